This is an optimization exercise on Yosys and OpenROAD, whose aim is small area, a short achievable clock period and few clock cycles, not a production implementation.
Function was checked by simulation only, so behaviour that the tests miss may differ from the original.
Order is by start time. A run may have started before the one above it ended, and the first run may already hold edits.
Not every run is shown, and edits may drop behaviour that the tests do not exercise.
Power is estimated from default activity; no workload was simulated.

==> flow/design.v <==
package dcache_pkg;
  localparam int OFFSET_BITS = 2;
  typedef logic [31:0] addr_t;
  typedef logic [31:0] word_t;
  typedef enum logic [2:0] {
    ACC_B  = 3'd0,  
    ACC_H  = 3'd1,  
    ACC_W  = 3'd2,
    ACC_BU = 3'd4,
    ACC_HU = 3'd5
  } access_t;
  typedef enum logic [2:0] {
    ST_IDLE,
    ST_LOOKUP,
    ST_WB,         
    ST_WB_WAIT,    
    ST_FILL,       
    ST_FILL_WAIT,
    ST_RESP
  } ctrl_state_t;
endpackage
`timescale 1ns/1ps
module dcache_tag_array #(
  parameter int INDEX_BITS = 6,
  localparam int SETS = 1 << INDEX_BITS,
  localparam int TAG_BITS = 30 - INDEX_BITS
) (
  input  logic                  clock,
  input  logic                  reset,
  input  logic [INDEX_BITS-1:0] lookup_index,
  input  logic [TAG_BITS-1:0]   lookup_tag,
  input  logic                  tag_update,
  input  logic                  tag_way,
  input  logic                  tag_dirty,
  output logic                  hit,
  output logic                  hit_way,
  output logic                  victim_way,
  output logic                  victim_dirty,
  output logic [TAG_BITS-1:0]   victim_tag
);
  logic [TAG_BITS-1:0]    tags_q [SETS][2];
  logic [SETS-1:0][1:0]   valid_q;
  logic [SETS-1:0][1:0]   dirty_q;
  logic [SETS-1:0]        lru_q;    
  logic                   hit0;
  logic                   hit1;
  logic                   keep_dirty;
  assign hit0 = valid_q[lookup_index][0] && (tags_q[lookup_index][0] == lookup_tag);
  assign hit1 = valid_q[lookup_index][1] && (tags_q[lookup_index][1] == lookup_tag);
  assign hit     = hit0 || hit1;
  assign hit_way = hit1;
  assign victim_way = !valid_q[lookup_index][0] ? 1'b0 :
                      !valid_q[lookup_index][1] ? 1'b1 : lru_q[lookup_index];
  assign victim_dirty = valid_q[lookup_index][victim_way] && dirty_q[lookup_index][victim_way];
  assign victim_tag   = tags_q[lookup_index][victim_way];
  assign keep_dirty = hit && (hit_way == tag_way) && dirty_q[lookup_index][tag_way];
  always_ff @(posedge clock or posedge reset) begin
    if (reset) begin
      valid_q <= '0;
      dirty_q <= '0;
      lru_q   <= '0;
    end else if (tag_update) begin
      valid_q[lookup_index][tag_way] <= 1'b1;
      dirty_q[lookup_index][tag_way] <= tag_dirty || keep_dirty;
      lru_q[lookup_index]            <= ~tag_way;
    end
  end
  always_ff @(posedge clock) begin
    if (tag_update) begin
      tags_q[lookup_index][tag_way] <= lookup_tag;
    end
  end
endmodule
`timescale 1ns/1ps
module dcache_data_array
#(
  parameter int INDEX_BITS = 6,
  localparam int SETS = 1 << INDEX_BITS
) (
  input  logic                  clock,
  input  logic [INDEX_BITS-1:0] lookup_index,
  input  logic                  data_we,
  input  logic                  data_way,
  input  dcache_pkg::word_t                 data_wdata,
  output dcache_pkg::word_t                 way0_rdata,
  output dcache_pkg::word_t                 way1_rdata
);
  dcache_pkg::word_t mem_q [2][SETS];
  assign way0_rdata = mem_q[0][lookup_index];
  assign way1_rdata = mem_q[1][lookup_index];
  always_ff @(posedge clock) begin
    if (data_we) begin
      mem_q[data_way][lookup_index] <= data_wdata;
    end
  end
endmodule
`timescale 1ns/1ps
module dcache_byte_lane
(
  input  dcache_pkg::word_t                  line_word,
  input  logic [dcache_pkg::OFFSET_BITS-1:0] byte_offset,
  input  dcache_pkg::access_t                access,
  input  dcache_pkg::word_t                  store_data,
  output dcache_pkg::word_t                  load_data,
  output dcache_pkg::word_t                  merged_data
);
  logic [7:0]  byte_sel;
  logic [15:0] half_sel;
  assign byte_sel = line_word[{byte_offset, 3'b000} +: 8];
  assign half_sel = line_word[{byte_offset[1], 4'b0000} +: 16];
  always_comb begin
    case (access)
      dcache_pkg::ACC_B:   load_data = {{24{byte_sel[7]}}, byte_sel};
      dcache_pkg::ACC_BU:  load_data = {24'b0, byte_sel};
      dcache_pkg::ACC_H:   load_data = {{16{half_sel[15]}}, half_sel};
      dcache_pkg::ACC_HU:  load_data = {16'b0, half_sel};
      default: load_data = line_word;
    endcase
  end
  always_comb begin
    merged_data = line_word;
    case (access)
      dcache_pkg::ACC_B, dcache_pkg::ACC_BU: begin
        merged_data[{byte_offset, 3'b000} +: 8] = store_data[7:0];
      end
      dcache_pkg::ACC_H, dcache_pkg::ACC_HU: begin
        merged_data[{byte_offset[1], 4'b0000} +: 16] = store_data[15:0];
      end
      default: begin
        merged_data = store_data;
      end
    endcase
  end
endmodule
`timescale 1ns/1ps
module dcache_ctrl
#(
  parameter int INDEX_BITS = 6,
  localparam int TAG_BITS = 30 - INDEX_BITS
) (
  input  logic                  clock,
  input  logic                  reset,
  input  logic                  req_valid,
  input  logic                  req_write,
  input  dcache_pkg::addr_t                 req_addr,
  input  dcache_pkg::access_t               req_access,
  input  dcache_pkg::word_t                 req_wdata,
  input  logic                  rsp_ready,
  input  logic                  mem_req_ready,
  input  logic                  mem_rsp_valid,
  input  dcache_pkg::word_t                 mem_rsp_rdata,
  input  logic                  hit,
  input  logic                  hit_way,
  input  logic                  victim_way,
  input  logic                  victim_dirty,
  input  logic [TAG_BITS-1:0]   victim_tag,
  input  dcache_pkg::word_t                 way_rdata,
  input  dcache_pkg::word_t                 load_data,
  input  dcache_pkg::word_t                 merged_data,
  output logic                  req_ready,
  output logic                  rsp_valid,
  output dcache_pkg::word_t                 rsp_rdata,
  output logic                  mem_req_valid,
  output logic                  mem_req_write,
  output dcache_pkg::addr_t                 mem_req_addr,
  output dcache_pkg::word_t                 mem_req_wdata,
  output logic [INDEX_BITS-1:0] lookup_index,
  output logic [TAG_BITS-1:0]   lookup_tag,
  output logic                  tag_update,
  output logic                  tag_way,
  output logic                  tag_dirty,
  output logic                  data_we,
  output logic                  data_way,
  output dcache_pkg::word_t                 data_wdata,
  output dcache_pkg::addr_t                 cur_addr,
  output dcache_pkg::access_t               cur_access,
  output dcache_pkg::word_t                 cur_wdata,
  output dcache_pkg::word_t                 fill_word
);
  dcache_pkg::ctrl_state_t state_q;
  dcache_pkg::ctrl_state_t state_d;
  logic        cur_write;
  logic        miss_way;     
  dcache_pkg::word_t       rsp_data_q;
  logic        lookup_hit;
  logic        refill_done;
  assign req_ready = (state_q == dcache_pkg::ST_IDLE);
  assign rsp_valid = (state_q == dcache_pkg::ST_RESP);
  assign rsp_rdata = rsp_data_q;
  assign lookup_index = cur_addr[dcache_pkg::OFFSET_BITS +: INDEX_BITS];
  assign lookup_tag   = cur_addr[dcache_pkg::OFFSET_BITS + INDEX_BITS +: TAG_BITS];
  assign mem_req_valid = (state_q == dcache_pkg::ST_WB) || (state_q == dcache_pkg::ST_FILL);
  assign mem_req_write = (state_q == dcache_pkg::ST_WB);
  assign mem_req_addr  = mem_req_write ? {victim_tag, lookup_index, {dcache_pkg::OFFSET_BITS{1'b0}}}
                                       : {cur_addr[31:dcache_pkg::OFFSET_BITS], {dcache_pkg::OFFSET_BITS{1'b0}}};
  assign mem_req_wdata = way_rdata;
  assign fill_word   = mem_rsp_rdata;
  assign lookup_hit  = (state_q == dcache_pkg::ST_LOOKUP) && hit;
  assign refill_done = (state_q == dcache_pkg::ST_FILL_WAIT) && mem_rsp_valid;
  assign data_way   = (state_q == dcache_pkg::ST_LOOKUP) ? hit_way : miss_way;
  assign data_we    = (lookup_hit && cur_write) || refill_done;
  assign data_wdata = cur_write ? merged_data : fill_word;
  assign tag_update = lookup_hit || refill_done;
  assign tag_way    = data_way;
  assign tag_dirty  = cur_write;
  always_comb begin
    state_d = state_q;
    case (state_q)
      dcache_pkg::ST_IDLE:      if (req_valid) state_d = dcache_pkg::ST_LOOKUP;
      dcache_pkg::ST_LOOKUP: begin
        if (hit) begin
          state_d = dcache_pkg::ST_RESP;
        end else if (victim_dirty) begin
          state_d = dcache_pkg::ST_WB;
        end else begin
          state_d = dcache_pkg::ST_FILL;
        end
      end
      dcache_pkg::ST_WB:        if (mem_req_ready) state_d = dcache_pkg::ST_WB_WAIT;
      dcache_pkg::ST_WB_WAIT:   if (mem_rsp_valid) state_d = dcache_pkg::ST_FILL;   
      dcache_pkg::ST_FILL:      if (mem_req_ready) state_d = dcache_pkg::ST_FILL_WAIT;
      dcache_pkg::ST_FILL_WAIT: if (mem_rsp_valid) state_d = dcache_pkg::ST_RESP;
      dcache_pkg::ST_RESP:      if (rsp_ready) state_d = dcache_pkg::ST_IDLE;
      default:      state_d = dcache_pkg::ST_IDLE;
    endcase
  end
  always_ff @(posedge clock or posedge reset) begin
    if (reset) begin
      state_q  <= dcache_pkg::ST_IDLE;
      miss_way <= 1'b0;
    end else begin
      state_q <= state_d;
      if (state_q == dcache_pkg::ST_LOOKUP) miss_way <= victim_way;
    end
  end
  always_ff @(posedge clock) begin
    if (req_valid && req_ready) begin
      cur_addr   <= req_addr;
      cur_access <= req_access;
      cur_wdata  <= req_wdata;
      cur_write  <= req_write;
    end
    if (lookup_hit || refill_done) begin
      rsp_data_q <= cur_write ? '0 : load_data;   
    end
  end
endmodule
`timescale 1ns/1ps
module dcache_top
#(
  parameter int INDEX_BITS = 5,
  localparam int TAG_BITS = 30 - INDEX_BITS
) (
  input  logic    clock,
  input  logic    reset,
  input  logic    req_valid,
  output logic    req_ready,
  input  logic    req_write,
  input  dcache_pkg::addr_t   req_addr,
  input  dcache_pkg::access_t req_access,
  input  dcache_pkg::word_t   req_wdata,
  output logic    rsp_valid,
  input  logic    rsp_ready,
  output dcache_pkg::word_t   rsp_rdata,
  output logic    mem_req_valid,
  input  logic    mem_req_ready,
  output logic    mem_req_write,
  output dcache_pkg::addr_t   mem_req_addr,
  output dcache_pkg::word_t   mem_req_wdata,
  input  logic    mem_rsp_valid,
  input  dcache_pkg::word_t   mem_rsp_rdata
);
  logic [INDEX_BITS-1:0] lookup_index;
  logic [TAG_BITS-1:0]   lookup_tag;
  logic [TAG_BITS-1:0]   victim_tag;
  logic                  hit;
  logic                  hit_way;
  logic                  victim_way;
  logic                  victim_dirty;
  logic                  tag_update;
  logic                  tag_way;
  logic                  tag_dirty;
  logic                  data_we;
  logic                  data_way;
  dcache_pkg::word_t                 data_wdata;
  dcache_pkg::word_t                 way0_rdata;
  dcache_pkg::word_t                 way1_rdata;
  dcache_pkg::word_t                 way_rdata;
  dcache_pkg::word_t                 line_word;
  dcache_pkg::word_t                 load_data;
  dcache_pkg::word_t                 merged_data;
  dcache_pkg::word_t                 fill_word;
  dcache_pkg::addr_t                 cur_addr;
  dcache_pkg::access_t               cur_access;
  dcache_pkg::word_t                 cur_wdata;
  assign way_rdata = data_way ? way1_rdata : way0_rdata;
  assign line_word = hit ? way_rdata : fill_word;
  dcache_ctrl #(.INDEX_BITS(INDEX_BITS)) u_ctrl (
    .clock        (clock),
    .reset        (reset),
    .req_valid    (req_valid),
    .req_write    (req_write),
    .req_addr     (req_addr),
    .req_access   (req_access),
    .req_wdata    (req_wdata),
    .rsp_ready    (rsp_ready),
    .mem_req_ready(mem_req_ready),
    .mem_rsp_valid(mem_rsp_valid),
    .mem_rsp_rdata(mem_rsp_rdata),
    .hit          (hit),
    .hit_way      (hit_way),
    .victim_way   (victim_way),
    .victim_dirty (victim_dirty),
    .victim_tag   (victim_tag),
    .way_rdata    (way_rdata),
    .load_data    (load_data),
    .merged_data  (merged_data),
    .req_ready    (req_ready),
    .rsp_valid    (rsp_valid),
    .rsp_rdata    (rsp_rdata),
    .mem_req_valid(mem_req_valid),
    .mem_req_write(mem_req_write),
    .mem_req_addr (mem_req_addr),
    .mem_req_wdata(mem_req_wdata),
    .lookup_index (lookup_index),
    .lookup_tag   (lookup_tag),
    .tag_update   (tag_update),
    .tag_way      (tag_way),
    .tag_dirty    (tag_dirty),
    .data_we      (data_we),
    .data_way     (data_way),
    .data_wdata   (data_wdata),
    .cur_addr     (cur_addr),
    .cur_access   (cur_access),
    .cur_wdata    (cur_wdata),
    .fill_word    (fill_word)
  );
  dcache_tag_array #(.INDEX_BITS(INDEX_BITS)) u_tag_array (
    .clock       (clock),
    .reset       (reset),
    .lookup_index(lookup_index),
    .lookup_tag  (lookup_tag),
    .tag_update  (tag_update),
    .tag_way     (tag_way),
    .tag_dirty   (tag_dirty),
    .hit         (hit),
    .hit_way     (hit_way),
    .victim_way  (victim_way),
    .victim_dirty(victim_dirty),
    .victim_tag  (victim_tag)
  );
  dcache_data_array #(.INDEX_BITS(INDEX_BITS)) u_data_array (
    .clock       (clock),
    .lookup_index(lookup_index),
    .data_we     (data_we),
    .data_way    (data_way),
    .data_wdata  (data_wdata),
    .way0_rdata  (way0_rdata),
    .way1_rdata  (way1_rdata)
  );
  dcache_byte_lane u_byte_lane (
    .line_word  (line_word),
    .byte_offset(cur_addr[dcache_pkg::OFFSET_BITS-1:0]),
    .access     (cur_access),
    .store_data (cur_wdata),
    .load_data  (load_data),
    .merged_data(merged_data)
  );
endmodule
==> flow/run.sh <==
#!/bin/bash
# synth_recipe.tcl (not shown) runs the flow's synth.tcl, then flattens the netlist and writes it again
# the make line also repeats each setting of config.mk as NAME=value (left out here)
make -C /OpenROAD-flow-scripts/flow DESIGN_CONFIG=/design/flow/config.mk WORK_HOME=/design/flow/orfs CLKGATE_MAP_FILE= SYNTH_SCRIPT=/design/flow/synth_recipe.tcl finish
==> flow/config.mk <==
export PLATFORM = sky130hd
export DESIGN_NAME = dcache_top
export DESIGN_NICKNAME = dcache_top
export VERILOG_FILES = /design/flow/design.v
export SDC_FILE = /design/flow/constraint.sdc
export NUM_CORES = 4
export LEC_CHECK = 0
export CAP_MARGIN = 20
export CORE_MARGIN = 2
export CORE_UTILIZATION = 40
export SETUP_SLACK_MARGIN = 0.3
export SLEW_MARGIN = 20
==> flow/constraint.sdc <==
create_clock -name core_clock -period 10.0 [get_ports {clock}]
set_input_delay 2.0000 -clock core_clock [delete_from_list [all_inputs] [get_ports {clock}]]
set_output_delay 2.0000 -clock core_clock [all_outputs]
set_load 0.01 [all_outputs]
==> run_results.csv, run 1 <==
group,metric,value,unit
yosys,synth_area_leader_cell,"edfxtp_1",
yosys,avgSynthCellArea,18.5,µm²
timing,fin_crit_sh,98.7,%
place,hpwl,371000,µm
timing,hold_slack,0.498,ns
worst_setup_path,reg2reg_depth,15,
yosys,synthCells,9030,
floorplan,initial_core_util,40.1,%
yosys,synthTopCellsByCount,"3748 x edfxtp_1, 966 x mux4_2, 774 x mux2i_1",
yosys,syn_area,167000,µm²
floorplan,die_width,649,µm
routing,dr.pass1.iters,10,
worst_setup_path,critical_path.endpoint,"mem_req_wdata[8]",
cells_and_area,nFillCells,34700,
clocking,post_cts_hold_buffer_count,0,
timing,finalCriticalPeriod,9.87,ns
yosys,ys_types,96,
floorplan,core,416000,µm²
place,placedCellCount,14600,
routing,drc,0,
routing,viasPerCell,6.62,
timing,finalHoldViolCount,0,
yosys,async_flop_share,4.19,%
clocking,numCtsBuffers,405,
floorplan,dieArea,422000,µm²
place,place_congestion,0.947,
yosys,synth.area.top_cells,"edfxtp_1 68%, mux4_2 13%, mux2i_1 4.7%",
yosys,yosysWarnings,4,
worst_setup_path,worstSetupStartpointType,"flop",
yosys,synth_edf_count,3748,
cells_and_area,instances_no_fill,15400,
timing,drv_slew,0,
timing,setup_violations,0,
clocking,worstSkewPairLatency,1.05,ns
routing,wl,615000,µm
global_route,gr-usage-all-layers,28.4,%
place,placed_area,179000,µm²
worst_setup_path,cp_data_required_time,8.00,ns
routing,ant_nets,0,
cells_and_area,finalNetCount,9619,
clocking,clock_sinks,3917,
global_route,grt_pass1_wl,835000,µm
floorplan,die-height,649,µm
flow_run,drv_cap,0,
worst_setup_path,path_class,"flop to output pin",
worst_setup_path,arrival,7.87,ns
power,power.leakage,62.4,nW
power,ir_worst_vdd,0.196,mV
worst_setup_path,timing.rr.start,"u_ctrl.cur_addr[4]$_DFFE_PP_",
global_route,grt_remaining_overflow,0,
yosys,yosysMostFrequentCell,"edfxtp_1",
yosys,ys_seq_area_share,70.1,%
cells_and_area,layout-drive-gt1-share,24.6,%
floorplan,fp-row-count,237,
worst_hold_path,hp-class,"flop to flop",
floorplan,boundaryPins,206,
global_route,grt_max_degree,145,
global_route,antenna_found_initial,31,
routing,wl_per_cell,40.1,µm
timing,rsz0062_at_grt,"no",
worst_setup_path,ff2ff_setup_slack,1.46,ns
timing,timing.fmax,0.101,GHz
clocking,clk_pin_slew,0.06,ns
routing,dr_total_vias,102000,
worst_setup_path,reg2reg_to,"u_tag_array.tags_q[49][19]$_DFFE_PP_",
worst_setup_path,crit_fanout,66,
yosys,synth_ff_type,"edfxtp_1",
clocking,root_buffer,"clkbuf_16",
cells_and_area,fin_area,192000,µm²
worst_setup_path,crit_path_end_kind,"output pin",
cells_and_area,areaGrowthSynthToFinish,15.5,%
status,status,"timing/DRC/antenna clean",
yosys,synth_top_area_share,67.6,%
routing,drtIter0Drc,17200,
clocking,cts_tree,"built",
timing,worst_pin_slew,1.25,ns
timing,finalClockSkew,0.0994,ns
timing,maxSlewHeadroom,16.6,%
power,p_per_area,228,nW/µm²
worst_setup_path,crit_start,"u_ctrl.cur_addr[4]$_DFFE_PP_",
global_route,grt_pass1_vias,99000,
place,port-buffer-count,203,
timing,finalSetupTns,0,ns
clocking,cts_buffer_depth,4,
yosys,synth_seq_cells,3917,
clocking,htree_levels,5,
==> registers in the layout (all words and copies together), names as in the netlist, 32 cells and up, named ones only <==
register / count
u_tag_array.dirty_q: 64
u_ctrl.rsp_data_q: 32
u_ctrl.cur_addr: 32
u_tag_array.lru_q: 32
u_data_array.mem_q: 2048
u_tag_array.tags_q: 1600
u_tag_array.valid_q: 64
u_ctrl.cur_wdata: 32
==> layout make-up <==
type	count	area [µm²]	share of cell area (%)
Clock inverter	230	2360	1.23
Inverter	46	193	0.100
Antenna cell	18	45.0	0.0234
Multi-Input combinational cell	4445	48600	25.2
Timing Repair Buffer	687	6970	3.62
Tap cell	5497	6880	3.57
Clock buffer	515	10700	5.55
Sequential cell	3917	117000	60.7
==> power by group <==
part	switching, W	leakage, nW	total (W)	internal (W)
clock	0.00661	6.30	0.0151	0.00852
combinational	0.00587	20.2	0.00947	0.00360
sequential	0.000381	35.9	0.0192	0.0188
==> cells by family (layout without fill, tap and decap cells) <==
kind of cell	after synthesis	in the layout	share of synthesized area (%)
other	1	20	0.00225
AND/OR/NAND/NOR	1172	1172	3.26
AO/OA/AOI/OAI	1333	1334	5.81
multiplexers	1870	1870	18.6
XOR/XNOR	55	55	0.289
adder cells (fa/ha/maj)	12	12	0.0886
buffers and inverters	670	1478	1.88
flip-flops	3917	3917	70.1
==> per-stage QoR <==
| stage | setup WS, ns | power (W) | utilization (%) |
|---|---|---|---|
| floorplan | 3.25 | 0.0249 | - |
| global placement | 1.16 | 0.0287 | 43.0 |
| detailed placement | 1.24 | 0.0288 | 43.1 |
| CTS | 0.310 | 0.0437 | 46.2 |
| global route | 0.312 | 0.0448 | 46.3 |
| finish | 0.127 | 0.0438 | 46.3 |
==> routing by layer <==
layer | vias to the layer above | wire length (µm) | global-route usage (%)
met2 | 8027 | 284000 | 44.4
met3 | 1705 | 69900 | 6.68
met1 | 53200 | 220000 | 36.6
met5 | - | 113 | 0
li1 | 38700 | - | -
met4 | 14 | 41200 | 16.0
==> critical path, cell delays in order (launching register included) <==
cell and delay (ns):
edfxtp_1 0.65, buf_4 0.25, buf_12 0.32, nand2_1 0.85
o22ai_1 0.86, nor4_1 0.20, xnor2_1 0.30, and4_1 0.25
nand2b_1 0.08, or4b_4 0.67, nand2_4 0.37, buf_4 0.50
mux2i_2 0.61, clkdlybuf4s50_1 0.68
==> what timing repair did <==
item,in CTS,in global routing
setup buffers,0,6
gates cloned,1,0
resized for setup,5,7
pin swaps,0,0
endpoints found under the setup margin,14,17
==> worst min-delay path by stage <==
stage / start / to / slack (ns) / depth (start not counted)
after global placement: u_tag_array.valid_q[37]$_DFFE_PP0P_ / u_tag_array.valid_q[37]$_DFFE_PP0P_ / 0.47 / 1
final: u_tag_array.valid_q[22]$_DFFE_PP0P_ / u_tag_array.valid_q[22]$_DFFE_PP0P_ / 0.50 / 1
after CTS: u_tag_array.valid_q[37]$_DFFE_PP0P_ / u_tag_array.valid_q[37]$_DFFE_PP0P_ / 0.50 / 1
after floorplan: u_tag_array.valid_q[53]$_DFFE_PP0P_ / u_tag_array.valid_q[53]$_DFFE_PP0P_ / 0.45 / 1
after global routing: u_tag_array.valid_q[28]$_DFFE_PP0P_ / u_tag_array.valid_q[28]$_DFFE_PP0P_ / 0.51 / 1
after detailed placement: u_tag_array.valid_q[28]$_DFFE_PP0P_ / u_tag_array.valid_q[28]$_DFFE_PP0P_ / 0.48 / 1
==> cell usage in the layout (no fill, tap or decap), types with 36 or more instances in the layout <==
cell type,instances
edfxtp_1,3748
mux4_2,966
mux2i_1,765
clkbuf_16,409
nand2_1,398
a22oi_1,389
buf_4,385
clkdlybuf4s50_1,202
nor2_1,187
a221oi_1,166
dfrtp_1,164
nor2_4,149
o21ai_0,138
a21oi_1,115
mux2_2,115
a22o_1,106
o22ai_1,105
clkbuf_1,101
buf_12,91
nand3_1,82
nand4_1,79
clkinv_1,77
nand2b_1,69
clkinv_2,62
xnor2_1,46
o211ai_1,44
inv_1,37
o21ai_1,36
bufinv_16,36
Testbench counts, summed over its fixed seeds: cycles 171,800.
==> run 2, diff against run 1 <==
==> flow/design.v (replaced) <==
package dcache_pkg;
  localparam int OFFSET_BITS = 2;
  typedef logic [31:0] addr_t;
  typedef logic [31:0] word_t;
  typedef enum logic [2:0] {
    ACC_B  = 3'd0,  
    ACC_H  = 3'd1,  
    ACC_W  = 3'd2,
    ACC_BU = 3'd4,
    ACC_HU = 3'd5
  } access_t;
  typedef enum logic [2:0] {
    ST_IDLE,
    ST_LOOKUP,
    ST_WB,         
    ST_WB_WAIT,    
    ST_FILL,       
    ST_FILL_WAIT,
    ST_RESP
  } ctrl_state_t;
endpackage
`timescale 1ns/1ps
module dcache_byte_lane
(
  input  dcache_pkg::word_t                  line_word,
  input  logic [dcache_pkg::OFFSET_BITS-1:0] byte_offset,
  input  dcache_pkg::access_t                access,
  input  dcache_pkg::word_t                  store_data,
  output dcache_pkg::word_t                  load_data,
  output dcache_pkg::word_t                  merged_data
);
  logic [7:0]  byte_sel;
  logic [15:0] half_sel;
  assign byte_sel = line_word[{byte_offset, 3'b000} +: 8];
  assign half_sel = line_word[{byte_offset[1], 4'b0000} +: 16];
  always_comb begin
    case (access)
      dcache_pkg::ACC_B:   load_data = {{24{byte_sel[7]}}, byte_sel};
      dcache_pkg::ACC_BU:  load_data = {24'b0, byte_sel};
      dcache_pkg::ACC_H:   load_data = {{16{half_sel[15]}}, half_sel};
      dcache_pkg::ACC_HU:  load_data = {16'b0, half_sel};
      default: load_data = line_word;
    endcase
  end
  always_comb begin
    merged_data = line_word;
    case (access)
      dcache_pkg::ACC_B, dcache_pkg::ACC_BU: begin
        merged_data[{byte_offset, 3'b000} +: 8] = store_data[7:0];
      end
      dcache_pkg::ACC_H, dcache_pkg::ACC_HU: begin
        merged_data[{byte_offset[1], 4'b0000} +: 16] = store_data[15:0];
      end
      default: begin
        merged_data = store_data;
      end
    endcase
  end
endmodule
`timescale 1ns/1ps
module dcache_top
#(
  parameter int INDEX_BITS = 5,
  localparam int TAG_BITS = 30 - INDEX_BITS
) (
  input  logic    clock,
  input  logic    reset,
  input  logic    req_valid,
  output logic    req_ready,
  input  logic    req_write,
  input  dcache_pkg::addr_t   req_addr,
  input  dcache_pkg::access_t req_access,
  input  dcache_pkg::word_t   req_wdata,
  output logic    rsp_valid,
  input  logic    rsp_ready,
  output dcache_pkg::word_t   rsp_rdata,
  output logic    mem_req_valid,
  input  logic    mem_req_ready,
  output logic    mem_req_write,
  output dcache_pkg::addr_t   mem_req_addr,
  output dcache_pkg::word_t   mem_req_wdata,
  input  logic    mem_rsp_valid,
  input  dcache_pkg::word_t   mem_rsp_rdata
);
  localparam int SETS = 1 << INDEX_BITS;
  localparam int OB   = dcache_pkg::OFFSET_BITS;
  localparam int RQD  = 8;    
  localparam int RQW  = 3;
  typedef logic [INDEX_BITS-1:0] set_t;
  typedef logic [TAG_BITS-1:0]   tag_t;
  typedef dcache_pkg::word_t     word_t;
  logic              l0_valid, l1_valid, rdy_q;
  logic              l0_write, l1_write;
  dcache_pkg::addr_t l0_addr,  l1_addr;
  logic [2:0]        l0_acc,   l1_acc;
  word_t             l0_wdata, l1_wdata;
  logic [SETS-1:0]   l0_sel;    
  logic accept, r_advance, c_advance;
  assign req_ready = rdy_q;
  assign accept    = req_valid && !l1_valid;
  tag_t            tag_q  [2][SETS];
  word_t           data_q [2][SETS];
  logic [SETS-1:0] val0_q, val1_q, dty0_q, dty1_q, lru_q;
  set_t r_set;
  tag_t r_tag;
  assign r_set = l0_addr[OB +: INDEX_BITS];
  assign r_tag = l0_addr[OB + INDEX_BITS +: TAG_BITS];
  tag_t  r_t0, r_t1;
  word_t r_d0, r_d1;
  logic  r_v0, r_v1, r_y0, r_y1, r_lru, r_victim;
  always_comb begin
    r_t0 = '0;  r_t1 = '0;  r_d0 = '0;  r_d1 = '0;
    r_v0 = 1'b0; r_v1 = 1'b0; r_y0 = 1'b0; r_y1 = 1'b0; r_lru = 1'b0;
    for (int s = 0; s < SETS; s++) begin
      r_t0  = r_t0 | (tag_q[0][s]  & {TAG_BITS{l0_sel[s]}});
      r_t1  = r_t1 | (tag_q[1][s]  & {TAG_BITS{l0_sel[s]}});
      r_d0  = r_d0 | (data_q[0][s] & {32{l0_sel[s]}});
      r_d1  = r_d1 | (data_q[1][s] & {32{l0_sel[s]}});
      r_v0  = r_v0  | (val0_q[s] & l0_sel[s]);
      r_v1  = r_v1  | (val1_q[s] & l0_sel[s]);
      r_y0  = r_y0  | (dty0_q[s] & l0_sel[s]);
      r_y1  = r_y1  | (dty1_q[s] & l0_sel[s]);
      r_lru = r_lru | (lru_q[s]  & l0_sel[s]);
    end
  end
  assign r_victim = !r_v0 ? 1'b0 : !r_v1 ? 1'b1 : r_lru;
  logic              c_valid, c_write;
  dcache_pkg::addr_t c_addr;
  logic [2:0]        c_acc;
  word_t             c_wdata;
  logic              c_hit0, c_hit1, c_victim, c_vdirty, c_y0, c_y1;
  tag_t              c_vtag;
  word_t             c_d0, c_d1;
  set_t c_set;
  tag_t c_tag;
  assign c_set = c_addr[OB +: INDEX_BITS];
  assign c_tag = c_addr[OB + INDEX_BITS +: TAG_BITS];
  logic c_hit, c_way;
  assign c_hit = c_hit0 || c_hit1;
  assign c_way = c_hit ? c_hit1 : c_victim;
  word_t line, load_data, merged, c_resp;
  assign line   = c_hit1 ? c_d1 : c_d0;
  assign c_resp = c_write ? '0 : load_data;    
  dcache_byte_lane u_lane (
    .line_word  (line),
    .byte_offset(c_addr[OB-1:0]),
    .access     (dcache_pkg::access_t'(c_acc)),
    .store_data (c_wdata),
    .load_data  (load_data),
    .merged_data(merged)
  );
  logic  ts_valid, ts_way, ts_miss, ts_dirty;
  set_t  ts_set;
  tag_t  ts_tag;
  logic  fw_valid, fw_way;
  set_t  fw_set;
  word_t fw_data;
  logic  ds_valid, ds_way;
  set_t  ds_set;
  word_t ds_data;
  logic          iss_valid, iss_idle, iss_wb, mreq_write_q;
  tag_t          iss_mem_tag, iss_fill_tag;
  word_t         iss_wb_data;
  set_t          iss_set;
  logic          iss_way, iss_write;
  logic [2:0]    iss_acc;
  logic [OB-1:0] iss_off;
  word_t         iss_wdata;
  logic [RQW-1:0] iss_rq;
  logic          fl_valid;
  set_t          fl_set;
  logic          fl_way, fl_write;
  logic [2:0]    fl_acc;
  logic [OB-1:0] fl_off;
  word_t         fl_wdata;
  logic [RQW-1:0] fl_rq;
  logic          fill_due;    
  assign mem_req_valid = iss_valid;
  assign mem_req_write = mreq_write_q;
  assign mem_req_addr  = {iss_mem_tag, iss_set, {OB{1'b0}}};
  assign mem_req_wdata = iss_wb_data;
  logic iss_fill_acc, iss_wb_acc, iss_load, fill_rsp;
  assign iss_fill_acc = !iss_idle && !iss_wb && mem_req_ready;
  assign iss_wb_acc   = !iss_idle && iss_wb && mem_req_ready;
  assign iss_load     = iss_idle || (!iss_wb && mem_req_ready);    
  assign fill_rsp     = mem_rsp_valid && fill_due;
  word_t fill_load, fill_merged;
  dcache_byte_lane u_fill_lane (
    .line_word  (mem_rsp_rdata),
    .byte_offset(fl_off),
    .access     (dcache_pkg::access_t'(fl_acc)),
    .store_data (fl_wdata),
    .load_data  (fill_load),
    .merged_data(fill_merged)
  );
  logic [RQD-1:0] rq_ready;
  word_t          rq_data [RQD];
  logic [RQW-1:0] rq_head, rq_tail;
  logic [RQW:0]   rq_count;
  logic           rq_full;
  logic  out_valid;
  word_t out_data;
  assign rsp_valid = out_valid;
  assign rsp_rdata = out_data;
  logic out_take;
  assign out_take = (!out_valid || rsp_ready) && rq_ready[rq_head];
  logic hit_block;
  assign hit_block = rq_full || (c_write && ds_valid && fw_valid);
  assign c_advance = c_valid && !c_pend && (c_hit ? !hit_block : (!rq_full && iss_load));
  logic r_conflict;
  assign r_conflict = (ds_valid && ds_set == r_set) ||
                      (ts_valid && ts_set == r_set) ||
                      (c_valid  && c_set  == r_set);
  logic c_pend;
  assign c_pend = (iss_valid && iss_set == c_set && iss_way == c_way) ||
                  (fl_valid  && fl_set  == c_set && fl_way  == c_way) ||
                  (fw_valid  && fw_set  == c_set && fw_way  == c_way);
  assign r_advance = l0_valid && !r_conflict && (!c_valid || c_advance);
  logic c_lk_hit, c_lk_miss, c_lk_store;
  assign c_lk_hit   = c_advance && c_hit;
  assign c_lk_miss  = c_advance && !c_hit;
  assign c_lk_store = c_lk_hit && c_write;
  logic [RQW:0] rq_count_d;
  assign rq_count_d = rq_count + (c_advance ? 1'b1 : 1'b0) - (out_take ? 1'b1 : 1'b0);
  always_ff @(posedge clock or posedge reset) begin
    if (reset) begin
      l0_valid     <= 1'b0;
      l1_valid     <= 1'b0;
      rdy_q        <= 1'b1;
      c_valid      <= 1'b0;
      val0_q       <= '0;
      val1_q       <= '0;
      ts_valid     <= 1'b0;
      fw_valid     <= 1'b0;
      ds_valid     <= 1'b0;
      iss_valid    <= 1'b0;
      iss_idle     <= 1'b1;
      fl_valid     <= 1'b0;
      fill_due     <= 1'b0;
      rq_ready     <= '0;
      rq_head      <= '0;
      rq_tail      <= '0;
      rq_count     <= '0;
      rq_full      <= 1'b0;
      out_valid    <= 1'b0;
    end else begin
      if (!l0_valid || r_advance) begin
        l0_valid <= l1_valid || accept;
        l1_valid <= 1'b0;
        rdy_q    <= 1'b1;
      end else if (accept) begin
        l1_valid <= 1'b1;
        rdy_q    <= 1'b0;
      end
      if (r_advance)      c_valid <= 1'b1;
      else if (c_advance) c_valid <= 1'b0;
      ts_valid <= c_advance;
      fw_valid <= fill_rsp;
      ds_valid <= c_lk_store || (ds_valid && fw_valid);
      if (ts_valid && ts_miss) begin
        if (ts_way) val1_q[ts_set] <= 1'b1;
        else        val0_q[ts_set] <= 1'b1;
      end
      if (c_lk_miss) begin
        iss_valid <= 1'b1;
        iss_idle  <= 1'b0;
      end else if (iss_fill_acc) begin
        iss_valid <= 1'b0;
        iss_idle  <= 1'b1;
      end
      if (iss_fill_acc)  fl_valid <= 1'b1;
      else if (fill_rsp) fl_valid <= 1'b0;
      if (iss_fill_acc)       fill_due <= 1'b1;
      else if (mem_rsp_valid) fill_due <= 1'b0;
      if (c_advance) rq_tail <= rq_tail + 1'b1;
      if (fill_rsp)  rq_ready[fl_rq] <= 1'b1;
      if (c_lk_hit)  rq_ready[rq_tail] <= 1'b1;
      if (out_take) begin
        rq_ready[rq_head] <= 1'b0;
        rq_head   <= rq_head + 1'b1;
        out_valid <= 1'b1;
      end else if (rsp_ready) begin
        out_valid <= 1'b0;
      end
      rq_count <= rq_count_d;
      rq_full  <= (rq_count_d == RQD);
    end
  end
  always_ff @(posedge clock) begin
    if (!l0_valid || r_advance) begin
      if (l1_valid) begin
        l0_write <= l1_write;
        l0_addr  <= l1_addr;
        l0_acc   <= l1_acc;
        l0_wdata <= l1_wdata;
        for (int s = 0; s < SETS; s++) l0_sel[s] <= (l1_addr[OB +: INDEX_BITS] == s);
      end else begin
        l0_write <= req_write;
        l0_addr  <= req_addr;
        l0_acc   <= req_access;
        l0_wdata <= req_wdata;
        for (int s = 0; s < SETS; s++) l0_sel[s] <= (req_addr[OB +: INDEX_BITS] == s);
      end
    end
    if (accept) begin
      l1_write <= req_write;
      l1_addr  <= req_addr;
      l1_acc   <= req_access;
      l1_wdata <= req_wdata;
    end
    if (r_advance) begin
      c_write  <= l0_write;
      c_addr   <= l0_addr;
      c_acc    <= l0_acc;
      c_wdata  <= l0_wdata;
      c_hit0   <= r_v0 && (r_t0 == r_tag);
      c_hit1   <= r_v1 && (r_t1 == r_tag);
      c_victim <= r_victim;
      c_vdirty <= r_victim ? (r_v1 && r_y1) : (r_v0 && r_y0);
      c_y0     <= r_y0;
      c_y1     <= r_y1;
      c_vtag   <= r_victim ? r_t1 : r_t0;
    end
    if (r_advance) begin
      c_d0 <= (fw_valid && fw_set == r_set && !fw_way) ? fw_data : r_d0;
      c_d1 <= (fw_valid && fw_set == r_set &&  fw_way) ? fw_data : r_d1;
    end else if (fw_valid && fw_set == c_set) begin
      if (fw_way) c_d1 <= fw_data;
      else        c_d0 <= fw_data;
    end
    ts_set   <= c_set;
    ts_way   <= c_way;
    ts_miss  <= !c_hit;
    ts_tag   <= c_tag;
    ts_dirty <= c_write || (c_hit && (c_way ? c_y1 : c_y0));
    if (ts_valid) begin
      lru_q[ts_set] <= !ts_way;
      if (ts_way) dty1_q[ts_set] <= ts_dirty;
      else        dty0_q[ts_set] <= ts_dirty;
      if (ts_miss) tag_q[ts_way][ts_set] <= ts_tag;
    end
    if (fill_rsp) begin
      fw_set  <= fl_set;
      fw_way  <= fl_way;
      fw_data <= fl_write ? fill_merged : mem_rsp_rdata;
    end
    if (!(ds_valid && fw_valid)) begin
      ds_set  <= c_set;
      ds_way  <= c_way;
      ds_data <= merged;
    end
    if (fw_valid)      data_q[fw_way][fw_set] <= fw_data;
    else if (ds_valid) data_q[ds_way][ds_set] <= ds_data;
    if (iss_load) begin
      iss_wb       <= c_vdirty;
      mreq_write_q <= c_vdirty;
      iss_mem_tag  <= c_vdirty ? c_vtag : c_tag;
      iss_wb_data  <= c_victim ? c_d1 : c_d0;
      iss_fill_tag <= c_tag;
      iss_set      <= c_set;
      iss_way      <= c_way;
      iss_write    <= c_write;
      iss_acc      <= c_acc;
      iss_off      <= c_addr[OB-1:0];
      iss_wdata    <= c_wdata;
      iss_rq       <= rq_tail;
    end else if (iss_wb_acc) begin
      iss_wb       <= 1'b0;
      mreq_write_q <= 1'b0;
      iss_mem_tag  <= iss_fill_tag;
    end
    if (iss_fill_acc) begin
      fl_set   <= iss_set;
      fl_way   <= iss_way;
      fl_write <= iss_write;
      fl_acc   <= iss_acc;
      fl_off   <= iss_off;
      fl_wdata <= iss_wdata;
      fl_rq    <= iss_rq;
    end
    for (int k = 0; k < RQD; k++) begin
      if (fill_rsp && fl_rq == k)           rq_data[k] <= fl_write ? '0 : fill_load;
      else if (!rq_full && rq_tail == k)    rq_data[k] <= c_resp;
    end
    if (out_take) out_data <= rq_data[rq_head];
  end
endmodule
==> flow/flow/run.sh (new file) <==
#!/bin/bash
set -euo pipefail
MARGIN=6.3
EXTRA="SETUP_SLACK_MARGIN=$MARGIN 'BUFFER_PORTS_ARGS=-buffer_cell sky130_fd_sc_hd__buf_4'"
sed "s|\"\${@:-finish}\"|$EXTRA \"\${@:-finish}\"|" standard.sh > standard_tuned.sh
grep -q "SETUP_SLACK_MARGIN=$MARGIN" standard_tuned.sh
bash standard_tuned.sh > make.log 2>&1
==> flow/standard.sh (new file) <==
#!/bin/bash
# synth_recipe.tcl (not shown) runs the flow's synth.tcl, then flattens the netlist and writes it again
# the make line also repeats each setting of config.mk as NAME=value (left out here)
make -C /OpenROAD-flow-scripts/flow DESIGN_CONFIG=/design/flow/config.mk WORK_HOME=/design/flow/orfs CLKGATE_MAP_FILE= SYNTH_SCRIPT=/design/flow/synth_recipe.tcl "${@:-finish}"
--- a/flow/config.mk
+++ b/flow/config.mk
@@ -8,5 +8,6 @@
 export CAP_MARGIN = 20
 export CORE_MARGIN = 2
 export CORE_UTILIZATION = 40
-export SETUP_SLACK_MARGIN = 0.3
+export SETUP_SLACK_MARGIN = 5
 export SLEW_MARGIN = 20
+export TNS_END_PERCENT = 5
removed: flow/run.sh
==> run 2 against run 1 <==
  * Still clean
  * Clock power increased by 13%
  * Wire length increased by 3.6%
  * Sequential cell count increased by 827
  * Synthesized cell count increased by 13%
  * Critical path type is now flop to flop
==> run_results.csv, run 2 <==
group,metric,value,unit
status,status,"timing/DRC/antenna clean",
worst_setup_path,cp_top_family,"buffers and inverters",
cells_and_area,final_util,46.0,%
timing,finalClockSkew,0.0806,ns
clocking,worstSkewPairLatency,1.04,ns
global_route,grt_pass1_wl,860000,µm
worst_setup_path,path_class,"flop to flop",
worst_setup_path,timing.rr.start,"l0_sel[6]$_DFFE_PN_",
worst_setup_path,arrival,4.76,ns
worst_setup_path,cp_data_required_time,10.68,ns
place,placedCellCount,16100,
yosys,async_flop_share,2.00,%
yosys,syn_area,178000,µm²
timing,finalCriticalPeriod,4.09,ns
yosys,synth_top_area_share,77.7,%
power,p_per_area,323,nW/µm²
worst_hold_path,min_path_cells,0,
routing,viasPerCell,6.54,
global_route,grt_remaining_overflow,0,
clocking,post_cts_hold_buffer_count,0,
worst_setup_path,crit_path_end_kind,"flop",
yosys,yosysWarnings,3,
cells_and_area,mostFrequentLayoutCell,"edfxtp_1",
timing,finalHoldViolCount,0,
power,seq_power_share,43.8,%
yosys,synthCells,10200,
clocking,clock_sinks,4744,
routing,drtIter0Drc,19000,
place,place_congestion,0.913,
clocking,numCtsBuffers,444,
clocking,root_buffer,"clkbuf_16",
floorplan,dieArea,452000,µm²
power,switchingPower,0.0240,W
cells_and_area,instances_no_fill,17000,
floorplan,core,445000,µm²
clocking,clk_pin_slew,0.06,ns
worst_hold_path,min_from,"l0_wdata[31]$_DFFE_PN_",
worst_setup_path,max_stage_delay,0.71,ns
routing,wl,638000,µm
yosys,synth_seq_cells,4744,
power,ir_worst_vdd,0.324,mV
place,port-buffer-count,203,
worst_setup_path,ff2ff_setup_slack,5.91,ns
cells_and_area,areaGrowthSynthToFinish,14.5,%
cells_and_area,regMostFlops,"data_q",
global_route,gr-usage-all-layers,27.3,%
flow_run,drv_cap,0,
clocking,cts_buffer_depth,4,
timing,timing.fmax,0.245,GHz
yosys,synthTopCellsByCount,"4616 x edfxtp_1, 1556 x a22oi_1, 450 x nand2_1",
yosys,yosysMostFrequentCell,"edfxtp_1",
global_route,grt_pass1_vias,105000,
floorplan,die_width,672,µm
timing,fin_crit_sh,40.9,%
timing,drv_slew,0,
yosys,ys_seq_area_share,79.4,%
yosys,synth_ff_type,"edfxtp_1",
worst_setup_path,reg2reg_depth,11,
timing,maxSlewHeadroom,19.8,%
routing,dr.pass1.iters,9,
cells_and_area,layout_common_cells,"4616 x edfxtp_1, 1555 x a22oi_1, 526 x buf_4, 447 x clkbuf_16, 436 x nand2_1",
timing,setup_violations,0,
cells_and_area,register_area,142000,µm²
power,power.leakage,65.7,nW
floorplan,initial_core_util,40.1,%
yosys,synth.area.top_cells,"edfxtp_1 78%, a22oi_1 6.5%, dfrtp_1 1.3%",
global_route,antenna_found_initial,40,
worst_setup_path,crit_fanout,25,
cells_and_area,multi_input_comb_area,35300,µm²
cells_and_area,layout-drive-gt1-share,15.2,%
routing,wl_per_cell,37.5,µm
cells_and_area,nFillCells,37500,
place,hpwl,334000,µm
power,p_int,0.0421,W
routing,dr_total_vias,111000,
worst_setup_path,path_cells,"buf_4 > buf_6 > a22oi_1 > nand4_1 > nor4_4 > or4_1 > buf_4 > nand2_2 > buf_4 > inv_2 > a21oi_1",
yosys,avgSynthCellArea,17.5,µm²
power,switching_share,36.3,%
cells_and_area,top_regs,"data_q x2048, tag_q x1600, rq_data x256",
worst_setup_path,reg2reg_to,"c_vtag[9]$_DFFE_PP_",
worst_setup_path,slowest_stage,"nor4_4",
power,combPwrFrac,30.5,%
floorplan,fp-row-count,245,
worst_setup_path,path_common_cell,"buf_4",
yosys,ys_types,81,
floorplan,die-height,672,µm
timing,rsz0062_at_grt,"yes",
yosys,synth_edf_count,4616,
floorplan,boundaryPins,206,
clocking,htree_levels,5,
clocking,cts_tree,"built",
routing,drc,0,
worst_setup_path,worstSetupStartpointType,"flop",
yosys,synth_area_leader_cell,"edfxtp_1",
global_route,grt_max_degree,82,
cells_and_area,finalNetCount,10800,
worst_hold_path,holdPathEnd,"c_wdata[31]$_DFFE_PP_",
timing,finalSetupTns,0,ns
worst_setup_path,crit_buf_inv,5,
routing,ant_nets,0,
worst_hold_path,hp-class,"flop to flop",
timing,worst_pin_slew,1.19,ns
power,clkPwrFrac,25.7,%
cells_and_area,largest_register_ffs,2048,
-- run 2: cell types whose count changed in the layout (fill, tap and decap cells not counted), moves of 76 or more --
cell	delta
a22o_1	+133
a22oi_1	+1166
buf_4	+141
clkdlybuf4s50_1	-202
edfxtp_1	+868
mux2_2	+76
mux2i_1	-586
mux4_2	-955
nand3_1	+88
nand4_1	+243
-- run 2: final cells by class --
type                       count  area share [%]
antenna                       48          0.0588
clock buffer                 551            5.69
clock inverter               275            1.38
inverter                      78           0.151
multi-input combinational   4765            17.3
sequential                  4744            69.3
tap                         5928            3.63
timing repair buffer         602            2.52
timing repair inverter         2         0.00612
-- run 2: how the worst max path moves through the flow --
| stage | from | cells after the start | to | slack [ns] |
|---|---|---|---|---|
| after floorplan | mem_req_ready | 6 | c_acc[0]$_DFFE_PP_ | 5.37 |
| after global placement | mem_req_ready | 9 | c_vtag[17]$_DFFE_PP_ | 4.14 |
| after detailed placement | mem_req_ready | 9 | c_vtag[17]$_DFFE_PP_ | 4.12 |
| after CTS | fw_valid$_DFF_PP0_ | 6 | data_q[12][2]$_DFFE_PP_ | 5.86 |
| after global routing | fw_valid$_DFF_PP0_ | 6 | data_q[26][30]$_DFFE_PP_ | 5.94 |
| final | l0_sel[6]$_DFFE_PN_ | 11 | c_vtag[9]$_DFFE_PP_ | 5.91 |
-- run 2: metal layers --
metal,vias to the layer above,GRT usage [%],share of wire (%)
li1,43100,-,-
met1,57200,36.3,36
met2,9004,43.7,47
met3,1746,5.23,13
met4,8,12.4,5.3
met5,-,0,0.0086
-- run 2: power by group through the flow --
stage,Clock (W),Sequential (W),Combinational [W]
5_1_grt,0.0178,0.0291,0.0208
3_5_place_dp,0,0.0294,0.0191
3_3_place_gp,0,0.0292,0.0187
6_report,0.0170,0.0289,0.0201
4_1_cts,0.0170,0.0289,0.0195
2_1_floorplan,0,0.0291,0.00995
-- run 2: cells by family (layout without fill, tap and decap cells) --
group	Yosys count	in the layout	synth area share, %
simple gates	1503	1503	4.19
flops	4744	4744	79.4
compound gates	2675	2675	11.2
other cells	1	50	0.00210
buf+inv	713	1508	1.62
mux	470	470	2.91
xor+xnor	73	73	0.358
fa+ha+maj	42	42	0.299
-- run 2: metrics by stage --
step                      instance area [µm²]  hold WS [ns]  setup slack [ns]  power (W)
after floorplan                        179000         0.365              5.37     0.0390
after global placement                 189000         0.368              4.14     0.0479
after detailed placement               189000         0.376              4.12     0.0484
after CTS                              204000         0.373              5.86     0.0654
after global routing                   204000         0.384              5.94     0.0676
final                                  204000         0.379              5.91     0.0661
-- run 2: worst reg2reg max path, cell delays in order, from the launching register on --
cell,delay (ns)
edfxtp_1,0.43
buf_4,0.29
buf_6,0.35
a22oi_1,0.31
nand4_1,0.17
nor4_4,0.71
or4_1,0.24
buf_4,0.22
nand2_2,0.08
buf_4,0.25
inv_2,0.53
a21oi_1,0.21
-- run 2: repair_timing --
| action | 4_1_cts | 5_1_grt |
|---|---|---|
| setup buffers | 24 | 16 |
| gates cloned | 4 | 0 |
| pin swaps | 7 | 3 |
| setup endpoints to repair | 1435 | 2543 |
| resized for setup | 68 | 19 |
Testbench counts for the RTL of run 2, summed over its fixed seeds: cycles 83,327.
==> run 3, diff against run 2 <==
--- a/flow/design.v
+++ b/flow/design.v
@@ -95,6 +95,7 @@
   logic [2:0]        l0_acc,   l1_acc;
   word_t             l0_wdata, l1_wdata;
   logic [SETS-1:0]   l0_sel;    
+  logic [SETS-1:0]   l0_seln;   
   logic accept, r_advance, c_advance;
   assign req_ready = rdy_q;
   assign accept    = req_valid && !l1_valid;
@@ -109,13 +110,13 @@
   word_t r_d0, r_d1;
   logic  r_v0, r_v1, r_y0, r_y1, r_lru, r_victim;
   always_comb begin
-    r_t0 = '0;  r_t1 = '0;  r_d0 = '0;  r_d1 = '0;
+    r_t0 = '0;  r_t1 = '0;  r_d0 = '1;  r_d1 = '1;
     r_v0 = 1'b0; r_v1 = 1'b0; r_y0 = 1'b0; r_y1 = 1'b0; r_lru = 1'b0;
     for (int s = 0; s < SETS; s++) begin
       r_t0  = r_t0 | (tag_q[0][s]  & {TAG_BITS{l0_sel[s]}});
       r_t1  = r_t1 | (tag_q[1][s]  & {TAG_BITS{l0_sel[s]}});
-      r_d0  = r_d0 | (data_q[0][s] & {32{l0_sel[s]}});
-      r_d1  = r_d1 | (data_q[1][s] & {32{l0_sel[s]}});
+      r_d0  = r_d0 & (data_q[0][s] | {32{l0_seln[s]}});
+      r_d1  = r_d1 & (data_q[1][s] | {32{l0_seln[s]}});
       r_v0  = r_v0  | (val0_q[s] & l0_sel[s]);
       r_v1  = r_v1  | (val1_q[s] & l0_sel[s]);
       r_y0  = r_y0  | (dty0_q[s] & l0_sel[s]);
@@ -158,6 +159,36 @@
   logic  ds_valid, ds_way;
   set_t  ds_set;
   word_t ds_data;
+  localparam int LOB = 3;
+  localparam int HIB = INDEX_BITS - LOB + 1;
+  logic [(1<<HIB)-1:0] ts_hi, fw_hi, ds_hi;
+  logic [(1<<LOB)-1:0] ts_lo, fw_lo, ds_lo;
+  function automatic logic [(1<<HIB)-1:0] dec_hi(input logic w, input set_t st);
+    dec_hi = '0;
+    dec_hi[{w, st[INDEX_BITS-1:LOB]}] = 1'b1;
+  endfunction
+  function automatic logic [(1<<LOB)-1:0] dec_lo(input set_t st);
+    dec_lo = '0;
+    dec_lo[st[LOB-1:0]] = 1'b1;
+  endfunction
+  logic [1:0][SETS-1:0] ts_we, fw_we, ds_we;
+  logic [SETS-1:0]      lru_we;
+  always_comb begin
+    for (int w = 0; w < 2; w++) begin
+      for (int s = 0; s < SETS; s++) begin
+        ts_we[w][s] = ts_hi[w * (1 << (HIB-1)) + (s >> LOB)] && ts_lo[s % (1<<LOB)];
+        fw_we[w][s] = fw_hi[w * (1 << (HIB-1)) + (s >> LOB)] && fw_lo[s % (1<<LOB)];
+        ds_we[w][s] = ds_hi[w * (1 << (HIB-1)) + (s >> LOB)] && ds_lo[s % (1<<LOB)];
+      end
+    end
+    for (int s = 0; s < SETS; s++) lru_we[s] = ts_we[0][s] || ts_we[1][s];
+  end
+  logic  ds_hold, ds_valid_d, ds_way_d;
+  set_t  ds_set_d;
+  assign ds_hold    = ds_valid && fw_valid;
+  assign ds_valid_d = c_lk_store || ds_hold;
+  assign ds_way_d   = ds_hold ? ds_way : c_way;
+  assign ds_set_d   = ds_hold ? ds_set : c_set;
   logic          iss_valid, iss_idle, iss_wb, mreq_write_q;
   tag_t          iss_mem_tag, iss_fill_tag;
   word_t         iss_wb_data;
@@ -211,10 +242,11 @@
   assign r_conflict = (ds_valid && ds_set == r_set) ||
                       (ts_valid && ts_set == r_set) ||
                       (c_valid  && c_set  == r_set);
+  logic iss_mc, fl_mc, fw_mc;
   logic c_pend;
-  assign c_pend = (iss_valid && iss_set == c_set && iss_way == c_way) ||
-                  (fl_valid  && fl_set  == c_set && fl_way  == c_way) ||
-                  (fw_valid  && fw_set  == c_set && fw_way  == c_way);
+  assign c_pend = (iss_valid && iss_mc && iss_way == c_way) ||
+                  (fl_valid  && fl_mc  && fl_way  == c_way) ||
+                  (fw_valid  && fw_mc  && fw_way  == c_way);
   assign r_advance = l0_valid && !r_conflict && (!c_valid || c_advance);
   logic c_lk_hit, c_lk_miss, c_lk_store;
   assign c_lk_hit   = c_advance && c_hit;
@@ -233,6 +265,9 @@
       ts_valid     <= 1'b0;
       fw_valid     <= 1'b0;
       ds_valid     <= 1'b0;
+      ts_hi        <= '0;
+      fw_hi        <= '0;
+      ds_hi        <= '0;
       iss_valid    <= 1'b0;
       iss_idle     <= 1'b1;
       fl_valid     <= 1'b0;
@@ -256,10 +291,13 @@
       else if (c_advance) c_valid <= 1'b0;
       ts_valid <= c_advance;
       fw_valid <= fill_rsp;
-      ds_valid <= c_lk_store || (ds_valid && fw_valid);
-      if (ts_valid && ts_miss) begin
-        if (ts_way) val1_q[ts_set] <= 1'b1;
-        else        val0_q[ts_set] <= 1'b1;
+      ds_valid <= ds_valid_d;
+      ts_hi    <= c_advance ? dec_hi(c_way, c_set) : '0;
+      fw_hi    <= fill_rsp ? dec_hi(fl_way, fl_set) : '0;
+      ds_hi    <= (ds_valid_d && !fill_rsp) ? dec_hi(ds_way_d, ds_set_d) : '0;
+      for (int s = 0; s < SETS; s++) begin
+        if (ts_miss && ts_we[0][s]) val0_q[s] <= 1'b1;
+        if (ts_miss && ts_we[1][s]) val1_q[s] <= 1'b1;
       end
       if (c_lk_miss) begin
         iss_valid <= 1'b1;
@@ -293,13 +331,15 @@
         l0_addr  <= l1_addr;
         l0_acc   <= l1_acc;
         l0_wdata <= l1_wdata;
-        for (int s = 0; s < SETS; s++) l0_sel[s] <= (l1_addr[OB +: INDEX_BITS] == s);
+        for (int s = 0; s < SETS; s++) l0_sel[s]  <= (l1_addr[OB +: INDEX_BITS] == s);
+        for (int s = 0; s < SETS; s++) l0_seln[s] <= (l1_addr[OB +: INDEX_BITS] != s);
       end else begin
         l0_write <= req_write;
         l0_addr  <= req_addr;
         l0_acc   <= req_access;
         l0_wdata <= req_wdata;
-        for (int s = 0; s < SETS; s++) l0_sel[s] <= (req_addr[OB +: INDEX_BITS] == s);
+        for (int s = 0; s < SETS; s++) l0_sel[s]  <= (req_addr[OB +: INDEX_BITS] == s);
+        for (int s = 0; s < SETS; s++) l0_seln[s] <= (req_addr[OB +: INDEX_BITS] != s);
       end
     end
     if (accept) begin
@@ -319,7 +359,7 @@
       c_vdirty <= r_victim ? (r_v1 && r_y1) : (r_v0 && r_y0);
       c_y0     <= r_y0;
       c_y1     <= r_y1;
-      c_vtag   <= r_victim ? r_t1 : r_t0;
+      c_vtag   <= r_lru ? r_t1 : r_t0;    
     end
     if (r_advance) begin
       c_d0 <= (fw_valid && fw_set == r_set && !fw_way) ? fw_data : r_d0;
@@ -333,24 +373,32 @@
     ts_miss  <= !c_hit;
     ts_tag   <= c_tag;
     ts_dirty <= c_write || (c_hit && (c_way ? c_y1 : c_y0));
-    if (ts_valid) begin
-      lru_q[ts_set] <= !ts_way;
-      if (ts_way) dty1_q[ts_set] <= ts_dirty;
-      else        dty0_q[ts_set] <= ts_dirty;
-      if (ts_miss) tag_q[ts_way][ts_set] <= ts_tag;
+    ts_lo    <= dec_lo(c_set);
+    fw_lo    <= dec_lo(fl_set);
+    ds_lo    <= dec_lo(ds_set_d);
+    for (int s = 0; s < SETS; s++) begin
+      if (lru_we[s])   lru_q[s]  <= !ts_way;
+      if (ts_we[0][s]) dty0_q[s] <= ts_dirty;
+      if (ts_we[1][s]) dty1_q[s] <= ts_dirty;
+      for (int w = 0; w < 2; w++) begin
+        if (ts_miss && ts_we[w][s]) tag_q[w][s] <= ts_tag;
+      end
     end
     if (fill_rsp) begin
       fw_set  <= fl_set;
       fw_way  <= fl_way;
       fw_data <= fl_write ? fill_merged : mem_rsp_rdata;
     end
-    if (!(ds_valid && fw_valid)) begin
+    if (!ds_hold) begin
       ds_set  <= c_set;
       ds_way  <= c_way;
       ds_data <= merged;
     end
-    if (fw_valid)      data_q[fw_way][fw_set] <= fw_data;
-    else if (ds_valid) data_q[ds_way][ds_set] <= ds_data;
+    for (int w = 0; w < 2; w++) begin
+      for (int s = 0; s < SETS; s++) begin
+        if (fw_we[w][s] || ds_we[w][s]) data_q[w][s] <= fw_valid ? fw_data : ds_data;
+      end
+    end
     if (iss_load) begin
       iss_wb       <= c_vdirty;
       mreq_write_q <= c_vdirty;
@@ -369,6 +417,14 @@
       mreq_write_q <= 1'b0;
       iss_mem_tag  <= iss_fill_tag;
     end
+    if (r_advance) begin
+      iss_mc <= !c_lk_miss && (iss_set == r_set);
+      fl_mc  <= iss_fill_acc ? (iss_set == r_set) : (fl_set == r_set);
+      fw_mc  <= fill_rsp ? (fl_set == r_set) : (fw_set == r_set);
+    end else begin
+      if (iss_fill_acc) fl_mc <= iss_mc;
+      if (fill_rsp)     fw_mc <= fl_mc;
+    end
     if (iss_fill_acc) begin
       fl_set   <= iss_set;
       fl_way   <= iss_way;
==> flow/flow/run.sh (replaced) <==
#!/bin/bash
set -euo pipefail
MARGIN=7.5
EXTRA="SETUP_SLACK_MARGIN=$MARGIN 'BUFFER_PORTS_ARGS=-buffer_cell sky130_fd_sc_hd__buf_4'"
sed "s|\"\${@:-finish}\"|$EXTRA \"\${@:-finish}\"|" standard.sh > standard_tuned.sh
grep -q "SETUP_SLACK_MARGIN=$MARGIN" standard_tuned.sh
bash standard_tuned.sh > make.log 2>&1
--- a/flow/config.mk
+++ b/flow/config.mk
@@ -6,8 +6,12 @@
 export NUM_CORES = 4
 export LEC_CHECK = 0
 export CAP_MARGIN = 20
+export CELL_PAD_IN_SITES_DETAIL_PLACEMENT = 1
+export CELL_PAD_IN_SITES_GLOBAL_PLACEMENT = 1
 export CORE_MARGIN = 2
-export CORE_UTILIZATION = 40
+export CORE_UTILIZATION = 55
+export CTS_CLUSTER_DIAMETER = 100
+export CTS_CLUSTER_SIZE = 25
 export SETUP_SLACK_MARGIN = 5
 export SLEW_MARGIN = 20
 export TNS_END_PERCENT = 5
==> run 3 against run 2 <==
  * Largest cell class unchanged
  * Sequential power rose by 5%
  * Still clean
  * Highest routed layer unchanged
  * Area after synthesis rose by 0.50%
  * Sequential cell count rose by 83
  * Total power fell by 6.8%
  * Via count rose by 3.6%
==> run_results.csv, run 3 <==
group,metric,value,unit
status,status,"timing/DRC/antenna clean",
clocking,cts_tree,"built",
routing,wl_per_cell,46.7,µm
yosys,ys_types,79,
floorplan,boundaryPins,206,
worst_setup_path,path_class,"flop to output pin",
yosys,synth_edf_count,4645,
cells_and_area,layout_common_cells,"4645 x edfxtp_1, 992 x o22ai_1, 797 x a22oi_1, 605 x buf_4, 333 x nand2_1",
floorplan,initial_core_util,55.3,%
yosys,yosysMostFrequentCell,"edfxtp_1",
global_route,gr-usage-all-layers,40.8,%
power,p_per_area,309,nW/µm²
cells_and_area,areaGrowthSynthToFinish,10.9,%
yosys,synth.area.top_cells,"edfxtp_1 78%, o22ai_1 3.5%, a22oi_1 3.4%",
worst_setup_path,crit_start,"iss_wb_data[14]$_DFFE_PN_",
yosys,syn_area,179000,µm²
yosys,yosysWarnings,5,
cells_and_area,regMostFlops,"data_q",
yosys,synth-compound-area-share,10.5,%
cells_and_area,final_util,61.4,%
global_route,grt_max_degree,72,
yosys,synth_top_area_share,77.8,%
worst_setup_path,cp_data_required_time,8.00,ns
cells_and_area,multi_input_comb_area,34100,µm²
cells_and_area,nFillCells,27800,
routing,dr.pass1.iters,7,
worst_setup_path,path_depth,1,
yosys,synthMuxAreaShare,2.20,%
cells_and_area,mostFrequentLayoutCell,"edfxtp_1",
yosys,synthTopCellsByCount,"4645 x edfxtp_1, 998 x o22ai_1, 810 x a22oi_1",
yosys,ys_seq_area_share,80.1,%
place,placedCellCount,14500,
worst_setup_path,arrival,1.75,ns
clocking,post_cts_hold_buffer_count,0,
timing,setup_violations,0,
global_route,grt_pass1_wl,918000,µm
worst_setup_path,ff2ff_setup_slack,6.54,ns
routing,drc,0,
worst_setup_path,cp_top_family,"flip-flops",
clocking,numCtsBuffers,216,
cells_and_area,top_regs,"data_q x2048, tag_q x1600, rq_data x256",
worst_setup_path,worstSetupStartpointType,"flop",
timing,timing.fmax,0.267,GHz
worst_setup_path,max_stage_delay,0.55,ns
yosys,synthCells,10300,
worst_setup_path,crit_path_end_kind,"output pin",
timing,maxSlewHeadroom,22.1,%
power,ir_worst_vdd,0.314,mV
cells_and_area,largest_register_ffs,2048,
cells_and_area,layout-drive-gt1-share,15.9,%
clocking,root_buffer,"clkbuf_16",
worst_hold_path,hp-class,"flop to flop",
timing,rsz0062_at_grt,"yes",
yosys,async_flop_share,2.47,%
routing,dr_total_vias,115000,
floorplan,core,324000,µm²
routing,ant_nets,0,
flow_run,drv_cap,0,
global_route,met2_usage,60.6,%
worst_setup_path,reg2reg_depth,7,
clocking,worstSkewPairLatency,0.99,ns
yosys,synth_area_leader_cell,"edfxtp_1",
place,hpwl,356000,µm
timing,finalCriticalPeriod,3.75,ns
cells_and_area,register_area,144000,µm²
floorplan,die-height,575,µm
cells_and_area,instances_no_fill,15200,
timing,worst_pin_slew,1.17,ns
worst_setup_path,reg2reg_to,"c_d1[10]$_DFFE_PP_",
worst_setup_path,critical_path.endpoint,"mem_req_wdata[14]",
floorplan,dieArea,331000,µm²
worst_setup_path,timing.rr.start,"l0_seln[12]$_DFFE_PN_",
timing,drv_slew,0,
place,place_congestion,0.901,
yosys,avgSynthCellArea,17.3,µm²
worst_setup_path,slowest_stage,"edfxtp_1",
routing,drtIter0Drc,22900,
worst_setup_path,crit_fanout,1,
timing,finalSetupTns,0,ns
cells_and_area,finalNetCount,10900,
global_route,use_met1,59.2,%
timing,fin_crit_sh,37.5,%
clocking,cts_buffer_depth,4,
global_route,antenna_found_initial,59,
global_route,grt_remaining_overflow,0,
clocking,htree_levels,4,
global_route,grt-busiest-layer,"met2",
floorplan,die_width,575,µm
worst_setup_path,path_cells,"buf_4",
place,port-buffer-count,203,
global_route,use_met3,10.5,%
yosys,synthAdderAreaFrac,0.423,%
global_route,grt_pass1_vias,108000,
timing,finalHoldViolCount,0,
timing,finalClockSkew,0.0475,ns
routing,wl,710000,µm
clocking,clk_pin_slew,0.11,ns
floorplan,fp-row-count,209,
worst_setup_path,crit_buf_inv,1,
yosys,synth_ff_type,"edfxtp_1",
routing,viasPerCell,7.57,
power,power.leakage,64.9,nW
clocking,clock_sinks,4827,
yosys,synth_comb_area_leader,"compound AO/OA/AOI/OAI gates",
yosys,synth_seq_cells,4827,
yosys,yosys.area_share.simple,4.59,%
yosys,synth_xor_area_share,0.381,%
==> run 3: worst min path at each step <==
stage                                     from                  end  depth (start not counted)
after floorplan            c_addr[4]$_DFFE_PP_    ts_set[2]$_DFF_P_                          0
after global placement    c_addr[10]$_DFFE_PP_    ts_tag[3]$_DFF_P_                          0
after detailed placement  c_addr[15]$_DFFE_PP_    ts_tag[8]$_DFF_P_                          0
after CTS                 c_addr[15]$_DFFE_PP_    ts_tag[8]$_DFF_P_                          0
after global routing      iss_acc[2]$_DFFE_PN_  fl_acc[2]$_DFFE_PP_                          0
final                     iss_acc[2]$_DFFE_PN_  fl_acc[2]$_DFFE_PP_                          0
==> run 3: per-stage QoR <==
step / hold slack (ns) / power [W] / setup WS, ns / area (µm²)
2_1_floorplan: 0.363 / 0.0383 / 3.52 / 179000
3_3_place_gp: 0.373 / 0.0465 / 4.02 / 187000
3_5_place_dp: 0.376 / 0.0472 / 3.89 / 187000
4_1_cts: 0.400 / 0.0585 / 6.24 / 195000
5_1_grt: 0.403 / 0.0627 / 6.24 / 199000
6_report: 0.398 / 0.0615 / 6.25 / 199000
==> run 3: worst reg2reg max path: stages, from the launching register on <==
cell and delay (ns):
edfxtp_1 0.35, buf_4 0.45, buf_6 0.50, buf_4 0.58, o22ai_1 0.21, nor4_1 0.37
nand4_1 0.52, o21ai_0 0.33
==> run 3: repair_timing <==
item	4_1_cts	5_1_grt
resized for setup	165	325
hold endpoints to repair	0	0
pin swaps	15	37
endpoints found under the setup margin	2897	1497
setup buffers	61	160
cloned	31	50
==> run 3: final cells by class <==
class / instances / area share (%)
tap: 4325 / 2.72
inverter: 109 / 0.225
clock inverter: 11 / 0.0717
timing repair inverter: 4 / 0.0151
clock buffer: 311 / 2.93
antenna: 44 / 0.0553
timing repair buffer: 835 / 4.55
sequential: 4827 / 72.3
multi-input combinational: 4737 / 17.1
==> run 3: where the power goes <==
group          total (W)  leakage, nW  internal (W)  switching (W)
registers         0.0304         44.4        0.0281        0.00231
clock network     0.0104         2.87       0.00409        0.00627
logic             0.0208         17.7       0.00603         0.0148
total             0.0615         64.9        0.0382         0.0234
==> run 3: metal layers <==
| layer | vias up | wire [µm] |
|---|---|---|
| met5 | - | 404 |
| met4 | 42 | 29400 |
| met3 | 1557 | 109000 |
| met2 | 9897 | 311000 |
| met1 | 60600 | 260000 |
| li1 | 43000 | - |
==> run 3: cell families (layout without fill, tap and decap cells) <==
| logic type | count (synthesis) | after routing |
|---|---|---|
| AOI/OAI and AO/OA | 2686 | 2686 |
| xor gates and xnor gates | 78 | 78 |
| adders and majority gates | 60 | 60 |
| buffers and inverters | 792 | 1270 |
| DFF | 4827 | 4827 |
| muxes | 368 | 368 |
| other | 1 | 46 |
| and+or+nand+nor | 1530 | 1543 |
Testbench counts for the RTL of run 3, summed over its fixed seeds: cycles 83,327.
==> run 4, diff against run 3 <==
==> flow/flow/run.sh (replaced) <==
#!/bin/bash
set -euo pipefail
MARGIN=7
EXTRA="SETUP_SLACK_MARGIN=$MARGIN 'BUFFER_PORTS_ARGS=-buffer_cell sky130_fd_sc_hd__buf_4'"
sed "s|\"\${@:-finish}\"|$EXTRA \"\${@:-finish}\"|" standard.sh > standard_tuned.sh
grep -q "SETUP_SLACK_MARGIN=$MARGIN" standard_tuned.sh
bash standard_tuned.sh > make.log 2>&1
--- a/flow/config.mk
+++ b/flow/config.mk
@@ -9,9 +9,9 @@
 export CELL_PAD_IN_SITES_DETAIL_PLACEMENT = 1
 export CELL_PAD_IN_SITES_GLOBAL_PLACEMENT = 1
 export CORE_MARGIN = 2
-export CORE_UTILIZATION = 55
-export CTS_CLUSTER_DIAMETER = 100
-export CTS_CLUSTER_SIZE = 25
+export CORE_UTILIZATION = 50
+export CTS_CLUSTER_DIAMETER = 80
+export CTS_CLUSTER_SIZE = 20
 export SETUP_SLACK_MARGIN = 5
 export SLEW_MARGIN = 20
 export TNS_END_PERCENT = 5
==> run 4 against run 3 <==
  * Register-to-register slack worse by 0.36 ns
  * Largest cell class unchanged
  * Sequential cell count unchanged
  * Global-route usage decreased by 3.0 points
  * Still clean on timing, DRC and antenna
  * Largest power group unchanged
  * Sequential power hardly changed
==> run_results.csv, run 4 <==
group,metric,value,unit
timing,drv_slew,0,
yosys,synth_area_leader_cell,"edfxtp_1",
routing,drtIter0Drc,21700,
place,hpwl,376000,µm
power,ir_worst_vdd,0.258,mV
cells_and_area,layout_common_cells,"4645 x edfxtp_1, 997 x o22ai_1, 796 x a22oi_1, 532 x buf_4, 344 x clkbuf_16",
place,port-buffer-count,203,
global_route,grt_pass1_vias,107000,
power,clkPwrFrac,19.5,%
global_route,gr-usage-all-layers,37.8,%
place,place_ws,4.73,ns
timing,setup_violations,0,
clocking,worstSkewPairLatency,0.98,ns
global_route,antenna_found_initial,57,
cells_and_area,areaGrowthSynthToFinish,11.8,%
power,power.leakage,65.4,nW
cells_and_area,regMostFlops,"data_q",
routing,viasPerCell,7.28,
power,combPwrFrac,31.3,%
floorplan,initial_core_util,50.3,%
cells_and_area,mostFrequentLayoutCell,"edfxtp_1",
yosys,synthCells,10300,
routing,drc,0,
timing,finalCriticalPeriod,3.82,ns
global_route,grt_pass1_wl,935000,µm
cells_and_area,fin_area,201000,µm²
clocking,htree_levels,5,
clocking,cts_tree,"built",
routing,wl_per_cell,46.5,µm
floorplan,fp-row-count,219,
yosys,ys_seq_area_share,80.1,%
power,p_per_area,312,nW/µm²
routing,ant_nets,0,
timing,finalSetupTns,0,ns
timing,finalClockSkew,0.0504,ns
yosys,avgSynthCellArea,17.3,µm²
worst_setup_path,crit_path_end_kind,"flop",
global_route,grt_remaining_overflow,0,
cells_and_area,layout-drive-gt1-share,15.9,%
clocking,cts_buffer_depth,4,
yosys,ys_types,79,
global_route,grt_max_degree,73,
cells_and_area,largest_register_ffs,2048,
clocking,numCtsBuffers,284,
timing,finalHoldViolCount,0,
timing,worst_pin_slew,1.21,ns
worst_setup_path,cp_data_required_time,10.74,ns
yosys,synth_ff_type,"edfxtp_1",
worst_hold_path,hp-class,"flop to flop",
yosys,synth.area.top_cells,"edfxtp_1 78%, o22ai_1 3.5%, a22oi_1 3.4%",
place,place_congestion,0.869,
yosys,syn_area,179000,µm²
floorplan,dieArea,364000,µm²
power,switchingPower,0.0235,W
timing,finalWorstSetupSlack,6.18,ns
routing,wl,726000,µm
clocking,clk_pin_slew,0.09,ns
power,switching_share,37.6,%
timing,timing.fmax,0.262,GHz
cells_and_area,top_regs,"data_q x2048, tag_q x1600, rq_data x256",
floorplan,die_width,603,µm
status,status,"timing/DRC/antenna clean",
floorplan,boundaryPins,206,
clocking,clock_sinks,4827,
power,seq_power_share,49.1,%
yosys,yosysWarnings,5,
worst_setup_path,path_class,"flop to flop",
yosys,async_flop_share,2.47,%
floorplan,die-height,603,µm
routing,dr_total_vias,114000,
worst_setup_path,worstSetupStartpointType,"flop",
yosys,synth_seq_cells,4827,
worst_setup_path,arrival,4.56,ns
power,p_int,0.0390,W
floorplan,core,356000,µm²
worst_setup_path,crit_fanout,19,
yosys,synthTopCellsByCount,"4645 x edfxtp_1, 998 x o22ai_1, 810 x a22oi_1",
flow_run,drv_cap,0,
timing,fin_crit_sh,38.2,%
yosys,synth_top_area_share,77.8,%
timing,rsz0062_at_grt,"yes",
clocking,root_buffer,"clkbuf_16",
yosys,synth_edf_count,4645,
yosys,yosysMostFrequentCell,"edfxtp_1",
timing,maxSlewHeadroom,17.0,%
place,placed_area,188000,µm²
routing,dr.pass1.iters,6,
cells_and_area,finalNetCount,10900,
==> run 4: timing repair <==
| action | CTS | global route |
|---|---|---|
| resized for setup | 91 | 444 |
| gates cloned | 9 | 56 |
| setup buffers | 19 | 96 |
| hold buffers | 0 | 0 |
| pin swaps | 14 | 60 |
| setup endpoints to repair | 1229 | 1237 |
==> run 4: cells by family (layout without fill, tap and decap cells) <==
| family | after synthesis | in the layout | share of synthesized area [%] |
|---|---|---|---|
| other | 1 | 24 | 0.00209 |
| buffers and inverters | 792 | 1278 | 1.73 |
| XOR/XNOR | 78 | 78 | 0.381 |
| AND/OR/NAND/NOR | 1530 | 1537 | 4.59 |
| multiplexers | 368 | 368 | 2.20 |
| flip-flops | 4827 | 4827 | 80.1 |
| AO/OA/AOI/OAI | 2686 | 2686 | 10.5 |
| adder cells (fa/ha/maj) | 60 | 60 | 0.423 |
==> run 4: final cells by class <==
| cell class | instances | area (µm²) |
|---|---|---|
| multi-input cells | 4731 | 34000 |
| clock inverters | 27 | 308 |
| flip-flops and latches | 4827 | 144000 |
| inverters | 109 | 439 |
| repair buffers | 748 | 8250 |
| diodes | 22 | 55.1 |
| well taps | 4751 | 5940 |
| repair inverters | 1 | 5.00 |
| clock buffers | 393 | 7780 |
| fillers | 31500 | 156000 |
==> run 4: power groups by stage <==
stage	logic [W]	clock network [W]	registers (W)
finish	0.0196	0.0122	0.0307
global route	0.0201	0.0128	0.0309
CTS	0.0173	0.0122	0.0306
detailed placement	0.0167	0	0.0311
global placement	0.0163	0	0.0309
floorplan	0.00851	0	0.0298
==> run 4: path summary, 6_finish.rpt <==
| path | startpoint | to | slack [ns] | cells after the start |
|---|---|---|---|---|
| setup / recovery | l0_sel[2]$_DFFE_PN_ | c_hit1$_DFFE_PP_ | 6.18 | 9 |
| min in group asynchronous | reset | out_valid$_DFFE_PP0P_ | 1.09 | 2 |
| hold reg to reg | c_addr[25]$_DFFE_PP_ | ts_tag[18]$_DFF_P_ | 0.40 | 0 |
| setup reg to reg | l0_sel[2]$_DFFE_PN_ | c_hit1$_DFFE_PP_ | 6.18 | 9 |
| max in group asynchronous | reset | val0_q[22]$_DFFE_PP0P_ | 7.42 | 3 |
| hold / removal | c_addr[25]$_DFFE_PP_ | ts_tag[18]$_DFF_P_ | 0.40 | 0 |
==> run 4: per-stage QoR <==
stage | instances | power (W) | util (%) | hold WS (ns)
floorplan | 10300 | 0.0383 | - | 0.363
global placement | 15000 | 0.0472 | 52.7 | 0.370
detailed placement | 15000 | 0.0478 | 52.7 | 0.378
CTS | 15400 | 0.0602 | 55.2 | 0.397
global route | 15600 | 0.0638 | 56.2 | 0.407
finish | 15600 | 0.0626 | 56.3 | 0.398
==> run 4: critical path, stage by stage, from the launching register on <==
cell and delay, ns:
edfxtp_1 0.44, buf_4 0.19, buf_4 0.28, a22oi_1 0.26
nand4_1 0.22, nor4_2 1.07, xnor2_1 0.31, nor2_1 0.17
nand4_1 0.19, nor4_4 0.41
==> run 4: routing by layer <==
| layer | vias to the layer above | share of wire (%) | global-route usage [%] |
|---|---|---|---|
| li1 | 43000 | - | - |
| met1 | 60700 | 38 | 55.3 |
| met2 | 8725 | 44 | 57.3 |
| met3 | 1245 | 13 | 7.57 |
| met4 | 14 | 3.8 | 11.6 |
| met5 | - | 0.011 | 0 |
==> run 5, diff against run 4 <==
==> flow/flow/run.sh (replaced) <==
#!/bin/bash
set -euo pipefail
MARGIN=7.5
EXTRA="SETUP_SLACK_MARGIN=$MARGIN 'BUFFER_PORTS_ARGS=-buffer_cell sky130_fd_sc_hd__buf_4'"
sed "s|\"\${@:-finish}\"|$EXTRA \"\${@:-finish}\"|" standard.sh > standard_tuned.sh
grep -q "SETUP_SLACK_MARGIN=$MARGIN" standard_tuned.sh
bash standard_tuned.sh > make.log 2>&1
--- a/flow/config.mk
+++ b/flow/config.mk
@@ -9,9 +9,9 @@
 export CELL_PAD_IN_SITES_DETAIL_PLACEMENT = 1
 export CELL_PAD_IN_SITES_GLOBAL_PLACEMENT = 1
 export CORE_MARGIN = 2
-export CORE_UTILIZATION = 50
-export CTS_CLUSTER_DIAMETER = 80
-export CTS_CLUSTER_SIZE = 20
+export CORE_UTILIZATION = 62
+export CTS_CLUSTER_DIAMETER = 100
+export CTS_CLUSTER_SIZE = 25
 export SETUP_SLACK_MARGIN = 5
 export SLEW_MARGIN = 20
 export TNS_END_PERCENT = 5
==> run 5 against run 4 <==
  * Clock skew grew 0.031 ns
  * Sequential share of layout area grew 1.3 points
  * Die area shrank 19%
  * Fmax grew 0.43%
  * Clock-buffer cell count shrank 95
  * Setup slack gained 0.016 ns
  * Sequential cell count is the same
  * Register-to-register slack gained 0.06 ns
  * Total power shrank 2.5%
  * Clock power shrank 16%
  * Area after synthesis is the same
  * Cell area shrank 1.8%
  * Highest routed layer unchanged
==> run_results.csv, run 5 <==
group,metric,value,unit
yosys,synth.area.top_cells,"edfxtp_1 78%, o22ai_1 3.5%, a22oi_1 3.4%",
clocking,worstSkewPairLatency,0.99,ns
worst_setup_path,cp_data_required_time,8.00,ns
cells_and_area,largest_register_ffs,2048,
global_route,grt_remaining_overflow,0,
global_route,grt_pass1_wl,901000,µm
power,power.leakage,64.2,nW
clocking,root_buffer,"clkbuf_16",
timing,fin_crit_sh,38.0,%
worst_setup_path,slowest_stage,"edfxtp_1",
clocking,numCtsBuffers,216,
routing,wl,685000,µm
place,port-buffer-count,203,
routing,dr_total_vias,115000,
timing,worst_pin_slew,1.33,ns
floorplan,dieArea,294000,µm²
yosys,synth_top_area_share,77.8,%
yosys,synthCells,10300,
timing,setup_violations,0,
yosys,synth_edf_count,4645,
global_route,grt_max_degree,73,
power,ir_worst_vdd,0.295,mV
floorplan,boundaryPins,206,
timing,finalClockSkew,0.0811,ns
floorplan,core,288000,µm²
cells_and_area,layout-drive-gt1-share,14.9,%
worst_setup_path,crit_buf_inv,1,
global_route,antenna_found_initial,70,
yosys,synthTopCellsByCount,"4645 x edfxtp_1, 998 x o22ai_1, 810 x a22oi_1",
cells_and_area,mostFrequentLayoutCell,"edfxtp_1",
worst_setup_path,path_class,"flop to output pin",
flow_run,drv_cap,0,
clocking,clock_sinks,4827,
floorplan,die-height,542,µm
power,p_total,0.0610,W
routing,viasPerCell,7.94,
floorplan,die_width,542,µm
worst_setup_path,path_cells,"buf_4",
place,hpwl,361000,µm
routing,ant_nets,0,
yosys,yosysMostFrequentCell,"edfxtp_1",
worst_hold_path,hp-class,"flop to flop",
yosys,syn_area,179000,µm²
clocking,cts_tree,"built",
cells_and_area,areaGrowthSynthToFinish,9.79,%
worst_setup_path,crit_path_end_kind,"output pin",
yosys,avgSynthCellArea,17.3,µm²
cells_and_area,layout_common_cells,"4645 x edfxtp_1, 996 x o22ai_1, 804 x a22oi_1, 524 x buf_4, 332 x nand2_1",
global_route,gr-usage-all-layers,44.9,%
timing,rsz0062_at_grt,"yes",
worst_setup_path,max_stage_delay,0.54,ns
worst_setup_path,arrival,1.80,ns
timing,finalCriticalPeriod,3.80,ns
timing,finalSetupTns,0,ns
routing,drtIter0Drc,24300,
routing,wl_per_cell,47.2,µm
global_route,grt_pass1_vias,112000,
yosys,synth_ff_type,"edfxtp_1",
cells_and_area,finalNetCount,10800,
floorplan,initial_core_util,62.3,%
timing,maxSlewHeadroom,10.9,%
yosys,synth_seq_cells,4827,
worst_setup_path,worstSetupStartpointType,"flop",
yosys,synth_area_leader_cell,"edfxtp_1",
clocking,clk_pin_slew,0.11,ns
power,p_per_area,310,nW/µm²
timing,drv_slew,0,
cells_and_area,top_regs,"data_q x2048, tag_q x1600, rq_data x256",
clocking,post_cts_hold_buffer_count,0,
timing,finalWorstSetupSlack,6.20,ns
worst_setup_path,ff2ff_setup_slack,6.24,ns
clocking,cts_buffer_depth,4,
place,place_ws,3.66,ns
yosys,ys_seq_area_share,80.1,%
routing,drc,0,
floorplan,fp-row-count,197,
routing,dr.pass1.iters,9,
timing,timing.fmax,0.263,GHz
yosys,ys_types,79,
cells_and_area,regMostFlops,"data_q",
timing,finalHoldViolCount,0,
yosys,yosysWarnings,5,
worst_setup_path,cp_top_family,"flip-flops",
yosys,async_flop_share,2.47,%
worst_setup_path,crit_fanout,2,
status,status,"timing/DRC/antenna clean",
place,place_congestion,0.932,
cells_and_area,final_util,68.4,%
clocking,htree_levels,4,
run 5: cell types whose count changed in the layout (fill, tap and decap cells not counted), sizes merged, moves of 2 or more:
| cell | before | now |
|---|---|---|
| clkbuf | 442 | 330 |
| buf | 697 | 681 |
| diode | 22 | 34 |
| inv | 117 | 111 |
| nand2 | 352 | 356 |
| clkinv | 9 | 6 |
| nand2b | 11 | 14 |
| bufinv | 3 | 1 |
run 5: final cells by class:
type / instances / area, µm²
Timing Repair Buffer: 716 / 7720
Multi-Input combinational cell: 4737 / 34100
Antenna cell: 34 / 85.1
Clock inverter: 14 / 191
Tap cell: 3781 / 4730
Timing Repair inverter: 3 / 22.5
Inverter: 109 / 462
Clock buffer: 298 / 5820
Fill cell: 23600 / 91000
Sequential cell: 4827 / 144000
run 5: kinds of logic after synthesis:
kind of cell    count (synthesis)  share of synthesized area, %
fa+ha+maj                      60                         0.423
flops                        4827                          80.1
buf+inv                       792                          1.73
xor+xnor                       78                         0.381
simple gates                 1530                          4.59
compound gates               2686                          10.5
other cells                     1                       0.00209
mux                           368                          2.20
run 5: through the flow:
stage	instance area, µm²	std cells	hold slack (ns)
CTS	193000	14300	0.410
global route	197000	14500	0.407
floorplan	179000	10300	0.363
detailed placement	186000	14000	0.380
finish	197000	14500	0.408
global placement	186000	14000	0.373
run 5: path summary, 6_finish.rpt:
path,start,to,depth (start not counted)
max,iss_set[3]$_DFFE_PN_,mem_req_addr[5],1
min,l0_wdata[5]$_DFFE_PN_,c_wdata[5]$_DFFE_PP_,0
max reg2reg,l0_seln[8]$_DFFE_PN_,c_d1[4]$_DFFE_PP_,7
min reg2reg,l0_wdata[5]$_DFFE_PN_,c_wdata[5]$_DFFE_PP_,0
max in group asynchronous,reset,val0_q[8]$_DFFE_PP0P_,3
min in group asynchronous,reset,val1_q[14]$_DFFE_PP0P_,2
run 5: where the power goes:
group | leakage (nW) | internal, W | switching, W
Combinational | 16.9 | 0.00572 | 0.0142
Clock | 2.90 | 0.00412 | 0.00618
Sequential | 44.4 | 0.0281 | 0.00267
run 5: what timing repair did:
action | CTS | global route
endpoints found under the setup margin | 2997 | 1494
setup buffers | 31 | 109
endpoints found under the hold margin | 0 | 0
gates cloned | 22 | 39
gates resized for setup | 69 | 390
pin swaps | 6 | 47
run 5: layer usage:
layer  vias up  share of wire [%]  track usage, %
met5         -              0.055               0
met4        46                5.8            20.4
li1      42800                  -               -
met2     11300                 44            66.2
met1     58900                 34            62.6
met3      2295                 17            13.1
==> run 6, diff against run 5 <==
==> flow/flow/run.sh (replaced) <==
#!/bin/bash
set -euo pipefail
MARGIN=8.5
EXTRA="SETUP_SLACK_MARGIN=$MARGIN 'BUFFER_PORTS_ARGS=-buffer_cell sky130_fd_sc_hd__buf_4'"
sed "s|\"\${@:-finish}\"|$EXTRA \"\${@:-finish}\"|" standard.sh > standard_tuned.sh
grep -q "SETUP_SLACK_MARGIN=$MARGIN" standard_tuned.sh
bash standard_tuned.sh > make.log 2>&1
--- a/flow/config.mk
+++ b/flow/config.mk
@@ -9,7 +9,7 @@
 export CELL_PAD_IN_SITES_DETAIL_PLACEMENT = 1
 export CELL_PAD_IN_SITES_GLOBAL_PLACEMENT = 1
 export CORE_MARGIN = 2
-export CORE_UTILIZATION = 62
+export CORE_UTILIZATION = 55
 export CTS_CLUSTER_DIAMETER = 100
 export CTS_CLUSTER_SIZE = 25
 export SETUP_SLACK_MARGIN = 5
==> run 6 against run 5 <==
  * Core utilization decreased by 5.5 points
  * Combinational power up 21%
  * Clock-buffer cell count is 3 lower
  * Largest power group unchanged
  * Final cell count is 5.9% higher
  * Synthesized cell count unchanged
  * Worst hold slack worse by 0.0027 ns
  * Largest cell class unchanged
  * Die area rose by 13%
  * Non-clock buffer count rose by 303
  * Cell area is 3.6% higher
  * Critical path type unchanged
==> run_results.csv, run 6 <==
group,metric,value,unit
status,status,"timing/DRC/antenna clean",
clocking,numCtsBuffers,217,
clocking,root_buffer,"clkbuf_16",
timing,rsz0062_at_grt,"yes",
cells_and_area,regMostFlops,"data_q",
floorplan,fp-row-count,209,
routing,viasPerCell,7.61,
yosys,synth.area.top_cells,"edfxtp_1 78%, o22ai_1 3.5%, a22oi_1 3.4%",
yosys,async_flop_share,2.47,%
worst_setup_path,path_class,"flop to output pin",
place,place_congestion,0.919,
cells_and_area,mostFrequentLayoutCell,"edfxtp_1",
worst_setup_path,worstSetupStartpointType,"flop",
yosys,yosysMostFrequentCell,"edfxtp_1",
floorplan,initial_core_util,55.3,%
timing,timing.fmax,0.267,GHz
timing,worst_pin_slew,1.23,ns
yosys,synth_area_leader_cell,"edfxtp_1",
worst_setup_path,crit_path_end_kind,"output pin",
cells_and_area,finalNetCount,11100,
worst_hold_path,min_path_cells,0,
global_route,grt_max_degree,74,
worst_setup_path,path_cells,"buf_6",
floorplan,boundaryPins,206,
floorplan,die_width,575,µm
worst_setup_path,cp_top_family,"flip-flops",
timing,hold_slack,0.406,ns
global_route,grt_pass1_vias,110000,
cells_and_area,largest_register_ffs,2048,
place,hpwl,361000,µm
yosys,syn_area,179000,µm²
worst_setup_path,slowest_stage,"edfxtp_1",
clocking,htree_levels,4,
place,placedCellCount,14500,
routing,wl_per_cell,46.9,µm
power,p_per_area,320,nW/µm²
routing,wl,722000,µm
place,port-buffer-count,203,
cells_and_area,areaGrowthSynthToFinish,13.8,%
routing,ant_nets,0,
worst_setup_path,cp_data_required_time,8.00,ns
yosys,avgSynthCellArea,17.3,µm²
timing,finalHoldViolCount,0,
global_route,grt_pass1_wl,943000,µm
worst_setup_path,max_stage_delay,0.56,ns
clocking,post_cts_hold_buffer_count,0,
timing,finalCriticalPeriod,3.75,ns
worst_setup_path,crit_buf_inv,1,
cells_and_area,layout-drive-gt1-share,20.0,%
yosys,synth_edf_count,4645,
worst_setup_path,crit_fanout,1,
clocking,cts_tree,"built",
floorplan,core,324000,µm²
floorplan,die-height,575,µm
yosys,synth_seq_cells,4827,
yosys,synthTopCellsByCount,"4645 x edfxtp_1, 998 x o22ai_1, 810 x a22oi_1",
yosys,ys_seq_area_share,80.1,%
routing,dr_total_vias,117000,
power,ir_worst_vdd,0.249,mV
worst_setup_path,path_depth,1,
flow_run,drv_cap,0,
clocking,worstSkewPairLatency,0.99,ns
timing,drv_slew,0,
timing,fin_crit_sh,37.5,%
worst_setup_path,arrival,1.75,ns
yosys,synth_ff_type,"edfxtp_1",
cells_and_area,instances_no_fill,15400,
routing,drtIter0Drc,22300,
timing,finalSetupTns,0,ns
timing,maxSlewHeadroom,18.0,%
cells_and_area,layout_common_cells,"4645 x edfxtp_1, 968 x o22ai_1, 800 x a22oi_1, 590 x buf_4, 278 x nand2_1",
cells_and_area,top_regs,"data_q x2048, tag_q x1600, rq_data x256",
clocking,clk_pin_slew,0.11,ns
worst_hold_path,hp-class,"flop to flop",
global_route,grt_remaining_overflow,0,
routing,dr.pass1.iters,8,
yosys,synth_top_area_share,77.8,%
timing,finalWorstSetupSlack,6.25,ns
place,place_ws,3.05,ns
power,power.leakage,67.0,nW
routing,drc,0,
clocking,clock_sinks,4827,
yosys,synthCells,10300,
floorplan,dieArea,331000,µm²
yosys,yosysWarnings,5,
yosys,ys_types,79,
clocking,cts_buffer_depth,4,
timing,setup_violations,0,
global_route,gr-usage-all-layers,41.9,%
global_route,antenna_found_initial,53,
timing,finalClockSkew,0.0545,ns
worst_setup_path,reg2reg_depth,5,
## run 6: cell counts after synthesis
Identical to the previous run, type by type.
## run 6: cell type report
class                           instances  area, µm²
Sequential cell                      4827     144000
Inverter                              109        482
Antenna cell                           23       57.6
Fill cell                           27600     120000
Timing Repair inverter                  7       45.0
Tap cell                             4325       5410
Multi-Input combinational cell       4750      36100
Clock buffer                          295       5830
Timing Repair Buffer                 1019      12200
Clock inverter                         16        253
## run 6: final timing paths
path	endpoint	slack, ns	from
worst max-delay path	mem_req_wdata[2]	6.25	iss_wb_data[2]$_DFFE_PN_
worst min-delay path	ts_tag[24]$_DFF_P_	0.41	c_addr[31]$_DFFE_PP_
worst max register to register	c_d0[25]$_DFFE_PP_	6.62	l0_seln[13]$_DFFE_PN_
worst min register to register	ts_tag[24]$_DFF_P_	0.41	c_addr[31]$_DFFE_PP_
max in group asynchronous	val0_q[6]$_DFFE_PP0P_	7.22	reset
min in group asynchronous	val1_q[9]$_DFFE_PP0P_	1.02	reset
## run 6: cell families (layout without fill, tap and decap cells)
kind of cell / count (synthesis) / in the layout / synth area share (%)
AO/OA/AOI/OAI: 2686 / 2687 / 10.5
multiplexers: 368 / 368 / 2.20
other: 1 / 25 / 0.00209
adder cells (fa/ha/maj): 60 / 60 / 0.423
flip-flops: 4827 / 4827 / 80.1
XOR/XNOR: 78 / 78 / 0.381
buffers and inverters: 792 / 1446 / 1.73
AND/OR/NAND/NOR: 1530 / 1555 / 4.59
## run 6: power by group
group          internal, W  leakage [nW]  total, W  switching, W
clock              0.00419          2.94    0.0105       0.00629
combinational      0.00800          19.7    0.0243        0.0163
sequential          0.0281          44.4    0.0305       0.00243
## run 6: repair_timing
action | 4_1_cts | 5_1_grt
gates cloned | 75 | 36
setup buffers | 162 | 227
setup endpoints to repair | 8142 | 7623
gates resized for setup | 514 | 616
pin swaps | 95 | 105
## run 6: per-stage QoR
stage | util (%) | power [W] | area (µm²)
4_1_cts | 61.3 | 0.0615 | 199000
2_1_floorplan | - | 0.0383 | 179000
3_3_place_gp | 57.7 | 0.0468 | 187000
5_1_grt | 62.9 | 0.0663 | 204000
3_5_place_dp | 57.8 | 0.0475 | 187000
6_report | 62.9 | 0.0653 | 204000
## run 6: routing by layer
metal	up-vias	track usage [%]	part of all wire [%]
met5	-	0	0.021
met2	10000	61.8	44
met4	24	15.9	5.0
met1	61700	60.0	36
met3	1769	11.6	15
li1	43400	-	-

==> separate check: timing with driven ports <==
How much do the figures lean on ideal ports? The routed layouts below were timed once more, with nothing changed but the port constraints. Step 1: set_driving_cell puts a clkbuf_16 on clock and a buf_2 on each other input, an assumption about the parent block. Step 2 moves the port delays by t, midway between the first and last clock arrival at a register: inputs arrive t later, outputs are due t later. That takes back most of the time a late clock gives input paths. a / b / c = no drivers / after step 1 / after step 2; a / b = the first two.
| run | t (ns) | setup slack, ns | worst hold slack (ns) | worst register clock-pin slew, ns |
|---|---|---|---|---|
| run 1 | 1.114 | 0.127 / 0.009 / 1.123 | 0.498 / 0.498 / 0.498 | 0.07 / 0.07 |
| run 2 | 1.099 | 5.913 / 5.913 / 5.078 | 0.379 / 0.379 / 0.379 | 0.08 / 0.08 |
| run 3 | 1.091 | 6.254 / 6.130 / 5.659 | 0.398 / 0.398 / 0.398 | 0.12 / 0.12 |
| run 4 | 1.086 | 6.184 / 6.153 / 5.392 | 0.398 / 0.398 / 0.398 | 0.09 / 0.09 |
| run 5 | 1.077 | 6.200 / 6.078 / 5.492 | 0.408 / 0.408 / 0.408 | 0.11 / 0.11 |
| run 6 | 1.072 | 6.254 / 6.141 / 5.609 | 0.406 / 0.406 / 0.406 | 0.12 / 0.12 |
After both steps every run listed still meets setup and hold. The setup slack of run 2, which loses most, moves by 0.000 ns with the drivers and by -0.835 ns with both steps.
